This design comes from an exercise in tuning for small area, a short achievable clock period and few clock cycles per item on the open sky130 flow, not from production work.
Function was checked by simulation only, so behaviour that the tests miss may differ from the original.
The runs stand in the order in which they began. Some may have run side by side, so a run need not build on the results above it, and the first need not be the original design.
Some runs may be left out. An edit can pass the tests and still lose a function that they never use.
No activity file was given, so power comes from the tool's default toggle rates.

--- design/flow/config.mk ---
export PLATFORM = sky130hd
export DESIGN_NAME = assoc_line_cache_age_replace_unit
export DESIGN_NICKNAME = assoc_line_cache_age_replace_unit
export VERILOG_FILES = /design/flow/design.v
export SDC_FILE = /design/flow/constraint.sdc
export NUM_CORES = 4
export LEC_CHECK = 0
export CAP_MARGIN = 20
export CORE_MARGIN = 2
export CORE_UTILIZATION = 40
export SLEW_MARGIN = 20
--- design/flow/constraint.sdc ---
create_clock -name core_clock -period 10.0 [get_ports {clk}]
set_input_delay 2.0000 -clock core_clock [delete_from_list [all_inputs] [get_ports {clk}]]
set_output_delay 2.0000 -clock core_clock [all_outputs]
set_load 0.01 [all_outputs]
--- design/flow/design.v ---
package alcar_pkg;
	typedef enum logic [2:0] {
		OP_READ  = 3'd0,
		OP_WRITE = 3'd1,
		OP_TICK  = 3'd2,
		OP_FLUSH = 3'd3,
		OP_MREAD = 3'd4,
		OP_MLOAD = 3'd5
	} op_t;
	typedef enum logic [3:0] {
		ST_IDLE,
		ST_LOOK,
		ST_WB_RD,
		ST_WB_WR,
		ST_FILL_RD,
		ST_FILL_WR,
		ST_ACCESS,
		ST_ACC_DONE,
		ST_MREAD,
		ST_FLUSH_SEL,
		ST_CLEAR,
		ST_OUT
	} state_t;
endpackage
module alcar_ram #(
	parameter int WIDTH = 16,
	parameter int DEPTH = 128
) (
	input  logic                     clk,
	input  logic                     we,
	input  logic [$clog2(DEPTH)-1:0] waddr,
	input  logic [WIDTH-1:0]         wdata,
	input  logic [$clog2(DEPTH)-1:0] raddr,
	output logic [WIDTH-1:0]         rdata
);
	logic [WIDTH-1:0] mem [DEPTH];
	always_ff @(posedge clk) begin
		if (we)
			mem[waddr] <= wdata;
		rdata <= mem[raddr];
	end
endmodule
module assoc_line_cache_age_replace_unit #(
	parameter int LINES          = 5,
	parameter int WORDS_PER_LINE = 10,
	parameter int MEM_WORDS      = 128,
	parameter int WORD_BITS      = 16,
	parameter int AGE_BITS       = 16
) (
	input  logic                 clk,
	input  logic                 arst_n,
	input  logic                 in_valid,
	output logic                 in_ready,
	input  logic [2:0]           op,
	input  logic [6:0]           addr,
	input  logic [15:0]          wdata,
	output logic                 out_valid,
	input  logic                 out_ready,
	output logic [15:0]          rdata,
	output logic                 miss
);
	localparam int LB     = (LINES > 1) ? $clog2(LINES) : 1;
	localparam int OB     = $clog2(WORDS_PER_LINE);
	localparam int CDEPTH = LINES * WORDS_PER_LINE;
	localparam int CB     = $clog2(CDEPTH);
	localparam int MB     = $clog2(MEM_WORDS);
	localparam int ROWB   = 8;
	localparam int EB     = ((MB > CB) ? MB : CB) + 1;
	localparam logic [AGE_BITS-1:0] AGE_MAX = '1;
	alcar_pkg::state_t state_q, state_d;
	logic [2:0]          op_q;
	logic [6:0]          addr_q;
	logic [WORD_BITS-1:0] wdata_q;
	logic [ROWB-1:0]     row_q;
	logic [OB-1:0]       off_q;
	logic [LB-1:0]       line_q;
	logic [OB:0]         w_q;
	logic [EB-1:0]       clr_q;
	logic                miss_q;
	logic [15:0]         rdata_q;
	logic [ROWB-1:0]     tag_q   [LINES];
	logic                valid_q [LINES];
	logic                dirty_q [LINES];
	logic [AGE_BITS-1:0] age_q   [LINES];
	logic                 c_we, m_we;
	logic [CB-1:0]        c_waddr, c_raddr;
	logic [MB-1:0]        m_waddr, m_raddr;
	logic [WORD_BITS-1:0] c_wdata, m_wdata, c_rdata, m_rdata;
	alcar_ram #(.WIDTH(WORD_BITS), .DEPTH(CDEPTH)) u_lines (
		.clk(clk), .we(c_we), .waddr(c_waddr), .wdata(c_wdata),
		.raddr(c_raddr), .rdata(c_rdata));
	alcar_ram #(.WIDTH(WORD_BITS), .DEPTH(MEM_WORDS)) u_mem (
		.clk(clk), .we(m_we), .waddr(m_waddr), .wdata(m_wdata),
		.raddr(m_raddr), .rdata(m_rdata));
	logic [ROWB-1:0] in_row;
	logic [OB-1:0]   in_off;
	always_comb begin
		in_row = '0;
		for (int r = 1; r * WORDS_PER_LINE < 128; r++)
			if (32'(addr) >= r * WORDS_PER_LINE) in_row = ROWB'(r);
		in_off = OB'(32'(addr) - 32'(in_row) * WORDS_PER_LINE);
	end
	logic          hit;
	logic [LB-1:0] hit_line, vic_line, fl_line;
	logic          fl_any;
	always_comb begin
		logic found_inv;
		logic [AGE_BITS-1:0] best;
		hit = 1'b0;
		hit_line = '0;
		found_inv = 1'b0;
		vic_line = '0;
		best = age_q[0];
		fl_any = 1'b0;
		fl_line = '0;
		for (int k = 0; k < LINES; k++) begin
			if (!hit && valid_q[k] && tag_q[k] == row_q) begin
				hit = 1'b1;
				hit_line = LB'(k);
			end
			if (!fl_any && valid_q[k] && dirty_q[k]) begin
				fl_any = 1'b1;
				fl_line = LB'(k);
			end
		end
		for (int k = 0; k < LINES; k++)
			if (!found_inv && !valid_q[k]) begin
				found_inv = 1'b1;
				vic_line = LB'(k);
			end
		if (!found_inv)
			for (int k = 1; k < LINES; k++)
				if (age_q[k] > best) begin
					best = age_q[k];
					vic_line = LB'(k);
				end
	end
	logic [EB+ROWB-1:0] wb_addr, fill_addr;
	logic [CB+LB-1:0]   cline_addr, cacc_addr;
	assign wb_addr    = (EB+ROWB)'(tag_q[line_q]) * (EB+ROWB)'(WORDS_PER_LINE)
		+ (EB+ROWB)'(w_q);
	assign fill_addr  = (EB+ROWB)'(row_q) * (EB+ROWB)'(WORDS_PER_LINE)
		+ (EB+ROWB)'(w_q);
	assign cline_addr = (CB+LB)'(line_q) * (CB+LB)'(WORDS_PER_LINE) + (CB+LB)'(w_q);
	assign cacc_addr  = (CB+LB)'(line_q) * (CB+LB)'(WORDS_PER_LINE) + (CB+LB)'(off_q);
	logic wb_in, fill_in, addr_in;
	assign wb_in   = wb_addr < (EB+ROWB)'(MEM_WORDS);
	assign fill_in = fill_addr < (EB+ROWB)'(MEM_WORDS);
	assign addr_in = 32'(addr_q) < MEM_WORDS;
	logic last_w;
	assign last_w = w_q == (OB+1)'(WORDS_PER_LINE - 1);
	assign in_ready  = state_q == alcar_pkg::ST_IDLE;
	assign out_valid = state_q == alcar_pkg::ST_OUT;
	assign rdata     = rdata_q;
	assign miss      = miss_q;
	always_comb begin
		state_d = state_q;
		c_we = 1'b0;
		m_we = 1'b0;
		c_waddr = cline_addr[CB-1:0];
		c_raddr = cline_addr[CB-1:0];
		c_wdata = m_rdata;
		m_waddr = wb_addr[MB-1:0];
		m_raddr = fill_addr[MB-1:0];
		m_wdata = c_rdata;
		case (state_q)
			alcar_pkg::ST_CLEAR: begin
				c_we = 32'(clr_q) < CDEPTH;
				m_we = 1'b1;
				c_waddr = clr_q[CB-1:0];
				m_waddr = clr_q[MB-1:0];
				c_wdata = '0;
				m_wdata = '0;
				if (32'(clr_q) == MEM_WORDS - 1 || 32'(clr_q) == CDEPTH - 1)
					if (32'(clr_q) >= MEM_WORDS - 1 && 32'(clr_q) >= CDEPTH - 1)
						state_d = alcar_pkg::ST_IDLE;
			end
			alcar_pkg::ST_IDLE: if (in_valid) state_d = alcar_pkg::ST_LOOK;
			alcar_pkg::ST_LOOK: begin
				case (op_q)
					alcar_pkg::OP_READ, alcar_pkg::OP_WRITE:
						state_d = hit ? alcar_pkg::ST_ACCESS :
							(valid_q[vic_line] ? alcar_pkg::ST_WB_RD :
							alcar_pkg::ST_FILL_RD);
					alcar_pkg::OP_FLUSH:
						state_d = alcar_pkg::ST_FLUSH_SEL;
					alcar_pkg::OP_MREAD: begin
						m_raddr = MB'(addr_q);
						state_d = alcar_pkg::ST_MREAD;
					end
					alcar_pkg::OP_MLOAD: begin
						m_we = addr_in;
						m_waddr = MB'(addr_q);
						m_wdata = wdata_q;
						state_d = alcar_pkg::ST_OUT;
					end
					default: state_d = alcar_pkg::ST_OUT;
				endcase
			end
			alcar_pkg::ST_FLUSH_SEL:
				state_d = fl_any ? alcar_pkg::ST_WB_RD : alcar_pkg::ST_OUT;
			alcar_pkg::ST_WB_RD: state_d = alcar_pkg::ST_WB_WR;
			alcar_pkg::ST_WB_WR: begin
				m_we = wb_in;
				if (last_w)
					state_d = (op_q == alcar_pkg::OP_FLUSH) ? alcar_pkg::ST_FLUSH_SEL
						: alcar_pkg::ST_FILL_RD;
				else
					state_d = alcar_pkg::ST_WB_RD;
			end
			alcar_pkg::ST_FILL_RD: state_d = alcar_pkg::ST_FILL_WR;
			alcar_pkg::ST_FILL_WR: begin
				c_we = 1'b1;
				c_wdata = fill_in ? m_rdata : '0;
				state_d = last_w ? alcar_pkg::ST_ACCESS : alcar_pkg::ST_FILL_RD;
			end
			alcar_pkg::ST_ACCESS: begin
				c_raddr = cacc_addr[CB-1:0];
				c_waddr = cacc_addr[CB-1:0];
				c_wdata = wdata_q;
				c_we = op_q == alcar_pkg::OP_WRITE;
				state_d = alcar_pkg::ST_ACC_DONE;
			end
			alcar_pkg::ST_ACC_DONE: state_d = alcar_pkg::ST_OUT;
			alcar_pkg::ST_MREAD: state_d = alcar_pkg::ST_OUT;
			alcar_pkg::ST_OUT: if (out_ready) state_d = alcar_pkg::ST_IDLE;
			default: state_d = alcar_pkg::ST_IDLE;
		endcase
	end
	always_ff @(posedge clk or negedge arst_n) begin
		if (!arst_n) begin
			state_q <= alcar_pkg::ST_CLEAR;
			clr_q <= '0;
			w_q <= '0;
			miss_q <= 1'b0;
			for (int k = 0; k < LINES; k++) begin
				tag_q[k] <= '0;
				valid_q[k] <= 1'b0;
				dirty_q[k] <= 1'b0;
				age_q[k] <= '0;
			end
		end else begin
			state_q <= state_d;
			case (state_q)
				alcar_pkg::ST_CLEAR: clr_q <= clr_q + 1'b1;
				alcar_pkg::ST_IDLE: if (in_valid) begin
					op_q <= op;
					addr_q <= addr;
					wdata_q <= WORD_BITS'(wdata);
					row_q <= in_row;
					off_q <= in_off;
					miss_q <= 1'b0;
					rdata_q <= '0;
					w_q <= '0;
				end
				alcar_pkg::ST_LOOK: begin
					if (op_q == alcar_pkg::OP_TICK)
						for (int k = 0; k < LINES; k++)
							if (age_q[k] != AGE_MAX) age_q[k] <= age_q[k] + 1'b1;
					if (op_q == alcar_pkg::OP_READ || op_q == alcar_pkg::OP_WRITE) begin
						line_q <= hit ? hit_line : vic_line;
						miss_q <= !hit;
					end
				end
				alcar_pkg::ST_FLUSH_SEL: begin
					line_q <= fl_line;
					w_q <= '0;
				end
				alcar_pkg::ST_WB_WR: begin
					if (last_w) begin
						w_q <= '0;
						if (op_q == alcar_pkg::OP_FLUSH) dirty_q[line_q] <= 1'b0;
					end else
						w_q <= w_q + 1'b1;
				end
				alcar_pkg::ST_FILL_WR: begin
					if (last_w) begin
						w_q <= '0;
						tag_q[line_q] <= row_q;
						valid_q[line_q] <= 1'b1;
						dirty_q[line_q] <= 1'b0;
					end else
						w_q <= w_q + 1'b1;
				end
				alcar_pkg::ST_ACCESS: begin
					age_q[line_q] <= '0;
					if (op_q == alcar_pkg::OP_WRITE) dirty_q[line_q] <= 1'b1;
				end
				alcar_pkg::ST_ACC_DONE:
					if (op_q == alcar_pkg::OP_READ) rdata_q <= 16'(c_rdata);
				alcar_pkg::ST_MREAD:
					rdata_q <= addr_in ? 16'(m_rdata) : '0;
				default: ;
			endcase
		end
	end
endmodule
--- design/flow/run.sh ---
#!/bin/bash
# synth_recipe.tcl (not shown) runs the flow's synth.tcl, then flattens the netlist and writes it again
# the make line also repeats each setting of config.mk as NAME=value (left out here)
make -C /OpenROAD-flow-scripts/flow DESIGN_CONFIG=/design/flow/config.mk WORK_HOME=/design/flow/orfs CLKGATE_MAP_FILE= SYNTH_SCRIPT=/design/flow/synth_recipe.tcl finish
==> run summary, run 1 <==
Synth warn -> 7
Grt ovf -> 0
Clock sinks -> 3,060
Compound-Gate Fraction of Synth Area -> 6.91%
Total Routing Usage GR -> 21.3%
Pwr dens -> 308 nW/µm²
Asr flop ratio synth -> 4.18%
Vias per cell -> 5.85
Simple-gate share of the synthesized area -> 9.67%
Multiplexer area fraction after synthesis -> 6.99%
Post-Syn Area -> 125,000 µm²
Largest net degree at the start of global routing -> 206
Dominant register cell in the synthesized netlist -> edfxtp_1
Worst Tran Pin Value -> 1.25 ns
Worst Path Arrival -> 9.93 ns
Fmax -> 108 MHz
Post-synthesis sequential element count -> 3,060
1st-pass router iterations -> 9
Req. time, crit path -> 10.64 ns
Cell taking the most area after synthesis -> edfxtp_1
Final nets -> 8,685
CTS H-Tree Depth -> 5
Setup crit end kind -> flip-flop
Adder-Cell Fraction of Synth Area -> 1.09%
Final wirelength -> 346 mm
Syn-to-layout area delta -> 13.6%
Area of the die -> 317,000 µm²
DRT iter0 DRCs -> 8,967
DR WL/cell -> 26.7 µm
Fin worst setup slack -> 0.707 ns
Via Count -> 75,800
Max clock buf depth -> 4
Total I/O pin count -> 49
Average size of a mapped cell -> 14.9 µm²
Worst setup SP type -> flip-flop
Final setup vio count -> 0
Area contributors post-synth -> edfxtp_1 (70%), nand3_1 (3.6%), mux4_2 (3.5%)
Core area -> 312,000 µm²
Status -> finished clean
Overall Power -> 43.7 mW
Unique masters post-synth -> 93
Clock slew at reported path FFs -> 0.06 ns
Synth top area share -> 69.6%
Seq/Total Area, Yosys -> 72.7%
Period utilization -> 92.9%
Max-slew violations -> 0
Initial core utilization -> 40.2%
Hold Path Class -> reg -> reg
Residual DRC -> 0
Num rows -> 205
CTS Buf Count -> 323
Largest family of logic cells by synthesized area -> simple AND/OR/NAND/NOR gates
Pre-CTS WS -> 0.694 ns
LEAKAGE -> 47.7 nW
Number of synthesized flops with an enable pin -> 2,900
CP top delay family -> compound AO/OA/AOI/OAI gates
Die width -> 563 µm
GPL Wtd Cong -> 0.857
Xor-xnor portion of the synthesized cell area -> 0.686%
CP peak stage delay -> 0.56 ns
Synthesized instance count -> 8,415
Max-slew headroom -> 16.2%
CP Class -> reg -> reg
Post-layout min period -> 9.29 ns
Post-CTS Setup Repair Bufs -> 0
Layout Skew -> 0.0700 ns
Hold Violations, Final -> 0
Post-route antenna net violation count -> 0
Syn nets -> 8,550
CP Max Fanout -> 26
Worst-Skew Late Latency -> 0.93 ns
HPWL Detailed -> 197 mm
Max cap viols -> 0
Critical Path Slowest Stage Cell -> a221oi_1
Port Buffers -> 48
CTS tree -> built
Vert. Die Dim -> 563 µm
Unrepaired setup endpoints after global routing -> false
Ratio of cells with drive above 1 in the final layout -> 12.8%
First-pass GRT wire length -> 505 mm
Clk root buf -> clkbuf_16
Initial antenna violation count -> 6
Filler instances -> 26,900
CP bufs+invs -> 6
Fin Setup TNS -> 0 ns
Max rail drop VDD -> 0.324 mV
Vias in the first global route -> 73,900
Hold_ws -> 0.518 ns
cell type report:
type                       count  area (µm²)  share of cell area [%]
sequential                  3060       90900                    64.0
multi-input combinational   4734       32300                    22.7
clock buffer                 409        8620                    6.07
tap                         4140        5180                    3.64
timing repair buffer         359        3020                    2.13
clock inverter               177        1810                    1.28
inverter                      72         270                   0.190
antenna                       10        25.0                  0.0176
flip-flops by register name, summed over array words and instances, names as in the netlist, 6 cells and up:
| signal | count |
|---|---|
| u_mem.rdata | 16 |
| age_q | 80 |
| addr_q | 6 |
| u_mem.mem | 2048 |
| u_lines.mem | 800 |
| tag_q | 20 |
| rdata_q | 16 |
| clr_q | 8 |
| wdata_q | 16 |
| u_lines.rdata | 16 |
report_power, final:
| part | internal (mW) | total, mW | switching (mW) |
|---|---|---|---|
| combinational | 4.18 | 14.9 | 10.7 |
| sequential | 16.7 | 17.0 | 0.296 |
| clock | 6.82 | 11.8 | 5.01 |
| total | 27.7 | 43.7 | 16.0 |
final timing paths:
| check | start | endpoint | slack (ns) | depth (start not counted) |
|---|---|---|---|---|
| setup / recovery | age_q[0][11]$_DFFE_PN0P_ | line_q[2]$_DFFE_PP_ | 0.71 | 38 |
| hold / removal | clr_q[7]$_DFFE_PN0P_ | clr_q[7]$_DFFE_PN0P_ | 0.52 | 1 |
| max in group asynchronous | arst_n | age_q[3][14]$_DFFE_PN0P_ | 7.51 | 2 |
| min in group asynchronous | arst_n | tag_q[1][3]$_DFFE_PN0P_ | 1.11 | 1 |
| hold reg to reg | clr_q[7]$_DFFE_PN0P_ | clr_q[7]$_DFFE_PN0P_ | 0.52 | 1 |
| setup reg to reg | age_q[0][11]$_DFFE_PN0P_ | line_q[2]$_DFFE_PP_ | 0.71 | 38 |
cell usage after synthesis, types with 71 or more instances:
library cell,number
a32oi_1,124
a21oi_1,148
o21ai_0,473
buf_2,87
mux4_2,193
dfrtp_1,126
clkbuf_1,366
edfxtp_1,2900
nor2_1,326
ha_1,98
mux2i_1,358
buf_1,88
nand3_1,903
o22ai_1,98
nand4_1,111
nand2_1,960
inv_1,71
per-stage QoR:
| step | area (µm²) | utilization [%] | cells |
|---|---|---|---|
| after floorplan | 125000 | - | 8415 |
| after global placement | 132000 | 42.2 | 12400 |
| after detailed placement | 132000 | 42.2 | 12400 |
| after CTS | 142000 | 45.6 | 13000 |
| after global routing | 142000 | 45.6 | 13000 |
| final | 142000 | 45.6 | 13000 |
cell families after synthesis:
kind of cell / Yosys count
AND/OR/NAND/NOR: 2600
XOR/XNOR: 98
multiplexers: 624
adder cells (fa/ha/maj): 105
flip-flops: 3060
buffers and inverters: 621
AO/OA/AOI/OAI: 1307
metal layers:
layer  global-route usage, %  vias up  part of all wire [%]
met5                       0        -                 0.017
met4                    8.02        8                   3.9
met3                    3.17      606                   7.6
met2                    33.9     3338                    47
met1                    29.5    38800                    41
li1                        -    33000                     -
cell usage in the layout (no fill, tap or decap), types with 98 or more instances in the layout:
cell	n
nand4_1	111
nor2_1	315
a32oi_1	124
ha_1	98
a21oi_1	148
mux4_2	193
dfrtp_1	126
buf_4	295
nand3_1	901
o22ai_1	98
o21ai_0	453
clkbuf_16	329
edfxtp_1	2900
mux2i_1	355
nand2_1	958
timing repair:
| action | 4_1_cts | 5_1_grt |
|---|---|---|
| setup endpoints to repair | 0 | 1 |
| gates resized for setup | 0 | 2 |
| hold buffers | 0 | 0 |
Testbench counts, summed over its fixed seeds: cycles 193,655, items 12,000.
==> run 2, diff against run 1 <==
==> design/flow/design.v (replaced) <==
package alcar_pkg;
	typedef enum logic [2:0] {
		OP_READ  = 3'd0,
		OP_WRITE = 3'd1,
		OP_TICK  = 3'd2,
		OP_FLUSH = 3'd3,
		OP_MREAD = 3'd4,
		OP_MLOAD = 3'd5
	} op_t;
endpackage
module alcar_ram #(
	parameter int WIDTH = 16,
	parameter int DEPTH = 128
) (
	input  logic                     clk,
	input  logic                     we,
	input  logic [$clog2(DEPTH)-1:0] waddr,
	input  logic [WIDTH-1:0]         wdata,
	input  logic [$clog2(DEPTH)-1:0] raddr,
	output logic [WIDTH-1:0]         rdata
);
	logic [WIDTH-1:0] mem [DEPTH];
	always_ff @(posedge clk) begin
		if (we)
			mem[waddr] <= wdata;
		rdata <= mem[raddr];
	end
endmodule
module assoc_line_cache_age_replace_unit (
	input  logic        clk,
	input  logic        arst_n,
	input  logic        in_valid,
	output logic        in_ready,
	input  logic [2:0]  op,
	input  logic [6:0]  addr,
	input  logic [15:0] wdata,
	output logic        out_valid,
	input  logic        out_ready,
	output logic [15:0] rdata,
	output logic        miss
);
	localparam int L  = 5;    
	localparam int W  = 10;   
	localparam int R  = 13;   
	localparam int MW = 128;  
	logic [15:0]  mem_q  [R][W];
	logic [15:0]  line_q [L][W];
	logic [3:0]   tag_q  [L];
	logic [L-1:0] valid_q, dirty_q, pend_q;
	logic [15:0]  age_q  [L];
	logic         b_q    [L][L];  
	logic         irv_q;
	logic [2:0]   op_q;
	logic [3:0]   row_q;
	logic [R-1:0] rowoh_q;
	logic [W-1:0] offoh_q;
	logic [15:0]  wd_q;
	logic [L-1:0] hitv_q;  
	logic         clr_q;
	logic         in_ready_q;
	logic         hv_q, tv_q;
	logic [15:0]  hd_q, td_q;
	logic         hm_q, tm_q;
	assign in_ready  = in_ready_q;
	assign out_valid = hv_q;
	assign rdata     = hd_q;
	assign miss      = hm_q;
	logic [3:0] in_row;
	logic [3:0] in_off;
	always_comb begin
		in_row = '0;
		for (int r = 1; r < R; r++)
			if (addr >= 7'(r * W)) in_row = 4'(r);
		in_off = 4'(addr - 7'(in_row) * 7'(W));
	end
	logic is_rd, is_wr, is_tick, is_fl, is_mrd, is_mld, is_rw;
	assign is_rd   = op_q == alcar_pkg::OP_READ;
	assign is_wr   = op_q == alcar_pkg::OP_WRITE;
	assign is_tick = op_q == alcar_pkg::OP_TICK;
	assign is_fl   = op_q == alcar_pkg::OP_FLUSH;
	assign is_mrd  = op_q == alcar_pkg::OP_MREAD;
	assign is_mld  = op_q == alcar_pkg::OP_MLOAD;
	assign is_rw   = is_rd | is_wr;
	logic fire;
	assign fire = irv_q & ~(hv_q & tv_q);
	logic hit;
	assign hit = |hitv_q;
	logic [L-1:0] vic_v;
	logic         all_valid;
	assign all_valid = &valid_q;
	always_comb begin
		logic seen;
		seen = 1'b0;
		for (int k = 0; k < L; k++) begin
			if (!all_valid) begin
				vic_v[k] = !valid_q[k] && !seen;
			end else begin
				vic_v[k] = 1'b1;
				for (int i = 0; i < L; i++) begin
					if (i < k && b_q[i][k]) vic_v[k] = 1'b0;
					if (i > k && !b_q[k][i]) vic_v[k] = 1'b0;
				end
			end
			if (!valid_q[k]) seen = 1'b1;
		end
	end
	logic [L-1:0] vd, dr_cand, dr_v;
	assign vd = valid_q & dirty_q;
	assign dr_cand = pend_q | ((fire & is_fl) ? vd : '0);
	always_comb begin
		logic seen;
		seen = 1'b0;
		for (int k = 0; k < L; k++) begin
			dr_v[k] = dr_cand[k] && !seen;
			if (dr_cand[k]) seen = 1'b1;
		end
	end
	logic mld_go, use_hit, use_vic, hit_pend, wb_go;
	logic [L-1:0] sel_v;
	assign mld_go   = fire & is_mld;
	assign use_hit  = fire & hit & (is_rw | is_mrd | is_mld);
	assign use_vic  = fire & is_rw & ~hit;
	assign hit_pend = |(hitv_q & pend_q);
	assign sel_v    = use_hit ? hitv_q : (use_vic ? vic_v : dr_v);
	assign wb_go    = use_hit ? hit_pend
		: (use_vic ? all_valid : (~mld_go & |dr_cand));
	logic [15:0]  wbw [W];
	logic [R-1:0] wb_rowoh;
	always_comb begin
		for (int o = 0; o < W; o++) begin
			wbw[o] = '0;
			for (int k = 0; k < L; k++) if (sel_v[k]) wbw[o] |= line_q[k][o];
		end
		wb_rowoh = '0;
		for (int k = 0; k < L; k++)
			for (int r = 0; r < R; r++)
				if (sel_v[k] && tag_q[k] == 4'(r)) wb_rowoh[r] = 1'b1;
	end
	logic [15:0] rww [W];
	logic [15:0] mword, hword;
	always_comb begin
		for (int o = 0; o < W; o++) begin
			rww[o] = '0;
			for (int r = 0; r < R; r++)
				if (r * W + o < MW && rowoh_q[r]) rww[o] |= mem_q[r][o];
		end
		mword = '0;
		hword = '0;
		for (int o = 0; o < W; o++)
			if (offoh_q[o]) begin
				mword |= rww[o];
				hword |= wbw[o];
			end
	end
	logic rw_go, do_fill;
	assign rw_go   = fire & is_rw;
	assign do_fill = rw_go & ~hit;
	logic [L-1:0] acc_v;
	assign acc_v = hit ? hitv_q : vic_v;
	logic [15:0] res_d;
	logic        res_m;
	assign res_d = is_rd ? (hit ? hword : mword)
		: (is_mrd ? (hit_pend ? hword : mword) : 16'h0);
	assign res_m = is_rw & ~hit;
	logic [L-1:0] zero_v, sat_n;
	always_comb
		for (int k = 0; k < L; k++) begin
			zero_v[k] = age_q[k] == 16'h0;
			sat_n[k]  = age_q[k] >= 16'hFFFE;
		end
	for (genvar r = 0; r < R; r++) begin : g_mrow
		for (genvar o = 0; o < W; o++) begin : g_mword
			if (r * W + o < MW) begin : g_w
				logic        en;
				logic [15:0] d;
				logic [15:0] q;
				assign en = clr_q | (wb_go & wb_rowoh[r])
					| (mld_go & rowoh_q[r] & offoh_q[o]);
				assign d = clr_q ? 16'h0 : ((mld_go & offoh_q[o]) ? wd_q : wbw[o]);
				always_ff @(posedge clk)
					if (en) q <= d;
				assign mem_q[r][o] = q;
			end else begin : g_none
				assign mem_q[r][o] = '0;
			end
		end
	end
	for (genvar k = 0; k < L; k++) begin : g_line
		for (genvar o = 0; o < W; o++) begin : g_lword
			logic        en;
			logic [15:0] d;
			logic [15:0] q;
			assign en = (do_fill & vic_v[k]) | (rw_go & is_wr & hitv_q[k] & offoh_q[o]);
			assign d = (is_wr & offoh_q[o]) ? wd_q : rww[o];
			always_ff @(posedge clk)
				if (en) q <= d;
			assign line_q[k][o] = q;
		end
		logic [3:0]  tag;
		logic        dirty, valid, pend;
		logic [15:0] age;
		always_ff @(posedge clk) begin
			if (do_fill & vic_v[k]) tag <= row_q;
			if (rw_go & acc_v[k]) dirty <= is_wr | (hit & dirty);
			else if (fire & is_fl) dirty <= 1'b0;
			if (rw_go & acc_v[k]) age <= '0;
			else if (fire & is_tick & age != 16'hFFFF) age <= age + 16'd1;
		end
		always_ff @(posedge clk or negedge arst_n)
			if (!arst_n) begin
				valid <= 1'b0;
				pend <= 1'b0;
			end else begin
				if (do_fill & vic_v[k]) valid <= 1'b1;
				pend <= dr_cand[k] & ~(wb_go & sel_v[k]);
			end
		assign tag_q[k]   = tag;
		assign dirty_q[k] = dirty;
		assign valid_q[k] = valid;
		assign pend_q[k]  = pend;
		assign age_q[k]   = age;
		for (genvar j = 0; j < L; j++) begin : g_b
			if (j > k) begin : g_p
				logic b;
				always_ff @(posedge clk)
					if (rw_go & acc_v[k]) b <= zero_v[j];
					else if (rw_go & acc_v[j]) b <= 1'b1;
					else if (fire & is_tick) b <= b | sat_n[k];
				assign b_q[k][j] = b;
			end else begin : g_n
				assign b_q[k][j] = 1'b0;
			end
		end
	end
	logic acc, pop, push;
	assign acc  = in_valid & in_ready_q;
	assign pop  = hv_q & out_ready;
	assign push = fire;
	logic         irv_n;
	logic [1:0]   rqc_n;
	logic [3:0]   row_n;
	logic [L-1:0] hitv_n;
	always_comb begin
		row_n = acc ? in_row : row_q;
		for (int k = 0; k < L; k++)
			hitv_n[k] = (do_fill & vic_v[k]) ? (row_n == row_q)
				: (valid_q[k] & (tag_q[k] == row_n));
		irv_n = acc | (irv_q & ~fire);
		rqc_n = 2'(hv_q) + 2'(tv_q) + 2'(push) - 2'(pop);
	end
	always_ff @(posedge clk or negedge arst_n) begin
		if (!arst_n) begin
			irv_q <= 1'b0;
			clr_q <= 1'b1;
			in_ready_q <= 1'b1;
			hv_q <= 1'b0;
			tv_q <= 1'b0;
		end else begin
			clr_q <= 1'b0;
			irv_q <= irv_n;
			in_ready_q <= ~irv_n | (rqc_n != 2'd2);
			if (push & pop) begin
				hv_q <= 1'b1;
				tv_q <= tv_q;
			end else if (push) begin
				hv_q <= 1'b1;
				tv_q <= hv_q;
			end else if (pop) begin
				hv_q <= tv_q;
				tv_q <= 1'b0;
			end
		end
	end
	always_ff @(posedge clk) begin
		hitv_q <= hitv_n;
		if (acc) begin
			op_q <= op;
			row_q <= in_row;
			for (int r = 0; r < R; r++) rowoh_q[r] <= in_row == 4'(r);
			for (int o = 0; o < W; o++) offoh_q[o] <= in_off == 4'(o);
			wd_q <= wdata;
		end
		if (~hv_q | pop) begin
			hd_q <= tv_q ? td_q : res_d;
			hm_q <= tv_q ? tm_q : res_m;
		end
		if (push & hv_q) begin
			td_q <= res_d;
			tm_q <= res_m;
		end
	end
endmodule
==> run 2 against run 1 <==
  * Final cell count is 7.7% lower
  * Flip-flop and latch count up 3
  * Count of clock-buffer cells in the layout grew 4
  * Die area is 5.4% lower
  * Hold slack got worse by 0.017 ns
  * Sequential power increased by 21%
  * Maximum frequency rose by 51%
  * Clock power about the same
  * Non-clock buffer count is 37 lower
  * Area after synthesis is 5.4% lower
  * Critical endpoint is now hd_q[13]$_DFFE_PP_
  * Highest routed layer unchanged
==> run summary, run 2 <==
Number of flip-flops in the largest register -> 2,048
Unrepaired setup endpoints after global routing -> false
Status -> finished clean
Vert. Die Dim -> 548 µm
Via Count -> 76,900
Pre-CTS WS -> 4.15 ns
Area contributors post-synth -> edfxtp_1 (75%), a22oi_1 (6.3%), a222oi_1 (2.1%)
Worst-path cell chain -> buf_4 -> a21bo_2 -> inv_1 -> a31oi_1 -> or4b_1 -> a31oi_4 -> buf_4 -> buf_12 -> a222oi_1 -> a31oi_1 -> nor4_1 -> nand2_1 -> o21ai_1 -> o211ai_1
1st-pass router iterations -> 9
Post-layout min period -> 6.14 ns
Num rows -> 199
Number of synthesized flops with an enable pin -> 2,959
Hold_ws -> 0.501 ns
Worst Tran Pin Value -> 1.35 ns
Synth top area share -> 75.1%
Most common cell in the synthesized netlist -> edfxtp_1
Worst Hold End -> g_line[3].age[10]$_SDFFE_PP0P_
Post-synthesis sequential element count -> 3,063
Top reg by flops -> g_mrow.g_mword.g_w.q
Most common cell after layout, fill and taps aside -> edfxtp_1
Commonest cells post-synth -> edfxtp_1 (2,959), a22oi_1 (996), nor2_1 (632)
Port Buffers -> 48
Syn-to-layout area delta -> 13.4%
Final nets -> 7,847
Layout Skew -> 0.0901 ns
Met3 Use GR -> 8.01%
DRT iter0 DRCs -> 13,800
Max cap viols -> 0
CTS H-Tree Depth -> 5
Asr flop ratio synth -> 0.490%
Residual DRC -> 0
Fin worst setup slack -> 3.86 ns
Synthesized instance count -> 7,699
Max-slew violations -> 0
Dominant register cell in the synthesized netlist -> edfxtp_1
Hold Violations, Final -> 0
Clock slew at reported path FFs -> 0.06 ns
Period utilization -> 61.4%
Capturing point of the worst reg2reg path -> hd_q[13]$_DFFE_PP_
Worst-Skew Late Latency -> 0.98 ns
GPL Wtd Cong -> 1.01
CTS Buf Count -> 329
Cell taking the most area after synthesis -> edfxtp_1
CTS Hold Bufs -> 0
Hold Path Class -> reg -> reg
Hold Crit Depth -> 2
CP Class -> reg -> reg
Top Registers -> g_mrow.g_mword.g_w.q: 2048 flops, g_line.g_lword.q: 800 flops, g_line.age: 80 flops
Post-CTS sizing -> 0
Grt met2 use -> 39.0%
First-pass GRT wire length -> 561 mm
CTS tree -> built
Total Routing Usage GR -> 26.3%
Commonest non-fill, non-tap cells in the layout -> edfxtp_1 (2,959), a22oi_1 (996), nor2_1 (626)
Fmax -> 163 MHz
Max-slew headroom -> 8.85%
Final setup vio count -> 0
Vias in the first global route -> 72,000
Req. time, crit path -> 10.79 ns
R2R Setup Slk -> 3.86 ns
Max rail drop VDD -> 0.288 mV
DR WL/cell -> 33.9 µm
Seq/Total Area, Yosys -> 76.9%
HPWL Detailed -> 255 mm
Core area -> 294,000 µm²
Busiest layer in global routing -> met2
Synth warn -> 8
Post-CTS Setup Repair Bufs -> 0
Clock sinks -> 3,063
Vias per cell -> 6.43
Grt ovf -> 0
Fin Setup TNS -> 0 ns
Critical Path Slowest Stage Cell -> a31oi_1
Unique masters post-synth -> 83
CP peak stage delay -> 0.97 ns
Initial core utilization -> 40.2%
CP Max Fanout -> 74
Final wirelength -> 406 mm
Clk root buf -> clkbuf_16
Largest net degree at the start of global routing -> 97
Ratio of cells with drive above 1 in the final layout -> 9.93%
Post-route antenna net violation count -> 0
Reg2Reg Launch Point -> tv_q$_DFFE_PN0P_
Hold_sp -> g_line[3].age[10]$_SDFFE_PP0P_
LEAKAGE -> 45.3 nW
Area of the die -> 300,000 µm²
R2R depth -> 14
Total I/O pin count -> 49
Max clock buf depth -> 4
Initial antenna violation count -> 30
Met1 Usage GRT -> 35.5%
Average size of a mapped cell -> 15.4 µm²
Die width -> 548 µm
Overall Power -> 42.9 mW
Pwr dens -> 320 nW/µm²
Syn nets -> 7,747
Setup crit end kind -> flip-flop
Worst setup SP type -> flip-flop
Worst Path Arrival -> 6.92 ns
Post-Syn Area -> 118,000 µm²
==> run 2: cell count changes after synthesis, sizes merged, moves of 249 or more <==
cell and change:
nand3 -568, nor2 +306, a22oi +985, o21ai -389, mux2i -355, nand2 -508
a222oi +249
==> run 2: how the worst max path moves through the flow <==
stage / startpoint / to / slack, ns
floorplan: addr[3] / offoh_q[6]$_DFFE_PP_ / 5.61
global placement: tv_q$_DFFE_PN0P_ / g_mrow[0].g_mword[4].g_w.q[8]$_DFFE_PP_ / 4.11
detailed placement: tv_q$_DFFE_PN0P_ / g_mrow[0].g_mword[4].g_w.q[5]$_DFFE_PP_ / 4.15
CTS: tv_q$_DFFE_PN0P_ / g_mrow[10].g_mword[9].g_w.q[11]$_DFFE_PP_ / 4.11
global route: tv_q$_DFFE_PN0P_ / g_mrow[2].g_mword[9].g_w.q[3]$_DFFE_PP_ / 3.72
finish: tv_q$_DFFE_PN0P_ / hd_q[13]$_DFFE_PP_ / 3.86
==> run 2: report_power, final <==
group	internal (mW)	leakage [nW]	total, mW	switching (mW)
combinational	2.68	10.4	10.9	8.22
clock	6.62	4.83	11.5	4.87
sequential	19.4	30.0	20.6	1.12
total	28.7	45.3	42.9	14.2
==> run 2: layout make-up <==
type	instances	area (µm²)
clock buffers	413	8650
repair buffers	322	2710
diodes	16	40.0
inverters	52	195
flip-flops and latches	3063	91000
clock inverters	149	1280
well taps	3919	4900
multi-input cells	4031	25400
fillers	25400	160000
==> run 2: critical path: cells and delay by family (launching register included) <==
| kind | cells | cell delay (ns) |
|---|---|---|
| AO/OA/AOI/OAI | 7 | 2.54 |
| buffers and inverters | 4 | 1.93 |
| AND/OR/NAND/NOR | 3 | 1.07 |
| flip-flops | 1 | 0.32 |
==> run 2: logic make-up after synthesis <==
| logic type | after synthesis | share of synthesized area (%) |
|---|---|---|
| flip-flops | 3063 | 76.9 |
| AO/OA/AOI/OAI | 2136 | 13.3 |
| AND/OR/NAND/NOR | 1770 | 6.74 |
| buffers and inverters | 605 | 2.02 |
| XOR/XNOR | 92 | 0.681 |
| adder cells (fa/ha/maj) | 18 | 0.203 |
| multiplexers | 14 | 0.130 |
| other | 1 | 0.00317 |
==> run 2: layer usage <==
layer,part of all wire (%),vias to the layer above
met3,14,909
met4,5.1,14
li1,-,31400
met1,37,38800
met2,44,5769
met5,0.021,-
==> run 2: stage by stage <==
| step | util [%] | area (µm²) | instances |
|---|---|---|---|
| floorplan | - | 118000 | 7699 |
| global placement | 42.2 | 124000 | 11400 |
| detailed placement | 42.2 | 124000 | 11400 |
| CTS | 45.6 | 134000 | 11900 |
| global route | 45.6 | 134000 | 12000 |
| finish | 45.6 | 134000 | 12000 |
Testbench counts for the RTL of run 2, summed over its fixed seeds: cycles 12,016, items 12,000.
==> run 3, diff against run 2 <==
==> design/flow/design.v (replaced) <==
package alcar_pkg;
	typedef enum logic [2:0] {
		OP_READ  = 3'd0,
		OP_WRITE = 3'd1,
		OP_TICK  = 3'd2,
		OP_FLUSH = 3'd3,
		OP_MREAD = 3'd4,
		OP_MLOAD = 3'd5
	} op_t;
endpackage
module alcar_ram #(
	parameter int WIDTH = 16,
	parameter int DEPTH = 128
) (
	input  logic                     clk,
	input  logic                     we,
	input  logic [$clog2(DEPTH)-1:0] waddr,
	input  logic [WIDTH-1:0]         wdata,
	input  logic [$clog2(DEPTH)-1:0] raddr,
	output logic [WIDTH-1:0]         rdata
);
	logic [WIDTH-1:0] mem [DEPTH];
	always_ff @(posedge clk) begin
		if (we)
			mem[waddr] <= wdata;
		rdata <= mem[raddr];
	end
endmodule
module assoc_line_cache_age_replace_unit (
	input  logic        clk,
	input  logic        arst_n,
	input  logic        in_valid,
	output logic        in_ready,
	input  logic [2:0]  op,
	input  logic [6:0]  addr,
	input  logic [15:0] wdata,
	output logic        out_valid,
	input  logic        out_ready,
	output logic [15:0] rdata,
	output logic        miss
);
	localparam int L  = 5;    
	localparam int W  = 10;   
	localparam int R  = 13;   
	localparam int MW = 128;  
	logic [15:0]  mem_q  [R][W];
	logic [15:0]  line_q [L][W];
	logic [3:0]   tag_q  [L];
	logic [L-1:0] valid_q, dirty_q, pend_q;
	logic [15:0]  age_q  [L];
	logic         b_q    [L][L];  
	logic         irv_q;
	logic         o_rd_q, o_wr_q, o_tick_q, o_fl_q, o_mrd_q, o_mld_q;  
	logic [3:0]   row_q;
	logic [R-1:0] rowoh_q;
	logic [W-1:0] offoh_q;
	logic [15:0]  wd_q;
	logic         clr_q;
	logic         nrdy_q;      
	logic         irbusy_q;    
	logic         ri_v_q;
	logic [2:0]   ri_op_q;
	logic [6:0]   ri_addr_q;
	logic [15:0]  ri_wd_q;
	logic         fire_q;      
	logic [L-1:0] hitv_q;      
	logic         hit_q;
	logic         hitp_q;      
	logic [L-1:0] sel_q;       
	logic         wbgo_q;      
	logic [L-1:0] fill_q;      
	logic [L-1:0] wrh_q;       
	logic [L-1:0] acc_q;       
	logic         mld_q;       
	logic         tick_q;      
	logic         fl_q;        
	logic         hv_q, tv_q;
	logic [15:0]  hd_q, td_q;
	logic         hm_q, tm_q;
	logic in_ready_q;
	assign in_ready_q = ~nrdy_q;
	assign in_ready  = in_ready_q;
	assign out_valid = hv_q;
	assign rdata     = hd_q;
	assign miss      = hm_q;
	logic [15:0]  wbw [W];
	logic [R-1:0] wb_rowoh;
	always_comb begin
		for (int o = 0; o < W; o++) begin
			wbw[o] = '0;
			for (int k = 0; k < L; k++) if (sel_q[k]) wbw[o] |= line_q[k][o];
		end
		wb_rowoh = '0;
		for (int k = 0; k < L; k++)
			for (int r = 0; r < R; r++)
				if (sel_q[k] && tag_q[k] == 4'(r)) wb_rowoh[r] = 1'b1;
	end
	logic [15:0] rww [W];
	logic [15:0] mword, hword;
	always_comb begin
		for (int o = 0; o < W; o++) begin
			rww[o] = '0;
			for (int r = 0; r < R; r++)
				if (r * W + o < MW && rowoh_q[r]) rww[o] |= mem_q[r][o];
		end
		mword = '0;
		hword = '0;
		for (int o = 0; o < W; o++)
			if (offoh_q[o]) begin
				mword |= rww[o];
				hword |= wbw[o];
			end
	end
	logic [15:0] res_d;
	logic        res_m;
	assign res_d = o_rd_q ? (hit_q ? hword : mword)
		: (o_mrd_q ? (hitp_q ? hword : mword) : 16'h0);
	assign res_m = (o_rd_q | o_wr_q) & ~hit_q;
	for (genvar r = 0; r < R; r++) begin : g_mrow
		for (genvar o = 0; o < W; o++) begin : g_mword
			if (r * W + o < MW) begin : g_w
				logic        en;
				logic [15:0] d;
				logic [15:0] q;
				assign en = clr_q | (wbgo_q & wb_rowoh[r]) | (mld_q & rowoh_q[r] & offoh_q[o]);
				assign d = (mld_q & offoh_q[o]) ? wd_q : wbw[o];
				always_ff @(posedge clk)
					if (en) q <= d;
				assign mem_q[r][o] = q;
			end else begin : g_none
				assign mem_q[r][o] = '0;
			end
		end
	end
	logic [L-1:0] zero_v, sat_n;
	logic [L-1:0] valid_n, dirty_n, pend_n, dcand;
	logic         b_n [L][L];
	always_comb begin
		for (int k = 0; k < L; k++) begin
			zero_v[k] = age_q[k] == 16'h0;
			sat_n[k]  = age_q[k] >= 16'hFFFE;
		end
		dcand = pend_q | (fl_q ? (valid_q & dirty_q) : '0);
		for (int k = 0; k < L; k++) begin
			valid_n[k] = valid_q[k] | fill_q[k];
			if (acc_q[k]) dirty_n[k] = o_wr_q | (hit_q & dirty_q[k]);
			else if (fl_q) dirty_n[k] = 1'b0;
			else dirty_n[k] = dirty_q[k];
			pend_n[k] = dcand[k] & ~(wbgo_q & sel_q[k]);
		end
		for (int k = 0; k < L; k++)
			for (int j = 0; j < L; j++) begin
				if (j <= k) b_n[k][j] = 1'b0;
				else if (acc_q[k]) b_n[k][j] = zero_v[j];
				else if (acc_q[j]) b_n[k][j] = 1'b1;
				else if (tick_q) b_n[k][j] = b_q[k][j] | sat_n[k];
				else b_n[k][j] = b_q[k][j];
			end
	end
	for (genvar k = 0; k < L; k++) begin : g_line
		for (genvar o = 0; o < W; o++) begin : g_lword
			logic        en;
			logic [15:0] d;
			logic [15:0] q;
			assign en = fill_q[k] | (wrh_q[k] & offoh_q[o]);
			assign d = (o_wr_q & offoh_q[o]) ? wd_q : rww[o];
			always_ff @(posedge clk)
				if (en) q <= d;
			assign line_q[k][o] = q;
		end
		logic [3:0]  tag;
		logic        dirty, valid, pend;
		logic [15:0] age;
		always_ff @(posedge clk) begin
			if (fill_q[k]) tag <= row_q;
			dirty <= dirty_n[k];
			if (acc_q[k]) age <= '0;
			else if (tick_q & age != 16'hFFFF) age <= age + 16'd1;
		end
		always_ff @(posedge clk or negedge arst_n)
			if (!arst_n) begin
				valid <= 1'b0;
				pend <= 1'b0;
			end else begin
				valid <= valid_n[k];
				pend <= pend_n[k];
			end
		assign tag_q[k]   = tag;
		assign dirty_q[k] = dirty;
		assign valid_q[k] = valid;
		assign pend_q[k]  = pend;
		assign age_q[k]   = age;
		for (genvar j = 0; j < L; j++) begin : g_b
			if (j > k) begin : g_p
				logic b;
				always_ff @(posedge clk) b <= b_n[k][j];
				assign b_q[k][j] = b;
			end else begin : g_n
				assign b_q[k][j] = 1'b0;
			end
		end
	end
	logic pop, push, hd_ld;
	assign hd_ld = ~hv_q | pop;
	assign pop  = hv_q & out_ready;
	assign push = fire_q;
	logic [3:0]   in_row;
	logic [R-1:0] in_rowoh;
	logic [W-1:0] in_offoh;
	always_comb begin
		in_row = '0;
		in_offoh = '0;
		for (int r = 0; r < R; r++) begin
			in_rowoh[r] = ri_addr_q >= 7'(r * W) && 32'(ri_addr_q) < r * W + W;
			if (in_rowoh[r]) in_row = 4'(r);
			for (int o = 0; o < W; o++)
				if (r * W + o < MW && ri_addr_q == 7'(r * W + o)) in_offoh[o] = 1'b1;
		end
	end
	logic         irv_n, hv_n, tv_n, fire_n;
	logic [1:0]   rqc_n;
	logic [3:0]   row_n;
	logic         rd_n, wr_n, fl_n, mrd_n, mld_n, tick_n, rw_n;
	logic [L-1:0] hitv_n, vic_n, dr_f, dr_i, dcand_f, sel_f, sel_n, acc_f;
	logic         hit_n, hitp_n, use_hit, use_vic, wbgo_f, wbgo_n;
	always_comb begin
		logic seen;
		irv_n = ~irbusy_q ? ri_v_q : (irv_q & ~fire_q);
		hv_n = hv_q;
		tv_n = tv_q;
		if (push & pop) begin
			hv_n = 1'b1;
		end else if (push) begin
			hv_n = 1'b1;
			tv_n = hv_q;
		end else if (pop) begin
			hv_n = tv_q;
			tv_n = 1'b0;
		end
		rqc_n = 2'(hv_q) + 2'(tv_q) + 2'(push) - 2'(pop);
		fire_n = irv_n & ~(hv_n & tv_n);
		row_n  = ~irbusy_q ? in_row : row_q;
		rd_n   = ~irbusy_q ? (ri_op_q == alcar_pkg::OP_READ)  : o_rd_q;
		wr_n   = ~irbusy_q ? (ri_op_q == alcar_pkg::OP_WRITE) : o_wr_q;
		tick_n = ~irbusy_q ? (ri_op_q == alcar_pkg::OP_TICK)  : o_tick_q;
		fl_n   = ~irbusy_q ? (ri_op_q == alcar_pkg::OP_FLUSH) : o_fl_q;
		mrd_n  = ~irbusy_q ? (ri_op_q == alcar_pkg::OP_MREAD) : o_mrd_q;
		mld_n  = ~irbusy_q ? (ri_op_q == alcar_pkg::OP_MLOAD) : o_mld_q;
		rw_n   = rd_n | wr_n;
		for (int k = 0; k < L; k++)
			hitv_n[k] = fill_q[k] ? (row_n == row_q) : (valid_q[k] & (tag_q[k] == row_n));
		hit_n  = |hitv_n;
		hitp_n = |(hitv_n & pend_n);
		seen = 1'b0;
		for (int k = 0; k < L; k++) begin
			if (!(&valid_n)) begin
				vic_n[k] = !valid_n[k] && !seen;
			end else begin
				vic_n[k] = 1'b1;
				for (int i = 0; i < L; i++) begin
					if (i < k && b_n[i][k]) vic_n[k] = 1'b0;
					if (i > k && !b_n[k][i]) vic_n[k] = 1'b0;
				end
			end
			if (!valid_n[k]) seen = 1'b1;
		end
		dcand_f = pend_n | (fl_n ? (valid_n & dirty_n) : '0);
		seen = 1'b0;
		for (int k = 0; k < L; k++) begin
			dr_f[k] = dcand_f[k] && !seen;
			if (dcand_f[k]) seen = 1'b1;
		end
		seen = 1'b0;
		for (int k = 0; k < L; k++) begin
			dr_i[k] = pend_n[k] && !seen;
			if (pend_n[k]) seen = 1'b1;
		end
		use_hit = hit_n & (rw_n | mrd_n | mld_n);
		use_vic = rw_n & ~hit_n;
		sel_f  = use_hit ? hitv_n : (use_vic ? vic_n : dr_f);
		wbgo_f = use_hit ? hitp_n : (use_vic ? (&valid_n) : (~mld_n & |dcand_f));
		acc_f  = hit_n ? hitv_n : vic_n;
		sel_n  = fire_n ? sel_f : dr_i;
		wbgo_n = fire_n ? wbgo_f : |pend_n;
	end
	always_ff @(posedge clk or negedge arst_n) begin
		if (!arst_n) begin
			irv_q <= 1'b0;
			fire_q <= 1'b0;
			clr_q <= 1'b1;
			nrdy_q <= 1'b0;
			irbusy_q <= 1'b0;
			ri_v_q <= 1'b0;
			hd_q <= '0;
			hm_q <= 1'b0;
			hv_q <= 1'b0;
			tv_q <= 1'b0;
			wbgo_q <= 1'b0;
			sel_q <= '0;
			fill_q <= '0;
			wrh_q <= '0;
			acc_q <= '0;
			mld_q <= 1'b0;
			tick_q <= 1'b0;
			fl_q <= 1'b0;
		end else begin
			clr_q <= 1'b0;
			irv_q <= irv_n;
			fire_q <= fire_n;
			irbusy_q <= irv_n & (rqc_n == 2'd2);
			ri_v_q <= in_ready_q ? in_valid : ri_v_q;
			nrdy_q <= (in_ready_q ? in_valid : ri_v_q) & irv_n & (rqc_n == 2'd2);
			if (hd_ld) begin
				hd_q <= tv_q ? td_q : res_d;
				hm_q <= tv_q ? tm_q : res_m;
			end
			hv_q <= hv_n;
			tv_q <= tv_n;
			wbgo_q <= wbgo_n;
			sel_q <= sel_n;
			fill_q <= (fire_n & use_vic) ? vic_n : '0;
			wrh_q <= (fire_n & wr_n) ? hitv_n : '0;
			acc_q <= (fire_n & rw_n) ? acc_f : '0;
			mld_q <= fire_n & mld_n;
			tick_q <= fire_n & tick_n;
			fl_q <= fire_n & fl_n;
		end
	end
	always_ff @(posedge clk) begin
		hitv_q <= hitv_n;
		hit_q <= hit_n;
		hitp_q <= hitp_n;
		if (in_ready_q) begin
			ri_op_q <= op;
			ri_addr_q <= addr;
			ri_wd_q <= wdata;
		end
		if (~irbusy_q) begin
			o_rd_q   <= ri_op_q == alcar_pkg::OP_READ;
			o_wr_q   <= ri_op_q == alcar_pkg::OP_WRITE;
			o_tick_q <= ri_op_q == alcar_pkg::OP_TICK;
			o_fl_q   <= ri_op_q == alcar_pkg::OP_FLUSH;
			o_mrd_q  <= ri_op_q == alcar_pkg::OP_MREAD;
			o_mld_q  <= ri_op_q == alcar_pkg::OP_MLOAD;
			row_q <= in_row;
			rowoh_q <= in_rowoh;
			offoh_q <= in_offoh;
			wd_q <= ri_wd_q;
		end
		if (push & hv_q) begin
			td_q <= res_d;
			tm_q <= res_m;
		end
	end
endmodule
==> design/flow/flow/run.sh (new file) <==
#!/bin/bash
set -euo pipefail
MARGIN=6.5
bash standard.sh SETUP_SLACK_MARGIN=$MARGIN synth > log_synth.txt 2>&1
bash standard.sh SETUP_SLACK_MARGIN=$MARGIN floorplan > log_floorplan.txt 2>&1
bash standard.sh SETUP_SLACK_MARGIN=$MARGIN place > log_place.txt 2>&1
bash standard.sh SETUP_SLACK_MARGIN=$MARGIN cts > log_cts.txt 2>&1
bash standard.sh SETUP_SLACK_MARGIN=$MARGIN route > log_route.txt 2>&1
bash standard.sh SETUP_SLACK_MARGIN=$MARGIN finish > log_finish.txt 2>&1
test -s out/final.def
==> design/flow/standard.sh (new file) <==
#!/bin/bash
# synth_recipe.tcl (not shown) runs the flow's synth.tcl, then flattens the netlist and writes it again
# the make line also repeats each setting of config.mk as NAME=value (left out here)
make -C /OpenROAD-flow-scripts/flow DESIGN_CONFIG=/design/flow/config.mk WORK_HOME=/design/flow/orfs CLKGATE_MAP_FILE= SYNTH_SCRIPT=/design/flow/synth_recipe.tcl "${@:-finish}"
--- a/design/flow/config.mk
+++ b/design/flow/config.mk
@@ -5,7 +5,8 @@
 export SDC_FILE = /design/flow/constraint.sdc
 export NUM_CORES = 4
 export LEC_CHECK = 0
+export ABC_CLOCK_PERIOD_IN_PS = 4000
 export CAP_MARGIN = 20
 export CORE_MARGIN = 2
-export CORE_UTILIZATION = 40
+export CORE_UTILIZATION = 55
 export SLEW_MARGIN = 20
removed: design/flow/run.sh
==> run 3 against run 2 <==
  * Setup slack gained 2.4 ns
  * Die area shrank 26%
  * Count of clock-buffer cells in the layout grew 14
  * Clock power is essentially flat
  * Final cell count shrank 9.1%
  * Sequential share of layout area shrank 0.37 points
  * Synthesized cell count shrank 0.29%
  * Critical path depth shrank 11
  * Total power grew 23%
  * Via count grew 2.7%
  * Sequential power grew 13%
==> run summary, run 3 <==
Syn-to-layout area delta -> 14.0%
Post-synthesis sequential element count -> 3,116
Vias per cell -> 7.26
Fmax -> 265 MHz
First-pass GRT wire length -> 575 mm
Grt ovf -> 0
Filler instances -> 15,800
Average size of a mapped cell -> 15.6 µm²
LEAKAGE -> 47.7 nW
Unrepaired setup endpoints after global routing -> true
Setup crit end kind -> output pin
Pwr dens -> 386 nW/µm²
Worst-path cell chain -> clkinvlp_4 -> buf_12 -> buf_6
Seq/Total Area, Yosys -> 76.9%
Post-Syn Area -> 120,000 µm²
Vert. Die Dim -> 471 µm
Overall Power -> 52.8 mW
Max cap viols -> 0
Req. time, crit path -> 8.00 ns
HPWL Detailed -> 243 mm
Max clock buf depth -> 4
Number of flip-flops in the largest register -> 2,048
Max-slew headroom -> 14.1%
Commonest cells post-synth -> edfxtp_1 (2,950), a22oi_1 (834), nor2_1 (632)
Hold Path Class -> reg -> reg
Fin worst setup slack -> 6.22 ns
Area of the die -> 222,000 µm²
Max rail drop VDD -> 0.262 mV
Total I/O pin count -> 49
Hold Violations, Final -> 0
Top Registers -> g_mrow.g_mword.g_w.q: 2048 flops, g_line.g_lword.q: 800 flops, g_line.age: 80 flops
Port Buffers -> 48
Die width -> 471 µm
Commonest non-fill, non-tap cells in the layout -> edfxtp_1 (2,950), a22oi_1 (830), nor2_1 (561)
1st-pass router iterations -> 10
Clock sinks -> 3,116
Most common cell in the synthesized netlist -> edfxtp_1
Dominant register cell in the synthesized netlist -> edfxtp_1
Asr flop ratio synth -> 1.89%
Syn nets -> 7,721
Fin Setup TNS -> 0 ns
Layout Skew -> 0.0717 ns
Worst Tran Pin Value -> 1.29 ns
DR WL/cell -> 39.2 µm
Num rows -> 171
Via Count -> 79,000
Residual DRC -> 0
Ratio of cells with drive above 1 in the final layout -> 13.9%
CP Class -> reg -> out
GPL Wtd Cong -> 0.983
Cell taking the most area after synthesis -> edfxtp_1
Number of synthesized flops with an enable pin -> 2,950
CTS tree -> built
CTS Hold Bufs -> 0
CTS H-Tree Depth -> 5
Clk root buf -> clkbuf_16
Core area -> 217,000 µm²
CP peak stage delay -> 0.40 ns
DRT iter0 DRCs -> 14,200
Synth warn -> 9
Area contributors post-synth -> edfxtp_1 (74%), a22oi_1 (5.2%), a222oi_1 (2.4%)
Worst Path Arrival -> 1.78 ns
Critical Path Slowest Stage Cell -> dfrtp_1
Initial core utilization -> 55.3%
Status -> finished clean
Final setup vio count -> 0
Post-route antenna net violation count -> 0
Synthesized instance count -> 7,677
Worst setup SP type -> flip-flop
Max-slew violations -> 0
Vias in the first global route -> 73,500
Final nets -> 7,829
Largest net degree at the start of global routing -> 90
Top reg by flops -> g_mrow.g_mword.g_w.q
CP Max Fanout -> 2
Synth top area share -> 73.9%
Hold_ws -> 0.418 ns
Unique masters post-synth -> 96
Post-Route Utilization -> 63.0%
Post-layout min period -> 3.78 ns
Clock slew at reported path FFs -> 0.06 ns
Worst-Skew Late Latency -> 1.01 ns
CTS Buf Count -> 329
Period utilization -> 37.8%
Most common cell after layout, fill and taps aside -> edfxtp_1
Total Routing Usage GR -> 37.1%
Initial antenna violation count -> 23
Pre-CTS WS -> 5.53 ns
Final wirelength -> 426 mm
-- run 3: changes by cell type in the layout (fill, tap and decap cells not counted), moves of 55 or more --
cell      change
a21o_2       +61
a21oi_1      -92
a221oi_1     +94
a22o_1      +130
a22oi_1     -166
a311oi_1     -85
a31oi_1      +55
a31oi_2      +79
nand2_1     -145
nand4_1      -58
nor2_1       -65
-- run 3: layout make-up --
class                      count  area [µm²]  area share (%)
timing repair buffer         345        3670            2.68
clock buffer                 427        8800            6.44
clock inverter               139        1160           0.846
tap                         2854        3570            2.61
multi-input combinational   3931       27100            19.8
sequential                  3116       92200            67.4
inverter                      62         248           0.181
antenna                        8        20.0          0.0146
-- run 3: kinds of logic after synthesis --
family / after synthesis / synth area share, %
simple gates: 1548 / 5.83
buf+inv: 630 / 2.01
fa+ha+maj: 14 / 0.152
compound gates: 2231 / 14.1
mux: 59 / 0.494
xor+xnor: 78 / 0.576
other cells: 1 / 0.00313
flops: 3116 / 76.9
-- run 3: worst max-delay path: cells and delay by family, from the launching register on --
| family | cells | cell delay, ns |
|---|---|---|
| flops | 1 | 0.40 |
| buf+inv | 3 | 0.40 |
-- run 3: per-layer routing --
layer,part of all wire (%),global-route usage (%),wire length [µm]
met1,36,51.5,154000
met2,43,52.9,182000
met3,15,10.7,62300
met4,6.5,20.6,27800
met5,0.035,0,149
-- run 3: path summary, 6_finish.rpt --
kind	from	to	slack (ns)	cells after the start
worst max-delay path	nrdy_q$_DFF_PN0_	in_ready	6.22	3
worst min-delay path	ri_wd_q[7]$_DFFE_PN_	wd_q[7]$_DFFE_PN_	0.42	0
worst max register to register	mld_q$_DFF_PN0_	g_mrow[9].g_mword[9].g_w.q[1]$_DFFE_PP_	6.31	3
worst min register to register	ri_wd_q[7]$_DFFE_PN_	wd_q[7]$_DFFE_PN_	0.42	0
max in group asynchronous	arst_n	sel_q[2]$_DFF_PN0_	7.91	2
min in group asynchronous	arst_n	hm_q$_DFFE_PN0P_	1.20	2
-- run 3: timing repair --
action,4_1_cts,5_1_grt
pin swaps,8,43
setup buffers,36,41
gates resized for setup,370,146
endpoints found under the hold margin,0,0
setup endpoints to repair,1943,333
cloned,4,11
-- run 3: power by group --
group	internal [mW]	total [mW]	switching [mW]
Combinational	4.38	17.9	13.5
Sequential	21.8	23.3	1.45
Clock	6.64	11.5	4.90
-- run 3: stage by stage --
| step | cells | area, µm² |
|---|---|---|
| after floorplan | 7677 | 120000 |
| after global placement | 10200 | 124000 |
| after detailed placement | 10200 | 124000 |
| after CTS | 10800 | 135000 |
| after global routing | 10900 | 137000 |
| final | 10900 | 137000 |
Testbench counts for the RTL of run 3, summed over its fixed seeds: cycles 12,024, items 12,000.
==> run 4, diff against run 3 <==
==> design/flow/run.sh (new file) <==
#!/bin/bash
# synth_recipe.tcl (not shown) runs the flow's synth.tcl, then flattens the netlist and writes it again
# the make line also repeats each setting of config.mk as NAME=value (left out here)
make -C /OpenROAD-flow-scripts/flow DESIGN_CONFIG=/design/flow/config.mk WORK_HOME=/design/flow/orfs CLKGATE_MAP_FILE= SYNTH_SCRIPT=/design/flow/synth_recipe.tcl finish
--- a/design/flow/config.mk
+++ b/design/flow/config.mk
@@ -5,8 +5,8 @@
 export SDC_FILE = /design/flow/constraint.sdc
 export NUM_CORES = 4
 export LEC_CHECK = 0
-export ABC_CLOCK_PERIOD_IN_PS = 4000
 export CAP_MARGIN = 20
 export CORE_MARGIN = 2
 export CORE_UTILIZATION = 55
+export SETUP_SLACK_MARGIN = 5
 export SLEW_MARGIN = 20
removed: design/flow/flow/run.sh
removed: design/flow/standard.sh
==> run 4 against run 3 <==
  * Sequential share of layout area is 1.4 points higher
  * Count of clock-buffer cells in the layout is 12 lower
  * Setup slack worse by 1.1 ns
  * Hold slack worse by 0.0018 ns
  * Largest power group unchanged
==> run summary, run 4 <==
Vert. Die Dim -> 471 µm
Number of synthesized flops with an enable pin -> 2,950
Pwr dens -> 380 nW/µm²
GPL Wtd Cong -> 0.984
Post-route antenna net violation count -> 0
CP Max Fanout -> 69
Vias per cell -> 7.15
CP peak stage delay -> 0.97 ns
Top Registers -> g_mrow.g_mword.g_w.q: 2048 flops, g_line.g_lword.q: 800 flops, g_line.age: 80 flops
LEAKAGE -> 46.7 nW
Worst Tran Pin Value -> 1.38 ns
Total I/O pin count -> 49
HPWL Detailed -> 241 mm
CTS Buf Count -> 328
Flop pwr share -> 45.8%
Clock slew at reported path FFs -> 0.06 ns
Initial antenna violation count -> 29
Clock network power share -> 22.5%
1st-pass router iterations -> 10
P_int -> 32.0 mW
Clk root buf -> clkbuf_16
Combinational power share -> 31.7%
Status -> finished clean
Seq/Total Area, Yosys -> 76.9%
Net Sw Frac -> 37.1%
Most common cell in the synthesized netlist -> edfxtp_1
Core area -> 217,000 µm²
DR WL/cell -> 38.0 µm
Period utilization -> 49.2%
Commonest cells post-synth -> edfxtp_1 (2,950), a22oi_1 (834), nor2_1 (632)
CTS tree -> built
Max cap viols -> 0
Number of flip-flops in the largest register -> 2,048
Post-Syn Area -> 120,000 µm²
Req. time, crit path -> 10.81 ns
Layout Skew -> 0.0628 ns
Area contributors post-synth -> edfxtp_1 (74%), a22oi_1 (5.2%), a222oi_1 (2.4%)
Fmax -> 203 MHz
Worst-path cell chain -> buf_4 -> buf_12 -> buf_4 -> a222oi_1 -> nand3_1 -> o21ai_0 -> o2111ai_1 -> nor4_1 -> mux2i_1 -> a22o_1 -> mux2i_1 -> a21oi_1
First-pass GRT wire length -> 563 mm
Max-slew violations -> 0
Die width -> 471 µm
Dominant register cell in the synthesized netlist -> edfxtp_1
Largest net degree at the start of global routing -> 92
Max rail drop VDD -> 0.276 mV
Via Count -> 77,100
Worst setup SP type -> flip-flop
Setup crit end kind -> flip-flop
Fin worst setup slack -> 5.08 ns
Commonest non-fill, non-tap cells in the layout -> edfxtp_1 (2,950), a22oi_1 (834), nor2_1 (631)
Fin Setup TNS -> 0 ns
Post-layout min period -> 4.92 ns
Hold Violations, Final -> 0
Critical Path Slowest Stage Cell -> o21ai_0
Final nets -> 7,723
Area of the die -> 222,000 µm²
CTS H-Tree Depth -> 5
Port Buffers -> 48
Pre-CTS WS -> 5.27 ns
Num rows -> 171
Residual DRC -> 0
Grt ovf -> 0
Max-slew headroom -> 8.07%
Synth top area share -> 73.9%
Post-synthesis sequential element count -> 3,116
Worst-Skew Late Latency -> 0.99 ns
Total Routing Usage GR -> 36.2%
Vias in the first global route -> 72,300
Unique masters post-synth -> 96
Final setup vio count -> 0
Max clock buf depth -> 4
Psw -> 18.9 mW
Syn nets -> 7,721
CTS Hold Bufs -> 0
Final wirelength -> 410 mm
Ratio of cells with drive above 1 in the final layout -> 9.47%
DRT iter0 DRCs -> 13,100
Syn-to-layout area delta -> 11.7%
Synthesized instance count -> 7,677
Average size of a mapped cell -> 15.6 µm²
Post-CTS Setup Repair Bufs -> 0
Initial core utilization -> 55.3%
Cell taking the most area after synthesis -> edfxtp_1
Hold_ws -> 0.417 ns
Top reg by flops -> g_mrow.g_mword.g_w.q
CP Class -> reg -> reg
Clock sinks -> 3,116
Unrepaired setup endpoints after global routing -> false
Most common cell after layout, fill and taps aside -> edfxtp_1
Hold Path Class -> reg -> reg
Synth warn -> 9
Worst Path Arrival -> 5.73 ns
Asr flop ratio synth -> 1.89%
-- run 4: cell types whose count changed in the layout (fill, tap and decap cells not counted), sizes merged, moves of 4 or more --
cell | before | now
clkbuf | 440 | 417
diode | 8 | 13
clkdlybuf4s50 | 28 | 47
buf | 300 | 191
bufbuf | 4 | 0
clkinv | 106 | 125
-- run 4: cells by family (layout without fill, tap and decap cells) --
logic type,after synthesis,in the layout,share of synthesized area [%]
buffers and inverters,630,870,2.01
muxes,59,59,0.494
xor gates and xnor gates,78,78,0.576
other,1,14,0.00313
and+or+nand+nor,1548,1548,5.83
adders and majority gates,14,14,0.152
DFF,3116,3116,76.9
AOI/OAI and AO/OA,2231,2231,14.1
-- run 4: layout make-up --
type	count	area [µm²]
repair buffers	240	2130
flip-flops and latches	3116	92200
diodes	13	32.5
multi-input cells	3931	25900
fillers	16000	83000
clock buffers	415	8720
inverters	62	233
clock inverters	153	1160
well taps	2854	3570
-- run 4: worst max-delay path, delay by kind of cell, from the launching register on --
kind	cells	cell delay (ns)
AOI/OAI and AO/OA	5	2.03
buffers and inverters	3	1.05
and+or+nand+nor	2	0.77
DFF	1	0.37
muxes	2	0.33
-- run 4: path summary, 6_finish.rpt --
path	start	to	slack, ns	cells after the start
setup / recovery	rowoh_q[0]$_DFFE_PN_	hd_q[0]$_DFFE_PN0P_	5.08	12
hold / removal	ri_wd_q[2]$_DFFE_PN_	wd_q[2]$_DFFE_PN_	0.42	0
setup reg to reg	rowoh_q[0]$_DFFE_PN_	hd_q[0]$_DFFE_PN0P_	5.08	12
hold reg to reg	ri_wd_q[2]$_DFFE_PN_	wd_q[2]$_DFFE_PN_	0.42	0
max in group asynchronous	arst_n	sel_q[0]$_DFF_PN0_	7.95	2
min in group asynchronous	arst_n	hm_q$_DFFE_PN0P_	1.20	2
-- run 4: per-stage QoR --
step / cell area, µm² / util, % / instances / power (mW)
floorplan: 120000 / - / 7677 / 30.8
detailed placement: 124000 / 57.0 / 10200 / 38.9
global placement: 123000 / 56.9 / 10200 / 38.4
finish: 134000 / 61.8 / 10800 / 51.0
CTS: 134000 / 61.5 / 10800 / 50.2
global route: 134000 / 61.7 / 10800 / 52.3
-- run 4: per-layer routing --
layer,share of wire [%],global-route usage [%],vias to the layer above,routed length [µm]
met5,0.086,0.498,-,353
met4,6.6,20.5,30,27000
met3,13,10.1,1115,53800
met2,44,53.0,5500,180000
met1,36,49.1,39300,149000
li1,-,-,31200,-
-- run 4: timing repair --
action / 4_1_cts / 5_1_grt
resized for setup: 0 / 1
setup endpoints to repair: 0 / 2
hold endpoints to repair: 0 / 0
-- run 4: power by group through the flow --
stage / combinational, mW / sequential [mW] / clock [mW]
2_1_floorplan: 7.94 / 22.8 / 0
3_3_place_gp: 15.0 / 23.4 / 0
3_5_place_dp: 15.3 / 23.6 / 0
4_1_cts: 15.4 / 23.3 / 11.5
5_1_grt: 16.6 / 23.7 / 12.0
6_report: 16.2 / 23.3 / 11.5
==> run 5, diff against run 4 <==
==> design/flow/flow/run.sh (new file) <==
#!/bin/bash
set -euo pipefail
MARGIN=6.5
bash standard.sh SETUP_SLACK_MARGIN=$MARGIN synth > log_synth.txt 2>&1
bash standard.sh SETUP_SLACK_MARGIN=$MARGIN floorplan > log_floorplan.txt 2>&1
bash standard.sh SETUP_SLACK_MARGIN=$MARGIN place > log_place.txt 2>&1
bash standard.sh SETUP_SLACK_MARGIN=$MARGIN cts > log_cts.txt 2>&1
bash standard.sh SETUP_SLACK_MARGIN=$MARGIN route > log_route.txt 2>&1
bash standard.sh SETUP_SLACK_MARGIN=$MARGIN finish > log_finish.txt 2>&1
test -s out/final.def
==> design/flow/standard.sh (new file) <==
#!/bin/bash
# synth_recipe.tcl (not shown) runs the flow's synth.tcl, then flattens the netlist and writes it again
# the make line also repeats each setting of config.mk as NAME=value (left out here)
make -C /OpenROAD-flow-scripts/flow DESIGN_CONFIG=/design/flow/config.mk WORK_HOME=/design/flow/orfs CLKGATE_MAP_FILE= SYNTH_SCRIPT=/design/flow/synth_recipe.tcl "${@:-finish}"
--- a/design/flow/config.mk
+++ b/design/flow/config.mk
@@ -5,8 +5,11 @@
 export SDC_FILE = /design/flow/constraint.sdc
 export NUM_CORES = 4
 export LEC_CHECK = 0
+export ABC_CLOCK_PERIOD_IN_PS = 4000
 export CAP_MARGIN = 20
 export CORE_MARGIN = 2
 export CORE_UTILIZATION = 55
-export SETUP_SLACK_MARGIN = 5
+export CTS_BUF_LIST = sky130_fd_sc_hd__clkbuf_16
+export CTS_CLUSTER_DIAMETER = 60
+export CTS_CLUSTER_SIZE = 25
 export SLEW_MARGIN = 20
removed: design/flow/run.sh
==> run 5 against run 4 <==
  * Largest cell class unchanged
  * Total power shrank 2.4%
  * Core utilization down 0.32 points
  * Highest routed layer unchanged
  * Register-to-register slack improved by 1.2 ns
  * Sequential share of layout area is 0.38 points higher
  * Largest power group unchanged
  * Cell area down 0.53%
  * Hold slack better by 0.0090 ns
==> run summary, run 5 <==
Status -> finished clean
HPWL Detailed -> 243 mm
Dpl cells -> 10,200
Num rows -> 171
Vias in the first global route -> 72,000
Initial antenna violation count -> 25
Cell taking the most area after synthesis -> edfxtp_1
Fin worst setup slack -> 6.24 ns
CP peak stage delay -> 1.04 ns
Largest net degree at the start of global routing -> 90
Fin Setup TNS -> 0 ns
DR WL/cell -> 39.8 µm
CTS tree -> built
Hold Violations, Final -> 0
Worst-Skew Late Latency -> 0.92 ns
Capturing point of the worst reg2reg path -> g_mrow[9].g_mword[7].g_w.q[14]$_DFFE_PP_
Syn-to-layout area delta -> 11.1%
Unique masters post-synth -> 96
Seq/Total Area, Yosys -> 76.9%
Max cap viols -> 0
Final nets -> 7,702
Asr flop ratio synth -> 1.89%
CTS H-Tree Depth -> 4
Average size of a mapped cell -> 15.6 µm²
Req. time, crit path -> 10.51 ns
Overall Power -> 49.7 mW
Grt ovf -> 0
Number of flip-flops in the largest register -> 2,048
Compound-Gate Fraction of Synth Area -> 14.1%
Max rail drop VDD -> 0.237 mV
Unrepaired setup endpoints after global routing -> true
Top reg by flops -> g_mrow.g_mword.g_w.q
Commonest non-fill, non-tap cells in the layout -> edfxtp_1 (2,950), a22oi_1 (830), nor2_1 (562)
Synth top area share -> 73.9%
R2R depth -> 3
Layout Skew -> 0.0513 ns
Max clock buf depth -> 3
CP Max Fanout -> 23
Post-Route Utilization -> 61.4%
Area contributors post-synth -> edfxtp_1 (74%), a22oi_1 (5.2%), a222oi_1 (2.4%)
Worst Path Arrival -> 4.27 ns
Final setup vio count -> 0
Top Registers -> g_mrow.g_mword.g_w.q: 2048 flops, g_line.g_lword.q: 800 flops, g_line.age: 80 flops
Post-layout min period -> 3.76 ns
Dominant register cell in the synthesized netlist -> edfxtp_1
Clock slew at reported path FFs -> 0.09 ns
CTS Hold Bufs -> 0
Setup crit end kind -> flip-flop
Hold Crit Depth -> 0
1st-pass router iterations -> 14
R2R Setup Slk -> 6.24 ns
CP Class -> reg -> reg
Final Non-Filler Cells -> 10,700
Hold_sp -> ri_wd_q[8]$_DFFE_PN_
Ratio of cells with drive above 1 in the final layout -> 13.3%
Total Routing Usage GR -> 36.8%
Worst Tran Pin Value -> 1.24 ns
Adder-Cell Fraction of Synth Area -> 0.152%
Worst-path cell chain -> and2_1 -> buf_4 -> a21o_1
CP top delay family -> flip-flops
Via Count -> 78,200
Core area -> 217,000 µm²
Synthesized instance count -> 7,677
Hold Path Class -> reg -> reg
GPL Wtd Cong -> 0.983
Most common cell after layout, fill and taps aside -> edfxtp_1
Critical Path Slowest Stage Cell -> dfrtp_2
Clk root buf -> clkbuf_16
Number of synthesized flops with an enable pin -> 2,950
Vias per cell -> 7.33
Clock sinks -> 3,116
Total I/O pin count -> 49
Multiplexer area fraction after synthesis -> 0.494%
Syn nets -> 7,721
Worst Hold End -> wd_q[8]$_DFFE_PN_
DRT iter0 DRCs -> 14,200
CTS Buf Count -> 183
Post-route antenna net violation count -> 0
Commonest cells post-synth -> edfxtp_1 (2,950), a22oi_1 (834), nor2_1 (632)
Reg2Reg Launch Point -> mld_q$_DFF_PN0_
Die width -> 471 µm
Xor-xnor portion of the synthesized cell area -> 0.576%
Port Buffers -> 48
Worst setup SP type -> flip-flop
Vert. Die Dim -> 471 µm
Pre-CTS WS -> 5.53 ns
Simple-gate share of the synthesized area -> 5.83%
Pwr dens -> 373 nW/µm²
Post-synthesis sequential element count -> 3,116
Area of the die -> 222,000 µm²
Synth warn -> 9
Max-slew violations -> 0
Period utilization -> 37.6%
First-pass GRT wire length -> 569 mm
LEAKAGE -> 46.0 nW
Largest family of logic cells by synthesized area -> compound AO/OA/AOI/OAI gates
CP bufs+invs -> 1
Initial core utilization -> 55.3%
Post-Syn Area -> 120,000 µm²
Final wirelength -> 425 mm
Most common cell in the synthesized netlist -> edfxtp_1
Residual DRC -> 0
Fmax -> 266 MHz
Max-slew headroom -> 17.2%
run 5: cell counts after synthesis:
No cell type changed its count.
run 5: cell type report:
class	count	area, µm²
repair buffers	364	3780
clock inverters	142	1640
diodes	12	30.0
fillers	16200	83700
clock buffers	186	4650
multi-input cells	3931	27100
flip-flops and latches	3116	92200
inverters	62	248
well taps	2854	3570
run 5: worst max-delay path by stage:
stage | start | end | cells after the start
global route | nrdy_q$_DFF_PN0_ | in_ready | 3
finish | mld_q$_DFF_PN0_ | g_mrow[9].g_mword[7].g_w.q[14]$_DFFE_PP_ | 3
detailed placement | rowoh_q[0]$_DFFE_PN_ | hd_q[6]$_DFFE_PN0P_ | 11
CTS | nrdy_q$_DFF_PN0_ | in_ready | 3
floorplan | out_ready | nrdy_q$_DFF_PN0_ | 6
global placement | rowoh_q[3]$_DFFE_PN_ | hd_q[5]$_DFFE_PN0P_ | 11
run 5: through the flow:
| step | cell area (µm²) | hold WS [ns] |
|---|---|---|
| after floorplan | 120000 | 0.400 |
| after global placement | 124000 | 0.401 |
| after detailed placement | 124000 | 0.405 |
| after CTS | 131000 | 0.426 |
| after global routing | 133000 | 0.434 |
| final | 133000 | 0.426 |
run 5: cell families after synthesis:
logic type / count (synthesis)
AOI/OAI and AO/OA: 2231
xor gates and xnor gates: 78
adders and majority gates: 14
buffers and inverters: 630
DFF: 3116
muxes: 59
other: 1
and+or+nand+nor: 1548
run 5: report_power, final:
group	leakage [nW]	internal (mW)	total [mW]	switching, mW
sequential	30.8	21.8	23.2	1.44
combinational	12.1	4.42	18.0	13.6
clock	3.07	3.83	8.49	4.66
run 5: repair_timing:
action / 4_1_cts / 5_1_grt
setup endpoints to repair: 1926 / 381
setup buffers: 37 / 57
pin swaps: 5 / 39
resized for setup: 338 / 178
gates cloned: 2 / 15
run 5: layer usage:
layer | GRT usage (%) | share of wire, %
met3 | 10.3 | 14
met5 | 0.151 | 0.040
met2 | 52.9 | 43
met4 | 20.2 | 6.5
met1 | 50.9 | 36

## afterwards: timing with drivers on the ports
The flow's constraints put no driver on any port. The routed layouts listed below were extracted and timed again, unchanged, in two steps. Step 1, drivers: a clkbuf_16 drives clk and a buf_2 each remaining input, both assumed. Step 2 also shifts input and output timing later by t, the mid clock arrival at the registers, as if the neighbouring blocks saw the same clock. Slacks: ideal / step 1 / step 2; pairs: ideal / step 1.
run	t, ns	setup slack, ns	hold slack, ns	clock arrival spread, ns
run 1	0.994	0.707 / 0.707 / 0.707	0.518 / 0.518 / 0.518	0.084 / 0.084
run 2	1.036	3.865 / 3.865 / 3.865	0.501 / 0.501 / 0.501	0.092 / 0.091
run 3	1.066	6.221 / 6.130 / 5.682	0.418 / 0.418 / 0.418	0.073 / 0.073
run 4	1.051	5.085 / 5.085 / 5.085	0.417 / 0.417 / 0.417	0.066 / 0.065
run 5	0.998	6.244 / 6.190 / 5.783	0.426 / 0.426 / 0.426	0.061 / 0.061
After both steps setup and hold are still met in every run listed. For run 3, which loses most, drivers alone change the setup slack by -0.091 ns; drivers and shift together by -0.539 ns.
